This is an optimization exercise on Yosys and OpenROAD, whose aim is small area, not a production implementation.
Function was checked by simulation only, so behaviour that the tests miss may differ from the original.
Order is by start time. A run may have started before the one above it ended, and the first run may already hold edits.
Not every run is shown, and edits may drop behaviour that the tests do not exercise.
Power and IR drop assume default switching activity.

===== config.mk =====
export PLATFORM = sky130hd
export DESIGN_NAME = regfile_responder
export DESIGN_NICKNAME = regfile_responder
export VERILOG_FILES = /design/flow/design.v
export SDC_FILE = /design/flow/constraint.sdc
export NUM_CORES = 4
export LEC_CHECK = 0
export CAP_MARGIN = 20
export CORE_MARGIN = 2
export CORE_UTILIZATION = 30
export PLACE_DENSITY = 0.45
export SLEW_MARGIN = 20

===== constraint.sdc =====
create_clock -name core_clock -period 7.5 [get_ports {clk}]
set_input_delay 1.5000 -clock core_clock [delete_from_list [all_inputs] [get_ports {clk}]]
set_output_delay 1.5000 -clock core_clock [all_outputs]
set_load 0.01 [all_outputs]

===== design.v =====
module regfile_responder #(
    parameter int DATA_W = 32,
    parameter int ADDR_W = 5
) (
    input  logic              clk,
    input  logic              reset,
    input  logic [ADDR_W-1:0] ReadAddr1,
    input  logic [ADDR_W-1:0] ReadAddr2,
    input  logic [ADDR_W-1:0] WriteAddr,
    input  logic [DATA_W-1:0] WriteData,
    input  logic              RegWrite,
    input  logic              ClearReq,
    output logic [DATA_W-1:0] ReadData1,
    output logic [DATA_W-1:0] ReadData2,
    output logic              ClearBusy,
    output logic              ClearDone,
    output logic              WriteDropped
);
    localparam int NUM_REGS = 2 ** ADDR_W;
    localparam logic [ADDR_W-1:0] LAST_PTR = '1;
    typedef enum logic {IDLE = 1'b0, CLEAR = 1'b1} state_t;
    state_t            state, state_next;
    logic [ADDR_W-1:0] ptr, ptr_next;
    logic              busy_next, done_next, dropped_next;
    logic              host_write, wr_en, clr_en;
    logic [DATA_W-1:0] regs [1:NUM_REGS-1];
    assign host_write = RegWrite && (WriteAddr != '0);
    always_comb begin
        state_next   = state;
        ptr_next     = ptr;
        done_next    = 1'b0;
        dropped_next = 1'b0;
        wr_en        = 1'b0;
        clr_en       = 1'b0;
        case (state)
            IDLE: begin
                wr_en = host_write;
                if (ClearReq) begin
                    state_next = CLEAR;
                    ptr_next   = ADDR_W'(1);
                end
            end
            CLEAR: begin
                clr_en       = 1'b1;
                dropped_next = host_write;
                if (ptr == LAST_PTR) begin
                    state_next = IDLE;
                    done_next  = 1'b1;
                end else begin
                    ptr_next = ptr + ADDR_W'(1);
                end
            end
            default: state_next = IDLE;
        endcase
        busy_next = (state_next == CLEAR);
    end
    always_ff @(posedge clk or negedge reset) begin
        if (!reset) begin
            state        <= IDLE;
            ptr          <= '0;
            ClearBusy    <= 1'b0;
            ClearDone    <= 1'b0;
            WriteDropped <= 1'b0;
        end else begin
            state        <= state_next;
            ptr          <= ptr_next;
            ClearBusy    <= busy_next;
            ClearDone    <= done_next;
            WriteDropped <= dropped_next;
        end
    end
    always_ff @(posedge clk or negedge reset) begin
        if (!reset) begin
            for (int i = 1; i < NUM_REGS; i++) begin
                regs[i] <= '0;
            end
        end else begin
            if (wr_en) begin
                regs[WriteAddr] <= WriteData;
            end
            if (clr_en) begin
                regs[ptr] <= '0;
            end
        end
    end
    always_comb begin
        ReadData1 = '0;
        if (ReadAddr1 != '0) begin
            if (wr_en && (WriteAddr == ReadAddr1)) begin
                ReadData1 = WriteData;
            end else begin
                ReadData1 = regs[ReadAddr1];
            end
        end
    end
    always_comb begin
        ReadData2 = '0;
        if (ReadAddr2 != '0) begin
            if (wr_en && (WriteAddr == ReadAddr2)) begin
                ReadData2 = WriteData;
            end else begin
                ReadData2 = regs[ReadAddr2];
            end
        end
    end
endmodule

===== run.sh =====
#!/bin/bash
# synth_recipe.tcl (not shown) runs the flow's synth.tcl, then flattens the netlist and writes it again
# the make line also repeats each setting of config.mk as NAME=value (left out here)
make -C /OpenROAD-flow-scripts/flow DESIGN_CONFIG=/design/flow/config.mk WORK_HOME=/design/flow/orfs CLKGATE_MAP_FILE= SYNTH_SCRIPT=/design/flow/synth_recipe.tcl finish

==> results of run 1 <==
## cell families (layout without fill, tap and decap cells)
group	after synthesis	after routing
compound gates	2018	2018
mux	157	157
xor+xnor	12	12
buf+inv	689	785
flops	1000	1000
fa+ha+maj	6	6
simple gates	2917	2917
other cells	0	78
## report_power, final
| part | switching [mW] | internal, mW |
|---|---|---|
| combinational | 2.30 | 0.695 |
| clock | 2.90 | 3.78 |
| sequential | 0.786 | 5.92 |
| total | 5.99 | 10.4 |
## placed cells by master (no fill, tap or decap), drive strengths merged, types with 23 or more instances in the layout
master         instances
a21oi               1083
a22oi                605
and3                  80
clkinv                27
nor2                 175
nand4                100
o21ai                 55
nor4                  57
diode                 78
buf                  430
a22o                  75
mux2                  33
a32oi                 29
mux2i                121
clkbuf               190
nor3                  88
nor2b                 23
nand2               2164
nand3                118
a2111oi               28
dfrtp               1000
nand2b                23
clkdlybuf4s50        105
## state kept, by name, indices dropped and copies added (netlist names)
name,flops
ClearBusy,1
ClearDone,1
WriteDropped,1
ptr,5
regs,992
## through the flow
stage	hold slack (ns)	utilization	total power, mW
6_report	0.524	0.359	16.4
5_1_grt	0.549	0.358	16.5
4_1_cts	0.524	0.356	16.1
3_5_place_dp	0.517	0.333	9.51
3_3_place_gp	0.513	0.332	9.48
2_1_floorplan	0.501	-	7.57
## final cells by class
cell class / instances / area share
multi-input cells: 5110 / 0.427
diodes: 78 / 0.00297
repair buffers: 535 / 0.0751
well taps: 2464 / 0.0469
inverters: 15 / 0.000856
clock buffers: 190 / 0.0581
clock inverters: 45 / 0.00845
flip-flops and latches: 1000 / 0.381
## path summary, 6_finish.rpt
path / endpoint / startpoint / slack, ns
max: ReadData2[20] / ReadAddr2[3] / 0.20
min: regs[26][31] / regs[26][31] / 0.52
max reg2reg: regs[7][20] / ClearBusy / 3.64
min reg2reg: regs[26][31] / regs[26][31] / 0.52
max in group asynchronous: regs[1][14] / reset / 5.15
min in group asynchronous: regs[18][9] / reset / 0.77
## metal layers
layer | vias up | track usage | routed length, um
li1 | 24017 | - | -
met1 | 34071 | 0.624 | 178000
met2 | 7676 | 0.679 | 190000
met3 | 2513 | 0.238 | 74400
met4 | 60 | 0.399 | 48300
met5 | - | 0.0120 | 551
## worst max-delay path: stages
cell	delay (ns)
buf_2	0.58
buf_4	0.34
buf_4	0.23
nand2b_1	0.48
nor4_1	0.12
a221oi_1	0.57
nand4_1	0.17
nor4_1	0.94
buf_4	0.25
a21oi_1	0.07
clkdlybuf4s50_1	0.51
==> metrics.yaml, run 1 <==
logic_synthesis:
  synth.avg_cell_area_um2: 8.15
  synth_seq_cells: 1000
  synth_top_area_cell: "dfrtp_1"
  synthTopCellsByCount: "2,163 x nand2_1, 1,083 x a21oi_1, 1,000 x dfrtp_1"
  syn_area_mm2: 0.0554
  synthSimpleGateAreaFrac: 0.228
  yosysSeqAreaShare: 0.451
  synth_area_leaders: "dfrtp_1 45%, nand2_1 15%, a21oi_1 9.8%"
  synthXorXnorAreaFrac: 0.00190
  synth_ff_type: "dfrtp_1"
  syn_inst: 6799
  synth-compound-area-share: 0.229
  async_flop_share: 1.00
  synth_edf_count: 0
  yosys.cell_types.count: 93
  muxShareOfSynthArea: 0.0298
  synth_comb_area_leader: "compound AO/OA/AOI/OAI gates"
  synthesis.nets: 6856
  yosys_warnings: 2
  synthAdderAreaFrac: 0.00135
  synth_top_area_frac: 0.451
  synth.most_common_cell: "nand2_1"
grt:
  grt_pass1_vias: 59841
  grt_use_total: 0.509
  grt_pass1_wl_um: 625000
  grt_max_degree: 154
  antenna_found_initial: 93
  overflow: 0
detailed_routing:
  drtPass1Iterations: 9
  drt_iter0_markers: 14746
  ant_nets: 0
  viasPerCell: 7.24
  post_drt_wl_per_cell_um: 52.1
  drcViolationCount: 0
  drt-total-wl_um: 492000
  via_count: 68337
floorplanning:
  rows: 157
  io_pins: 118
  core_mm2: 0.183
  die_y_um: 434
  die_area_mm2: 0.188
  die_x_um: 434
  start_util: 0.302
sta:
  worst_slew_pin_slew_ns: 1.37
  hold_viol: 0
  fmax_mhz: 137
  grt_setup_unrepaired: "false"
  slew_viol_final: 0
  clock_skew_ns: 0.0269
  fin_crit_sh: 0.973
  setup_viol: 0
  period_needed_ns: 7.30
  relSlewSlack: 0.0822
  setup_slack_ns: 0.200
  setup_tns_ns: 0
final_layout:
  fillers: 18993
  areaGrowthSynthToFinish_pct: 18.6
  multi_input_area_mm2: 0.0281
  seq_area_mm2: 0.0250
  nNetsFinal: 6850
  drive_above_1_share: 0.129
  stdcell_count: 9437
  fin_area_mm2: 0.0658
worst_hold_path:
  hold_path_depth: 2
  hp-class: "reg -> reg"
worst_setup_path:
  required_ns: 6.00
  worstPathArrival_ns: 5.80
  crit_fanout: 13
  reg2reg_depth: 8
  endpoint_kind: "primary output"
  worstSetupStartpointType: "input pin"
  worstSetupPathType: "in -> out"
power_and_ir_drop:
  p_per_area_mw_per_mm2: 249
  p_leak_nw: 26.8
  ir_drop_v: 0.000180
clock_tree:
  clk_latency_ns: 0.85
  cts_tree: "built"
  cts.path.max_buffers: 3
  ctsResizeCount: 0
  cts_setup_buffers: 0
  cts-root-buf: "clkbuf_16"
  clk_pin_slew_worst_paths_ns: 0.06
  cts_buffers: 131
  cts_hold_buf: 0
  cts.htree.levels: 4
  cts_sinks: 1000
flow_run:
  max-cap-violations: 0
placement:
  portBuffers: 117
  post-place-ws_ns: 0.489
  placed_cells_incl_taps: 9114
  place_area_mm2: 0.0610
  hpwlAfterDp_um: 309000
  place.gp.congestion: 1.09
run_status:
  status: "complete, no violations"
==> run 2: changes to the inputs <==
==> design.v (replaced) <==
module regfile_responder #(
    parameter int DATA_W = 32,
    parameter int ADDR_W = 5
) (
    input  logic              clk,
    input  logic              reset,
    input  logic [ADDR_W-1:0] ReadAddr1,
    input  logic [ADDR_W-1:0] ReadAddr2,
    input  logic [ADDR_W-1:0] WriteAddr,
    input  logic [DATA_W-1:0] WriteData,
    input  logic              RegWrite,
    input  logic              ClearReq,
    output logic [DATA_W-1:0] ReadData1,
    output logic [DATA_W-1:0] ReadData2,
    output logic              ClearBusy,
    output logic              ClearDone,
    output logic              WriteDropped
);
    localparam int NUM_REGS = 2 ** ADDR_W;
    logic              busy;           
    logic [ADDR_W-1:0] ptr;            
    logic [NUM_REGS-1:1] valid;
    logic [DATA_W-1:0] regs [1:NUM_REGS-1];
    logic host_write, wr_en;
    logic [NUM_REGS-1:1] we, clr;
    assign host_write = RegWrite && (WriteAddr != '0);
    assign wr_en      = host_write && !busy;
    assign ClearBusy  = busy;
    always_comb begin
        for (int r = 1; r < NUM_REGS; r++) begin
            we[r]  = wr_en && (WriteAddr == ADDR_W'(r));
            clr[r] = busy && (ptr == ADDR_W'(r));
        end
    end
    always_ff @(posedge clk or negedge reset) begin
        if (!reset) begin
            busy         <= 1'b0;
            ClearDone    <= 1'b0;
            WriteDropped <= 1'b0;
        end else begin
            ClearDone    <= busy && (ptr == '1);
            WriteDropped <= busy && host_write;
            if (busy) begin
                if (ptr == '1) busy <= 1'b0;
            end else if (ClearReq) begin
                busy <= 1'b1;
            end
        end
    end
    always_ff @(posedge clk) begin
        if (busy) ptr <= ptr + ADDR_W'(1);
        else      ptr <= ADDR_W'(1);
    end
    always_ff @(posedge clk or negedge reset) begin
        if (!reset) begin
            valid <= '0;
        end else begin
            for (int r = 1; r < NUM_REGS; r++) begin
                if (we[r])       valid[r] <= 1'b1;
                else if (clr[r]) valid[r] <= 1'b0;
            end
        end
    end
    always_ff @(posedge clk) begin
        for (int r = 1; r < NUM_REGS; r++) begin
            if (we[r]) regs[r] <= WriteData;
        end
    end
    logic byp1, byp2;
    logic [NUM_REGS-1:0] sel1, sel2;
    logic [NUM_REGS*DATA_W-1:0] words;
    assign byp1 = wr_en && (WriteAddr == ReadAddr1);
    assign byp2 = wr_en && (WriteAddr == ReadAddr2);
    always_comb begin
        sel1[0] = byp1;
        sel2[0] = byp2;
        words[DATA_W-1:0] = WriteData;
        for (int r = 1; r < NUM_REGS; r++) begin
            sel1[r] = (ReadAddr1 == ADDR_W'(r)) && valid[r] && !byp1;
            sel2[r] = (ReadAddr2 == ADDR_W'(r)) && valid[r] && !byp2;
            words[r*DATA_W +: DATA_W] = regs[r];
        end
    end
    regfile_andor #(.N(NUM_REGS), .W(DATA_W)) u_rd1 (.sel(sel1), .words(words), .y(ReadData1));
    regfile_andor #(.N(NUM_REGS), .W(DATA_W)) u_rd2 (.sel(sel2), .words(words), .y(ReadData2));
endmodule
module regfile_andor #(
    parameter int N = 32,
    parameter int W = 32
) (
    input  logic [N-1:0]   sel,
    input  logic [N*W-1:0] words,
    output logic [W-1:0]   y
);
    always_comb begin
        y = '0;
        for (int i = 0; i < N; i++) begin
            y = y | ({W{sel[i]}} & words[i*W +: W]);
        end
    end
endmodule
--- a/config.mk
+++ b/config.mk
@@ -10,3 +10,4 @@
 export CORE_UTILIZATION = 30
 export PLACE_DENSITY = 0.45
 export SLEW_MARGIN = 20
+export SYNTH_HIERARCHICAL = 1
==> metrics.yaml, run 2 <==
run_status:
  status: "complete, no violations"  # unchanged
flow_run:
  max-cap-violations: 0  # unchanged
detailed_routing:
  viasPerCell: 6.41  # was 7.24
  drcViolationCount: 0  # unchanged
  ant_nets: 0  # unchanged
  drt_iter0_markers: 4883  # was 14,746
  post_drt_wl_per_cell_um: 36.7  # was 52.1 um
  via_count: 32783  # was 68,337
  drtPass1Iterations: 8  # was 9
  drt-total-wl_um: 188000  # was 492,000 um
sta:
  setup_tns_ns: 0  # unchanged
  fmax_mhz: 137  # about the same
  period_needed_ns: 7.31  # was 7.30 ns
  worst_slew_pin_slew_ns: 1.22  # was 1.37 ns
  grt_setup_unrepaired: "false"  # unchanged
  hold_viol: 0  # unchanged
  slew_viol_final: 0  # unchanged
  relSlewSlack: 0.188  # was 0.0822
  hold_ws_ns: 0.453  # was 0.524 ns
  fin_crit_sh: 0.974  # was 0.973
  clock_skew_ns: 0.0230  # was 0.0269 ns
  setup_viol: 0  # unchanged
logic_synthesis:
  synthesis.nets: 2961  # was 6,856
  yosys_warnings: 9  # was 2
  synth_ff_type: "edfxtp_1"  # was dfrtp_1
  synth.avg_cell_area_um2: 15.0  # was 8.15 um^2
  synth_top_area_cell: "edfxtp_1"  # was dfrtp_1
  syn_inst: 2904  # was 6,799
  synth_area_leaders: "edfxtp_1 68%, a22oi_1 18%, nand4_1 3.9%"  # was dfrtp_1 45%, nand2_1 15%, a21oi_1 9.8%
  synth_edf_count: 992  # was 0
  synthTopCellsByCount: "1,024 x a22oi_1, 992 x edfxtp_1, 272 x nand4_1"  # was 2,163 x nand2_1, 1,083 x a21oi_1, 1,000 x dfrtp_1
  synth.most_common_cell: "a22oi_1"  # was nand2_1
  async_flop_share: 0.0330  # was 1.00
  yosys.cell_types.count: 39  # was 93
  synth_top_area_frac: 0.684  # was 0.451
  syn_area_mm2: 0.0435  # was 0.0554 mm^2
  yosysSeqAreaShare: 0.706  # was 0.451
  synth_seq_cells: 1031  # was 1,000
clock_tree:
  cts_hold_buf: 0  # unchanged
  cts_setup_buffers: 0  # unchanged
  cts_sinks: 1031  # was 1,000
  cts.htree.levels: 3  # was 4
  cts_buffers: 111  # was 131
  cts-root-buf: "clkbuf_16"  # unchanged
  cts.path.max_buffers: 3  # unchanged
  cts_tree: "built"  # unchanged
  clk_pin_slew_worst_paths_ns: 0.07  # was 0.06 ns
  clk_latency_ns: 0.74  # was 0.85 ns
  ctsResizeCount: 0  # unchanged
power_and_ir_drop:
  switchingPower_mw: 3.10  # was 5.99 mW
  power_frac_comb: 0.073  # was 0.183
  p_sw_frac: 0.235  # was 0.366
  p_int_mw: 10.1  # was 10.4 mW
  seqPwrFrac: 0.492  # was 0.409
  p_leak_nw: 15.9  # was 26.8 nW
  clockPowerShare: 0.435  # was 0.408
  p_per_area_mw_per_mm2: 253  # was 249 mW/mm^2
  ir_drop_v: 0.000180  # about the same
worst_setup_path:
  r2r_slack_ns: 3.84  # was 3.64 ns
  reg2reg_depth: 5  # was 8
  r2r_end: "regs[23][2]"  # was regs[7][20]
  slowest_stage: "or4_1"  # was nor4_1
  worstSetupStartpointType: "input pin"  # unchanged
  startpoint: "RegWrite"  # was ReadAddr2[3]
  required_ns: 6.00  # about the same
  endpoint_kind: "primary output"  # unchanged
  reg2reg_from: "busy"  # was ClearBusy
  worstPathCellList: "clkdlybuf4s50_1 > nor2b_1 > o31ai_4 > nor4_4 > buf_12 > nor2_4 > buf_4 > a22oi_1 > nand4_1 > or4_1 > clkdlybuf4s50_1"  # was buf_2 > buf_4 > buf_4 > nand2b_1 > nor4_1 > a221oi_1 > nand4_1 > nor4_1 > buf_4 > a21oi_1 > clkdlybuf4s50_1
  cpMostUsedCell: "clkdlybuf4s50_1"  # was buf_4
  worstPathArrival_ns: 5.81  # was 5.80 ns
  crit_fanout: 33  # was 13
  worstSetupPathType: "in -> out"  # unchanged
  critical-path-max-stage-delay_ns: 0.69  # was 0.94 ns
grt:
  grt_pass1_vias: 31747  # was 59,841
  grt_max_degree: 35  # was 154
  grt_pass1_wl_um: 255000  # was 625,000 um
  grt_use_total: 0.247  # was 0.509
  antenna_found_initial: 10  # was 93
  overflow: 0  # unchanged
final_layout:
  layout_commonest_cell: "a22oi_1"  # was nand2_1
  nNetsFinal: 3170  # was 6,850
  largest_register_ff_count: 992  # unchanged
  drive_above_1_share: 0.148  # was 0.129
  largestRegisters: "regs (992), valid (31), ptr (5)"  # was regs (992), ptr (5)
  regMostFlops: "regs"  # unchanged
  fillers: 13461  # was 18,993
  layout_common_cells: "1,024 x a22oi_1, 992 x edfxtp_1, 272 x nand4_1"  # was 2,147 x nand2_1, 1,083 x a21oi_1, 1,000 x dfrtp_1
  fin_util: 0.363  # was 0.359
  areaGrowthSynthToFinish_pct: 19.8  # was 18.6%
worst_hold_path:
  worstHoldStart: "ptr[0]"  # was regs[26][31]
  hp-class: "reg -> reg"  # unchanged
  hold_end: "ptr[0]"  # was regs[26][31]
  hold_path_depth: 1  # was 2
floorplanning:
  io_pins: 118  # unchanged
  die_x_um: 385  # was 434 um
  core_mm2: 0.144  # was 0.183 mm^2
  die_area_mm2: 0.148  # was 0.188 mm^2
  start_util: 0.303  # was 0.302
  rows: 139  # was 157
  die_y_um: 385  # was 434 um
placement:
  place.gp.congestion: 0.888  # was 1.09
  hpwlAfterDp_um: 117000  # was 309,000 um
  portBuffers: 117  # unchanged
## run 2: cell families (layout without fill, tap and decap cells)
kind of cell    Yosys count  in the layout  share of synthesized area
compound gates         1072           1072                      0.184
xor+xnor                 12             12                    0.00241
fa+ha+maj                 6              6                    0.00172
buf+inv                 229            532                     0.0268
flops                  1031           1031                      0.706
mux                       1              1                   0.000230
other cells               0              4                          0
simple gates            553            553                     0.0791
## run 2: per-stage QoR
| stage | cells | instance area [um^2] | total power, mW | worst slack (ns) |
|---|---|---|---|---|
| detailed placement | 4902 | 48400 | 7.57 | 0.333 |
| floorplan | 2904 | 43500 | 6.95 | 2.18 |
| global route | 5110 | 52100 | 13.6 | 0.131 |
| finish | 5114 | 52100 | 13.2 | 0.193 |
| CTS | 5109 | 52200 | 13.3 | 0.294 |
| global placement | 4901 | 48400 | 7.56 | 0.345 |
## run 2: worst max-delay path by stage
stage                    end  slack [ns]  depth (start not counted)
3_3_place_gp   ReadData2[12]        0.35                         11
2_1_floorplan   ReadData2[0]        2.18                         10
3_5_place_dp   ReadData2[29]        0.33                         11
6_report       ReadData2[29]        0.19                         11
5_1_grt        ReadData2[29]        0.13                         11
4_1_cts        ReadData2[29]        0.29                         11
## run 2: layout make-up
class | instances | area [um^2] | share of cell area
clock buffer | 137 | 2910 | 0.0557
multi-input combinational | 1644 | 12300 | 0.237
tap | 1903 | 2380 | 0.0457
timing repair buffer | 320 | 2890 | 0.0554
clock inverter | 70 | 851 | 0.0163
inverter | 5 | 18.8 | 0.000360
antenna | 4 | 10.0 | 0.000192
sequential | 1031 | 30700 | 0.590
## run 2: critical path: cells and delay by family
family	cells	cell delay [ns]
simple gates	5	2.20
buf+inv	4	1.69
compound gates	2	0.36
## run 2: routing by layer
metal	track usage	wire, um
met2	0.381	84300
met5	0.00195	50
met4	0.127	10100
met1	0.321	73800
met3	0.0617	19300
## run 2: power by group through the flow
stage               registers, mW  logic (mW)  clock network, mW
floorplan                    6.57       0.384                  0
global placement             6.61       0.946                  0
detailed placement           6.62       0.953                  0
CTS                          6.49       0.959               5.82
global route                 6.50        1.02               6.05
finish                       6.50       0.963               5.74
==> run 3: changes to the inputs <==
--- a/design.v
+++ b/design.v
@@ -67,35 +67,54 @@
         end
     end
     logic byp1, byp2;
+    logic [NUM_REGS-1:1] vsel;
     logic [NUM_REGS-1:0] sel1, sel2;
-    logic [NUM_REGS*DATA_W-1:0] words;
+    logic [DATA_W-1:0]   words [0:NUM_REGS-1];
     assign byp1 = wr_en && (WriteAddr == ReadAddr1);
     assign byp2 = wr_en && (WriteAddr == ReadAddr2);
     always_comb begin
-        sel1[0] = byp1;
-        sel2[0] = byp2;
-        words[DATA_W-1:0] = WriteData;
+        sel1[0]  = byp1;
+        sel2[0]  = byp2;
+        words[0] = WriteData;
         for (int r = 1; r < NUM_REGS; r++) begin
-            sel1[r] = (ReadAddr1 == ADDR_W'(r)) && valid[r] && !byp1;
-            sel2[r] = (ReadAddr2 == ADDR_W'(r)) && valid[r] && !byp2;
-            words[r*DATA_W +: DATA_W] = regs[r];
+            vsel[r]  = valid[r] && !we[r];
+            sel1[r]  = (ReadAddr1 == ADDR_W'(r)) && vsel[r];
+            sel2[r]  = (ReadAddr2 == ADDR_W'(r)) && vsel[r];
+            words[r] = regs[r];
         end
     end
-    regfile_andor #(.N(NUM_REGS), .W(DATA_W)) u_rd1 (.sel(sel1), .words(words), .y(ReadData1));
-    regfile_andor #(.N(NUM_REGS), .W(DATA_W)) u_rd2 (.sel(sel2), .words(words), .y(ReadData2));
-endmodule
-module regfile_andor #(
-    parameter int N = 32,
-    parameter int W = 32
-) (
-    input  logic [N-1:0]   sel,
-    input  logic [N*W-1:0] words,
-    output logic [W-1:0]   y
-);
-    always_comb begin
-        y = '0;
-        for (int i = 0; i < N; i++) begin
-            y = y | ({W{sel[i]}} & words[i*W +: W]);
+    for (genvar b = 0; b < DATA_W; b++) begin : g_bit
+        logic [NUM_REGS-1:0] col;
+        for (genvar r = 0; r < NUM_REGS; r++) begin : g_col
+            assign col[r] = words[r][b];
         end
+        regfile_andor32 u_rd1 (.sel(sel1), .d(col), .y(ReadData1[b]));
+        regfile_andor32 u_rd2 (.sel(sel2), .d(col), .y(ReadData2[b]));
     end
 endmodule
+module regfile_andor32 (
+    input  logic [31:0] sel,
+    input  logic [31:0] d,
+    output logic        y
+);
+    logic [10:0] n;
+    for (genvar k = 0; k < 10; k++) begin : g_aoi
+        regfile_aoi222 u_aoi (.a(sel[3*k +: 3]), .b(d[3*k +: 3]), .y(n[k]));
+    end
+    regfile_aoi22 u_aoi_last (.a(sel[31:30]), .b(d[31:30]), .y(n[10]));
+    assign y = ~&n;
+endmodule
+module regfile_aoi222 (
+    input  logic [2:0] a,
+    input  logic [2:0] b,
+    output logic       y
+);
+    assign y = ~|(a & b);
+endmodule
+module regfile_aoi22 (
+    input  logic [1:0] a,
+    input  logic [1:0] b,
+    output logic       y
+);
+    assign y = ~|(a & b);
+endmodule
==> config.mk (replaced) <==
export PLATFORM = sky130hd
export DESIGN_NAME = regfile_responder
export DESIGN_NICKNAME = regfile_responder
export VERILOG_FILES = /design/flow/design.v
export SDC_FILE = /design/flow/constraint.sdc
export NUM_CORES = 4
export LEC_CHECK = 0
export CAP_MARGIN = 0
export CORE_MARGIN = 2
export CORE_UTILIZATION = 55
export CTS_BUF_LIST = sky130_fd_sc_hd__clkbuf_8 sky130_fd_sc_hd__clkbuf_4
export CTS_CLUSTER_SIZE = 30
export PLACE_DENSITY = 0.65
export SLEW_MARGIN = 0
export SYNTH_HIERARCHICAL = 1
==> metrics.yaml, run 3 <==
sta:
  setup_tns_ns: 0  # unchanged
  grt_setup_unrepaired: "false"  # unchanged
  clock_skew_ns: 0.0300  # was 0.0230 ns
  setup_viol: 0  # unchanged
  setup_slack_ns: 0.239  # was 0.193 ns
  relSlewSlack: 0.183  # was 0.188
  fmax_mhz: 138  # was 137 MHz
  slew_viol_final: 0  # unchanged
  period_needed_ns: 7.26  # was 7.31 ns
  fin_crit_sh: 0.968  # was 0.974
  hold_ws_ns: 0.438  # was 0.453 ns
  worst_slew_pin_slew_ns: 1.22  # about the same
  hold_viol: 0  # unchanged
final_layout:
  nNetsFinal: 2789  # was 3,170
  fin_area_mm2: 0.0485  # was 0.0521 mm^2
  drive_above_1_share: 0.209  # was 0.148
  largestRegisters: "regs (992), valid (31), ptr (5)"  # unchanged
  largest_register_ff_count: 992  # unchanged
  regMostFlops: "regs"  # unchanged
  layout_commonest_cell: "edfxtp_1"  # was a22oi_1
  stdcell_count: 3831  # was 5,114
  areaGrowthSynthToFinish_pct: 17.5  # was 19.8%
  layout_common_cells: "992 x edfxtp_1, 640 x a222oi_1, 173 x clkbuf_8"  # was 1,024 x a22oi_1, 992 x edfxtp_1, 272 x nand4_1
  fin_util: 0.652  # was 0.363
detailed_routing:
  drtPass1Iterations: 14  # was 8
  drt_iter0_markers: 8437  # was 4,883
  post_drt_wl_per_cell_um: 42.2  # was 36.7 um
  drt-total-wl_um: 162000  # was 188,000 um
  drcViolationCount: 0  # unchanged
  via_count: 32384  # was 32,783
  ant_nets: 0  # unchanged
  viasPerCell: 8.45  # was 6.41
worst_setup_path:
  worstSetupStartpointType: "input pin"  # unchanged
  crit_fanout: 21  # was 33
  worstPathArrival_ns: 5.76  # was 5.81 ns
  worstSetupPathType: "in -> out"  # unchanged
  endpoint_kind: "primary output"  # unchanged
  required_ns: 6.00  # about the same
clock_tree:
  cts_hold_buf: 0  # unchanged
  cts_setup_buffers: 0  # unchanged
  clk_latency_ns: 0.82  # was 0.74 ns
  cts.htree.levels: 4  # was 3
  ctsResizeCount: 0  # unchanged
  cts_sinks: 1031  # unchanged
  cts_tree: "built"  # unchanged
  clk_pin_slew_worst_paths_ns: 0.05  # was 0.07 ns
  cts.path.max_buffers: 3  # unchanged
  cts-root-buf: "clkbuf_8"  # was clkbuf_16
  cts_buffers: 164  # was 111
power_and_ir_drop:
  switchingPower_mw: 3.04  # was 3.10 mW
  p_leak_nw: 15.4  # was 15.9 nW
  power_frac_comb: 0.094  # was 0.073
  clockPowerShare: 0.380  # was 0.435
  p_sw_frac: 0.246  # was 0.235
  p_int_mw: 9.32  # was 10.1 mW
  p_per_area_mw_per_mm2: 255  # was 253 mW/mm^2
  finalPower_mw: 12.4  # was 13.2 mW
  seqPwrFrac: 0.526  # was 0.492
  ir_drop_v: 0.000181  # was 0.000180 V
grt:
  grt_pass1_vias: 31568  # was 31,747
  overflow: 0  # unchanged
  grt_pass1_wl_um: 223000  # was 255,000 um
  grt_use_total: 0.412  # was 0.247
  grt_max_degree: 35  # unchanged
  antenna_found_initial: 7  # was 10
logic_synthesis:
  synthTopCellsByCount: "992 x edfxtp_1, 640 x a222oi_1, 130 x nand4_1"  # was 1,024 x a22oi_1, 992 x edfxtp_1, 272 x nand4_1
  synth.most_common_cell: "edfxtp_1"  # was a22oi_1
  yosys.cell_types.count: 44  # was 39
  synth_area_leaders: "edfxtp_1 72%, a222oi_1 16%, dfrtp_1 2.1%"  # was edfxtp_1 68%, a22oi_1 18%, nand4_1 3.9%
  yosys_warnings: 9  # unchanged
  yosysSeqAreaShare: 0.745  # was 0.706
  synth_top_area_frac: 0.722  # was 0.684
  synth_top_area_cell: "edfxtp_1"  # unchanged
  syn_area_mm2: 0.0412  # was 0.0435 mm^2
  synth.avg_cell_area_um2: 17.9  # was 15.0 um^2
  synth_seq_cells: 1031  # unchanged
  synth_ff_type: "edfxtp_1"  # unchanged
  synthesis.nets: 2365  # was 2,961
  syn_inst: 2308  # was 2,904
  async_flop_share: 0.0330  # unchanged
  synth_edf_count: 992  # unchanged
floorplanning:
  die_area_mm2: 0.0772  # was 0.148 mm^2
  core_mm2: 0.0743  # was 0.144 mm^2
  die_y_um: 278  # was 385 um
  rows: 100  # was 139
  start_util: 0.555  # was 0.303
  die_x_um: 278  # was 385 um
  io_pins: 118  # unchanged
worst_hold_path:
  hp-class: "reg -> reg"  # unchanged
placement:
  place_area_mm2: 0.0453  # was 0.0484 mm^2
  portBuffers: 117  # unchanged
  post-place-ws_ns: 0.388  # was 0.333 ns
  hpwlAfterDp_um: 90400  # was 117,000 um
  placed_cells_incl_taps: 3535  # was 4,902
  place.gp.congestion: 0.963  # was 0.888
run_status:
  status: "complete, no violations"  # unchanged
flow_run:
  max-cap-violations: 0  # unchanged
-- run 3: cell types whose count changed in the layout (fill, tap and decap cells not counted), moves of 63 or more --
cell       delta
a22oi_2      +64
or4_1        -63
nand4_1     -142
or3_1        +66
a222oi_1    +640
clkbuf_8    +172
clkbuf_16   -112
a22oi_1    -1024
-- run 3: per-layer routing --
| layer | up-vias | share of wire | GRT usage |
|---|---|---|---|
| li1 | 12201 | - | - |
| met1 | 15868 | 0.32 | 0.537 |
| met2 | 3587 | 0.41 | 0.566 |
| met3 | 713 | 0.20 | 0.190 |
| met4 | 15 | 0.063 | 0.238 |
| met5 | - | 0.0014 | 0.0131 |
-- run 3: power groups by stage --
stage | Clock, mW | Combinational [mW] | Sequential, mW
after floorplan | 0 | 0.491 | 6.58
after global placement | 0 | 1.11 | 6.61
after detailed placement | 0 | 1.13 | 6.61
after CTS | 4.70 | 1.13 | 6.49
after global routing | 4.95 | 1.22 | 6.51
final | 4.69 | 1.17 | 6.50
-- run 3: cells by family after synthesis --
logic type | Yosys count | share of synthesized area
xor gates and xnor gates | 12 | 0.00255
DFF | 1031 | 0.745
AOI/OAI and AO/OA | 783 | 0.185
buffers and inverters | 45 | 0.00413
and+or+nand+nor | 430 | 0.0614
muxes | 1 | 0.000243
adders and majority gates | 6 | 0.00182
-- run 3: worst max-delay path, stage by stage --
cell,delay [ns]
clkdlybuf4s50_1,0.61
or4b_2,0.82
o21ai_0,0.65
nor3_2,0.17
buf_12,0.22
a222oi_1,0.48
nand3_1,0.29
or3_1,0.47
clkdlybuf4s50_1,0.54
-- run 3: worst paths after layout --
check | end | depth (start not counted) | from | slack (ns)
min reg2reg | ptr[0] | 1 | ptr[0] | 0.44
max | ReadData2[25] | 9 | WriteAddr[1] | 0.24
max in group asynchronous | valid[10] | 2 | reset | 6.06
max reg2reg | regs[10][16] | 3 | busy | 3.94
min in group asynchronous | WriteDropped | 2 | reset | 1.08
min | ptr[0] | 1 | ptr[0] | 0.44
-- run 3: per-module statistics from Yosys, one instance, submodules excluded --
module | cells | times used | cell area, um^2
regfile_andor32 | 4 | 64 | 23.8
regfile_aoi22 | 1 | 64 | 12.5
regfile_aoi222 | 1 | 640 | 10.0
regfile_responder | 1348 | 1 | 32500
-- run 3: final cells by class --
type,instances,area [um^2]
repair buffers,288,2470
fillers,5177,25900
well taps,969,1210
clock buffers,231,2820
clock inverters,61,357
inverters,15,56.3
flip-flops and latches,1031,30700
multi-input cells,1232,10800
diodes,4,10.0
==> run 4: changes to the inputs <==
==> flow/run.sh (new file) <==
#!/bin/bash
set -euo pipefail
bash standard.sh \
  "CTS_ARGS=-sink_clustering_enable -repair_clock_nets -dont_use_dummy_load -buf_list sky130_fd_sc_hd__clkbuf_16 -sink_clustering_size 25 -sink_clustering_max_diameter 80" \
  "BUFFER_PORTS_ARGS=-buffer_cell sky130_fd_sc_hd__buf_1" \
  finish > standard.log 2>&1
==> standard.sh (new file) <==
#!/bin/bash
# synth_recipe.tcl (not shown) runs the flow's synth.tcl, then flattens the netlist and writes it again
# the make line also repeats each setting of config.mk as NAME=value (left out here)
make -C /OpenROAD-flow-scripts/flow DESIGN_CONFIG=/design/flow/config.mk WORK_HOME=/design/flow/orfs CLKGATE_MAP_FILE= SYNTH_SCRIPT=/design/flow/synth_recipe.tcl "${@:-finish}"
--- a/config.mk
+++ b/config.mk
@@ -7,9 +7,7 @@
 export LEC_CHECK = 0
 export CAP_MARGIN = 0
 export CORE_MARGIN = 2
-export CORE_UTILIZATION = 55
-export CTS_BUF_LIST = sky130_fd_sc_hd__clkbuf_8 sky130_fd_sc_hd__clkbuf_4
-export CTS_CLUSTER_SIZE = 30
-export PLACE_DENSITY = 0.65
+export CORE_UTILIZATION = 35
+export PLACE_DENSITY = 0.5
 export SLEW_MARGIN = 0
 export SYNTH_HIERARCHICAL = 1
removed: run.sh
==> metrics.yaml, run 4 <==
power_and_ir_drop:
  p_per_area_mw_per_mm2: 227  # was 255 mW/mm^2
  clockPowerShare: 0.286  # was 0.380
  switchingPower_mw: 2.62  # was 3.04 mW
  p_sw_frac: 0.248  # was 0.246
  seqPwrFrac: 0.614  # was 0.526
  p_leak_nw: 14.0  # was 15.4 nW
  p_int_mw: 7.94  # was 9.32 mW
  ir_drop_v: 0.000170  # was 0.000181 V
  power_frac_comb: 0.100  # was 0.094
logic_synthesis:
  syn_area_mm2: 0.0412  # unchanged
  async_flop_share: 0.0330  # unchanged
  synth_ff_type: "edfxtp_1"  # unchanged
  synth.most_common_cell: "edfxtp_1"  # unchanged
  synthesis.nets: 2365  # unchanged
  synth_top_area_cell: "edfxtp_1"  # unchanged
  yosysSeqAreaShare: 0.745  # unchanged
  yosys_warnings: 9  # unchanged
  syn_inst: 2308  # unchanged
  synthTopCellsByCount: "992 x edfxtp_1, 640 x a222oi_1, 130 x nand4_1"  # unchanged
  synth_area_leaders: "edfxtp_1 72%, a222oi_1 16%, dfrtp_1 2.1%"  # unchanged
  synth_seq_cells: 1031  # unchanged
  yosys.cell_types.count: 44  # unchanged
  synth_top_area_frac: 0.722  # unchanged
  synth.avg_cell_area_um2: 17.9  # unchanged
  synth_edf_count: 992  # unchanged
sta:
  clock_skew_ns: 0.0704  # was 0.0300 ns
  hold_viol: 0  # unchanged
  fmax_mhz: 148  # was 138 MHz
  fin_crit_sh: 0.899  # was 0.968
  period_needed_ns: 6.74  # was 7.26 ns
  setup_viol: 0  # unchanged
  setup_tns_ns: 0  # unchanged
  grt_setup_unrepaired: "false"  # unchanged
  slew_viol_final: 0  # unchanged
  relSlewSlack: 0.127  # was 0.183
  worst_slew_pin_slew_ns: 1.31  # was 1.22 ns
clock_tree:
  clk_latency_ns: 0.71  # was 0.82 ns
  ctsResizeCount: 0  # unchanged
  cts_buffers: 52  # was 164
  cts.path.max_buffers: 3  # unchanged
  cts_sinks: 1031  # unchanged
  clk_pin_slew_worst_paths_ns: 0.07  # was 0.05 ns
  cts_hold_buf: 0  # unchanged
  cts.htree.levels: 2  # was 4
  cts-root-buf: "clkbuf_16"  # was clkbuf_8
  cts_setup_buffers: 0  # unchanged
  cts_tree: "built"  # unchanged
worst_setup_path:
  worstSetupPathType: "in -> out"  # unchanged
  worstSetupStartpointType: "input pin"  # unchanged
  endpoint_kind: "primary output"  # unchanged
  required_ns: 6.00  # about the same
  reg2reg_from: "busy"  # unchanged
  worstPathArrival_ns: 5.24  # was 5.76 ns
  startpoint: "WriteAddr[3]"  # was WriteAddr[1]
  crit_fanout: 23  # was 21
  reg2reg_depth: 3  # unchanged
detailed_routing:
  viasPerCell: 7.36  # was 8.45
  post_drt_wl_per_cell_um: 40.5  # was 42.2 um
  top_layer_used: "met4"  # was met5
  ant_nets: 0  # unchanged
  drt_iter0_markers: 7009  # was 8,437
  met3_wirelength_um: 20400  # was 32,000 um
  drtPass1Iterations: 14  # unchanged
  met1Wirelength_um: 61600  # was 52,500 um
  drcViolationCount: 0  # unchanged
  dr_wl_met2_um: 76300  # was 67,000 um
  via_count: 30412  # was 32,384
  drt-total-wl_um: 167000  # was 162,000 um
final_layout:
  fin_area_mm2: 0.0465  # was 0.0485 mm^2
  drive_above_1_share: 0.145  # was 0.209
  largestRegisters: "regs (992), valid (31), ptr (5)"  # unchanged
  regMostFlops: "regs"  # unchanged
  nNetsFinal: 2665  # was 2,789
  antenna_cells: 0  # was 4
  largest_register_ff_count: 992  # unchanged
  layout_common_cells: "992 x edfxtp_1, 640 x a222oi_1, 155 x buf_4"  # was 992 x edfxtp_1, 640 x a222oi_1, 173 x clkbuf_8
  layout_commonest_cell: "edfxtp_1"  # unchanged
  areaGrowthSynthToFinish_pct: 12.8  # was 17.5%
worst_hold_path:
  hold_path_depth: 1  # unchanged
  worstHoldStart: "ptr[0]"  # unchanged
  hp-class: "reg -> reg"  # unchanged
floorplanning:
  io_pins: 118  # unchanged
  die_y_um: 347  # was 278 um
  start_util: 0.354  # was 0.555
  rows: 125  # was 100
  die_x_um: 347  # was 278 um
  core_mm2: 0.117  # was 0.0743 mm^2
  die_area_mm2: 0.121  # was 0.0772 mm^2
grt:
  antenna_found_initial: 9  # was 7
  grt_pass1_vias: 29978  # was 31,568
  grt_pass1_wl_um: 229000  # was 223,000 um
  overflow: 0  # unchanged
  grt_max_degree: 35  # unchanged
  grt_use_total: 0.267  # was 0.412
flow_run:
  max-cap-violations: 0  # unchanged
placement:
  place_area_mm2: 0.0452  # was 0.0453 mm^2
  portBuffers: 117  # unchanged
  place.gp.congestion: 0.896  # was 0.963
  hpwlAfterDp_um: 95300  # was 90,400 um
run_status:
  status: "complete, no violations"  # unchanged
## run 4: layout make-up
class | instances | area [um^2]
fill | 10445 | 70000
sequential | 1031 | 30700
multi-input combinational | 1232 | 10800
tap | 1524 | 1910
timing repair buffer | 276 | 1680
clock buffer | 52 | 1300
inverter | 15 | 56.3
## run 4: final timing paths
check	to	slack, ns
worst min-delay path	ptr[0]	0.44
min in group asynchronous	valid[2]	1.01
max in group asynchronous	valid[16]	5.81
worst max register to register	regs[3][17]	4.04
worst max-delay path	ReadData2[31]	0.76
worst min register to register	ptr[0]	0.44
## run 4: modules after synthesis, one instance, submodules excluded
module             cells inside  times used
regfile_andor32               4          64
regfile_aoi22                 1          64
regfile_responder          1348           1
regfile_aoi222                1         640
## run 4: layer usage
metal	vias to the layer above	GRT usage
li1	11818	-
met1	15627	0.343
met2	2475	0.430
met3	492	0.0602
met4	0	0.126
met5	-	0
## run 4: power by group through the flow
stage	sequential (mW)	clock (mW)	combinational (mW)
after CTS	6.49	3.05	1.05
after global routing	6.50	3.24	1.12
after detailed placement	6.62	0	1.05
final	6.49	3.02	1.06
after floorplan	6.58	0	0.491
after global placement	6.61	0	1.03
## run 4: logic make-up (layout without fill, tap and decap cells)
family                     count (synthesis)  in the layout  synth area share
muxes                                      1              1          0.000243
DFF                                     1031           1031             0.745
and+or+nand+nor                          430            430            0.0614
adders and majority gates                  6              6           0.00182
xor gates and xnor gates                  12             12           0.00255
AOI/OAI and AO/OA                        783            783             0.185
buffers and inverters                     45            343           0.00413
## run 4: critical path: stages
cell	delay, ns
buf_1	0.19
nor4b_1	0.77
nand4b_1	0.37
and4_2	0.62
buf_4	0.35
a222oi_1	0.44
nand4_1	0.22
or3_1	0.52
buf_1	0.17
## run 4: per-stage QoR
stage | setup slack, ns | hold WS [ns] | std cells | power, mW | util
2_1_floorplan | 0.377 | 0.404 | 2308 | 7.08 | -
3_3_place_gp | 0.795 | 0.425 | 4078 | 7.64 | 0.388
3_5_place_dp | 0.726 | 0.434 | 4078 | 7.66 | 0.388
4_1_cts | 0.740 | 0.452 | 4130 | 10.6 | 0.399
5_1_grt | 0.567 | 0.473 | 4130 | 10.9 | 0.399
6_report | 0.760 | 0.444 | 4130 | 10.6 | 0.399
==> run 5: changes to the inputs <==
--- a/design.v
+++ b/design.v
@@ -67,21 +67,25 @@
         end
     end
     logic byp1, byp2;
-    logic [NUM_REGS-1:1] vsel;
     logic [NUM_REGS-1:0] sel1, sel2;
     logic [DATA_W-1:0]   words [0:NUM_REGS-1];
     assign byp1 = wr_en && (WriteAddr == ReadAddr1);
     assign byp2 = wr_en && (WriteAddr == ReadAddr2);
+    logic [NUM_REGS-1:1] nvsel, ndec1, ndec2;
     always_comb begin
         sel1[0]  = byp1;
         sel2[0]  = byp2;
         words[0] = WriteData;
         for (int r = 1; r < NUM_REGS; r++) begin
-            vsel[r]  = valid[r] && !we[r];
-            sel1[r]  = (ReadAddr1 == ADDR_W'(r)) && vsel[r];
-            sel2[r]  = (ReadAddr2 == ADDR_W'(r)) && vsel[r];
+            nvsel[r] = !valid[r] || we[r];
+            ndec1[r] = ReadAddr1 != ADDR_W'(r);
+            ndec2[r] = ReadAddr2 != ADDR_W'(r);
             words[r] = regs[r];
         end
+    end
+    for (genvar r = 1; r < NUM_REGS; r++) begin : g_sel
+        regfile_nor2 u_sel1 (.a(ndec1[r]), .b(nvsel[r]), .y(sel1[r]));
+        regfile_nor2 u_sel2 (.a(ndec2[r]), .b(nvsel[r]), .y(sel2[r]));
     end
     for (genvar b = 0; b < DATA_W; b++) begin : g_bit
         logic [NUM_REGS-1:0] col;
@@ -97,12 +101,15 @@
     input  logic [31:0] d,
     output logic        y
 );
-    logic [10:0] n;
+    logic [9:0] n;
+    logic [2:0] p;
     for (genvar k = 0; k < 10; k++) begin : g_aoi
         regfile_aoi222 u_aoi (.a(sel[3*k +: 3]), .b(d[3*k +: 3]), .y(n[k]));
     end
-    regfile_aoi22 u_aoi_last (.a(sel[31:30]), .b(d[31:30]), .y(n[10]));
-    assign y = ~&n;
+    regfile_nand4 u_nand0 (.a(n[3:0]), .y(p[0]));
+    regfile_nand4 u_nand1 (.a(n[7:4]), .y(p[1]));
+    regfile_last  u_last  (.n(n[9:8]), .a(sel[31:30]), .b(d[31:30]), .y(p[2]));
+    assign y = |p;
 endmodule
 module regfile_aoi222 (
     input  logic [2:0] a,
@@ -111,10 +118,24 @@
 );
     assign y = ~|(a & b);
 endmodule
-module regfile_aoi22 (
+module regfile_last (
+    input  logic [1:0] n,
     input  logic [1:0] a,
     input  logic [1:0] b,
     output logic       y
 );
-    assign y = ~|(a & b);
+    assign y = ~(&n & ~|(a & b));
 endmodule
+module regfile_nand4 (
+    input  logic [3:0] a,
+    output logic       y
+);
+    assign y = ~&a;
+endmodule
+module regfile_nor2 (
+    input  logic a,
+    input  logic b,
+    output logic y
+);
+    assign y = ~(a | b);
+endmodule
==> metrics.yaml, run 5 <==
run_status:
  status: "complete, no violations"  # unchanged
sta:
  slew_viol_final: 0  # unchanged
  hold_viol: 0  # unchanged
  fin_crit_sh: 0.936  # was 0.899
  grt_setup_unrepaired: "false"  # unchanged
  clock_skew_ns: 0.0648  # was 0.0704 ns
  setup_viol: 0  # unchanged
  setup_tns_ns: 0  # unchanged
  fmax_mhz: 143  # was 148 MHz
  worst_slew_pin_slew_ns: 1.27  # was 1.31 ns
  relSlewSlack: 0.154  # was 0.127
  period_needed_ns: 7.02  # was 6.74 ns
worst_setup_path:
  required_ns: 6.00  # about the same
  endpoint_kind: "primary output"  # unchanged
  worstSetupPathType: "in -> out"  # unchanged
  worstPathArrival_ns: 5.52  # was 5.24 ns
  crit_fanout: 18  # was 23
  worstSetupStartpointType: "input pin"  # unchanged
floorplanning:
  io_pins: 118  # unchanged
  die_area_mm2: 0.120  # was 0.121 mm^2
  core_mm2: 0.116  # was 0.117 mm^2
  die_y_um: 347  # about the same
  die_x_um: 347  # about the same
  rows: 125  # unchanged
  start_util: 0.353  # was 0.354
power_and_ir_drop:
  ir_drop_v: 0.000149  # was 0.000170 V
  p_per_area_mw_per_mm2: 230  # was 227 mW/mm^2
  p_leak_nw: 14.0  # about the same
detailed_routing:
  viasPerCell: 7.38  # was 7.36
  ant_nets: 0  # unchanged
  drcViolationCount: 0  # unchanged
  drtPass1Iterations: 14  # unchanged
  drt-total-wl_um: 174000  # was 167,000 um
  via_count: 31118  # was 30,412
  post_drt_wl_per_cell_um: 41.3  # was 40.5 um
  drt_iter0_markers: 7516  # was 7,009
logic_synthesis:
  synthSimpleGateAreaFrac: 0.0655  # was 0.0614
  synth-compound-area-share: 0.177  # was 0.185
  async_flop_share: 0.0330  # unchanged
  synthXorXnorAreaFrac: 0.00256  # was 0.00255
  yosys.cell_types.count: 39  # was 44
  synth.most_common_cell: "edfxtp_1"  # unchanged
  synthTopCellsByCount: "992 x edfxtp_1, 640 x a222oi_1, 128 x nand4_1"  # was 992 x edfxtp_1, 640 x a222oi_1, 130 x nand4_1
  yosysSeqAreaShare: 0.749  # was 0.745
  muxShareOfSynthArea: 0  # was 0.000243
  synth_ff_type: "edfxtp_1"  # unchanged
  synthesis.nets: 2442  # was 2,365
  synth_top_area_cell: "edfxtp_1"  # unchanged
  synth.avg_cell_area_um2: 17.2  # was 17.9 um^2
  synthAdderAreaFrac: 0.00183  # was 0.00182
  synth_comb_area_leader: "compound AO/OA/AOI/OAI gates"  # unchanged
  synth_seq_cells: 1031  # unchanged
  synth_area_leaders: "edfxtp_1 73%, a222oi_1 16%, dfrtp_1 2.1%"  # was edfxtp_1 72%, a222oi_1 16%, dfrtp_1 2.1%
  synth_top_area_frac: 0.725  # was 0.722
  syn_inst: 2385  # was 2,308
  syn_area_mm2: 0.0411  # was 0.0412 mm^2
  yosys_warnings: 9  # unchanged
  synth_edf_count: 992  # unchanged
final_layout:
  drive_above_1_share: 0.117  # was 0.145
  areaGrowthSynthToFinish_pct: 13.5  # was 12.8%
  fillers: 10486  # was 10,445
  nNetsFinal: 2751  # was 2,665
  regMostFlops: "regs"  # unchanged
  layout_common_cells: "992 x edfxtp_1, 640 x a222oi_1, 156 x buf_4"  # was 992 x edfxtp_1, 640 x a222oi_1, 155 x buf_4
  largestRegisters: "regs (992), valid (31), ptr (5)"  # unchanged
  layout_commonest_cell: "edfxtp_1"  # unchanged
  stdcell_count: 4219  # was 4,130
  largest_register_ff_count: 992  # unchanged
grt:
  grt_use_total: 0.280  # was 0.267
  grt_max_degree: 35  # unchanged
  grt_pass1_vias: 30033  # was 29,978
  antenna_found_initial: 10  # was 9
  overflow: 0  # unchanged
  grt_pass1_wl_um: 237000  # was 229,000 um
clock_tree:
  cts_hold_buf: 0  # unchanged
  cts_tree: "built"  # unchanged
  cts-root-buf: "clkbuf_16"  # unchanged
  clk_pin_slew_worst_paths_ns: 0.09  # was 0.07 ns
  clk_latency_ns: 0.70  # was 0.71 ns
  cts_sinks: 1031  # unchanged
  cts_buffers: 51  # was 52
  cts.path.max_buffers: 3  # unchanged
  ctsResizeCount: 0  # unchanged
  cts_setup_buffers: 0  # unchanged
  cts.htree.levels: 2  # unchanged
placement:
  portBuffers: 117  # unchanged
  hpwlAfterDp_um: 104000  # was 95,300 um
  placed_cells_incl_taps: 4164  # was 4,078
  place.gp.congestion: 0.889  # was 0.896
flow_run:
  max-cap-violations: 0  # unchanged
worst_hold_path:
  hp-class: "reg -> reg"  # unchanged
==> run 5: cell count changes after synthesis, sizes merged, moves of 4 or more <==
cell,delta
nor2,+65
and3b,+4
nand2b,-6
and4,-7
nor4,-6
nor3,-41
buf,+4
nand2,+72
o21ai,-5
nand4b,-4
clkbuf,-7
nand3,+16
nor2b,+8
==> run 5: Yosys stat by module (local to each module, per instance) <==
module,times used,flops+latches,cell area (um^2)
regfile_aoi222,640,0,10.0
regfile_last,64,0,12.5
regfile_nor2,62,0,3.75
regfile_andor32,64,0,6.26
regfile_nand4,128,0,6.26
regfile_responder,1,1031,32400
==> run 5: stage by stage <==
step                      power (mW)  hold slack [ns]   util  cell area [um^2]  worst slack, ns
after global routing            11.0            0.488  0.401             46600            0.391
after floorplan                 7.09            0.403      -             41100            0.976
after CTS                       10.7            0.453  0.401             46600            0.515
final                           10.7            0.448  0.401             46600            0.482
after global placement          7.81            0.423  0.390             45300            0.613
after detailed placement        7.83            0.429  0.390             45300            0.565
==> run 5: routing by layer <==
| layer | vias to the layer above | global-route usage | share of wire |
|---|---|---|---|
| li1 | 12006 | - | - |
| met1 | 15968 | 0.365 | 0.37 |
| met2 | 2665 | 0.437 | 0.45 |
| met3 | 477 | 0.0803 | 0.14 |
| met4 | 2 | 0.113 | 0.045 |
| met5 | - | 0.00600 | 0.00055 |
==> run 5: path summary, 6_finish.rpt <==
path | startpoint | endpoint | slack (ns) | depth (start not counted)
worst max-delay path | WriteAddr[1] | ReadData2[28] | 0.48 | 10
worst min-delay path | ptr[0] | ptr[0] | 0.45 | 1
worst max register to register | busy | regs[9][9] | 4.46 | 5
worst min register to register | ptr[0] | ptr[0] | 0.45 | 1
max in group asynchronous | reset | valid[5] | 5.92 | 1
min in group asynchronous | reset | valid[7] | 0.98 | 1
==> run 5: area by class of cell <==
type                            count  area (um^2)  area share
Antenna cell                        3         7.51    0.000161
Clock buffer                       51         1280      0.0274
Inverter                           15         56.3     0.00121
Multi-Input combinational cell   1312        10800       0.232
Sequential cell                  1031        30700       0.660
Tap cell                         1524         1910      0.0409
Timing Repair Buffer              283         1810      0.0388
==> run 5: critical path, stage by stage <==
cell and delay (ns):
buf_1 0.43, nor2b_1 0.29, nand2_1 0.34, o21ai_0 0.81, nor2_4 0.32, buf_12 0.27, a222oi_1 0.63, nand4_1 0.31
or3_1 0.45, buf_1 0.14
==> run 5: kinds of logic (layout without fill, tap and decap cells) <==
| kind of cell | Yosys count | count (layout) |
|---|---|---|
| flops | 1031 | 1031 |
| other cells | 0 | 3 |
| xor+xnor | 12 | 12 |
| simple gates | 514 | 514 |
| fa+ha+maj | 6 | 6 |
| compound gates | 780 | 780 |
| buf+inv | 42 | 349 |
==> run 5: power breakdown <==
group          internal (mW)  total (mW)  switching (mW)
logic                  0.348        1.24           0.895
clock network           1.21        3.00            1.78
registers               6.41        6.49          0.0793
total                   7.97        10.7            2.76
==> run 6: changes to the inputs <==
--- a/design.v
+++ b/design.v
@@ -61,10 +61,14 @@
             end
         end
     end
-    always_ff @(posedge clk) begin
-        for (int r = 1; r < NUM_REGS; r++) begin
-            if (we[r]) regs[r] <= WriteData;
+    logic [NUM_REGS-1:1] nwe;
+    assign nwe = ~we;
+    for (genvar r = 1; r < NUM_REGS; r++) begin : g_row
+        logic [DATA_W-1:0] d;
+        for (genvar b = 0; b < DATA_W; b++) begin : g_bit
+            regfile_ao22 u_hold (.a(we[r]), .b(WriteData[b]), .c(nwe[r]), .d(regs[r][b]), .y(d[b]));
         end
+        always_ff @(posedge clk) regs[r] <= d;
     end
     logic byp1, byp2;
     logic [NUM_REGS-1:0] sel1, sel2;
@@ -126,6 +130,15 @@
 );
     assign y = ~(&n & ~|(a & b));
 endmodule
+module regfile_ao22 (
+    input  logic a,
+    input  logic b,
+    input  logic c,
+    input  logic d,
+    output logic y
+);
+    assign y = (a & b) | (c & d);
+endmodule
 module regfile_nand4 (
     input  logic [3:0] a,
     output logic       y
==> metrics.yaml, run 6 <==
worst_setup_path:
  r2r_end: "regs[14][13]"  # was regs[9][9]
  reg2reg_depth: 6  # was 5
  worstPathArrival_ns: 5.01  # was 5.52 ns
  worstSetupStartpointType: "input pin"  # unchanged
  r2r_slack_ns: 3.91  # was 4.46 ns
  worstSetupPathType: "in -> out"  # unchanged
  required_ns: 6.00  # about the same
  endpoint_kind: "primary output"  # unchanged
  crit_fanout: 19  # was 18
  reg2reg_from: "busy"  # unchanged
sta:
  grt_setup_unrepaired: "false"  # unchanged
  worst_slew_pin_slew_ns: 1.14  # was 1.27 ns
  fin_crit_sh: 0.868  # was 0.936
  setup_slack_ns: 0.992  # was 0.482 ns
  slew_viol_final: 0  # unchanged
  hold_ws_ns: 0.453  # was 0.448 ns
  relSlewSlack: 0.242  # was 0.154
  setup_tns_ns: 0  # unchanged
  fmax_mhz: 154  # was 143 MHz
  hold_viol: 0  # unchanged
  setup_viol: 0  # unchanged
  period_needed_ns: 6.51  # was 7.02 ns
  clock_skew_ns: 0.0337  # was 0.0648 ns
placement:
  post-place-ws_ns: 1.15  # was 0.565 ns
  place_area_mm2: 0.0442  # was 0.0453 mm^2
  hpwlAfterDp_um: 127000  # was 104,000 um
  placed_cells_incl_taps: 5161  # was 4,164
  place.gp.congestion: 0.899  # was 0.889
  portBuffers: 117  # unchanged
floorplanning:
  rows: 123  # was 125
  die_area_mm2: 0.117  # was 0.120 mm^2
  start_util: 0.354  # was 0.353
  core_mm2: 0.113  # was 0.116 mm^2
  io_pins: 118  # unchanged
  die_x_um: 342  # was 347 um
  die_y_um: 342  # was 347 um
clock_tree:
  cts-root-buf: "clkbuf_16"  # unchanged
  cts_hold_buf: 0  # unchanged
  cts.path.max_buffers: 3  # unchanged
  cts_setup_buffers: 0  # unchanged
  cts.htree.levels: 2  # unchanged
  clk_latency_ns: 0.69  # was 0.70 ns
  cts_sinks: 1031  # unchanged
  cts_tree: "built"  # unchanged
  ctsResizeCount: 0  # unchanged
  clk_pin_slew_worst_paths_ns: 0.10  # was 0.09 ns
  cts_buffers: 51  # unchanged
logic_synthesis:
  async_flop_share: 0.0330  # unchanged
  yosys.cell_types.count: 40  # was 39
  synth_area_leaders: "dfxtp_1 50%, a22o_1 22%, a222oi_1 16%"  # was edfxtp_1 73%, a222oi_1 16%, dfrtp_1 2.1%
  synthesis.nets: 3450  # was 2,442
  syn_inst: 3393  # was 2,385
  synth.avg_cell_area_um2: 11.8  # was 17.2 um^2
  syn_area_mm2: 0.0400  # was 0.0411 mm^2
  synthTopCellsByCount: "997 x dfxtp_1, 992 x a22o_1, 640 x a222oi_1"  # was 992 x edfxtp_1, 640 x a222oi_1, 128 x nand4_1
  synth_ff_type: "dfxtp_1"  # was edfxtp_1
  synth.most_common_cell: "dfxtp_1"  # was edfxtp_1
  synth_seq_cells: 1031  # unchanged
  yosysSeqAreaShare: 0.521  # was 0.749
  synth_edf_count: 0  # was 992
  yosys_warnings: 11  # was 9
  synth_top_area_frac: 0.499  # was 0.725
  synth_top_area_cell: "dfxtp_1"  # was edfxtp_1
grt:
  overflow: 0  # unchanged
  grt_use_total: 0.340  # was 0.280
  grt_pass1_wl_um: 288000  # was 237,000 um
  grt_pass1_vias: 36821  # was 30,033
  grt_max_degree: 35  # unchanged
  antenna_found_initial: 6  # was 10
run_status:
  status: "complete, no violations"  # unchanged
power_and_ir_drop:
  p_int_mw: 8.06  # was 7.97 mW
  p_per_area_mw_per_mm2: 249  # was 230 mW/mm^2
  seqPwrFrac: 0.604  # was 0.605
  switchingPower_mw: 3.27  # was 2.76 mW
  p_sw_frac: 0.288  # was 0.257
  power_frac_comb: 0.123  # was 0.116
  ir_drop_v: 0.000174  # was 0.000149 V
  p_leak_nw: 16.9  # was 14.0 nW
  clockPowerShare: 0.273  # was 0.279
flow_run:
  max-cap-violations: 0  # unchanged
final_layout:
  largest_register_ff_count: 992  # unchanged
  drive_above_1_share: 0.0921  # was 0.117
  fin_area_mm2: 0.0455  # was 0.0466 mm^2
  stdcell_count: 5217  # was 4,219
  largestRegisters: "regs (992), valid (31), ptr (5)"  # unchanged
  layout_commonest_cell: "dfxtp_1"  # was edfxtp_1
  nNetsFinal: 3771  # was 2,751
  layout_common_cells: "997 x dfxtp_1, 992 x a22o_1, 640 x a222oi_1"  # was 992 x edfxtp_1, 640 x a222oi_1, 156 x buf_4
  regMostFlops: "regs"  # unchanged
  areaGrowthSynthToFinish_pct: 13.8  # was 13.5%
worst_hold_path:
  worstHoldStart: "ptr[0]"  # unchanged
  hold_end: "ptr[0]"  # unchanged
  hp-class: "reg -> reg"  # unchanged
  hold_path_depth: 1  # unchanged
detailed_routing:
  via_count: 39658  # was 31,118
  drtPass1Iterations: 15  # was 14
  post_drt_wl_per_cell_um: 40.1  # was 41.3 um
  ant_nets: 0  # unchanged
  drt-total-wl_um: 209000  # was 174,000 um
  drcViolationCount: 0  # unchanged
  viasPerCell: 7.60  # was 7.38
  drt_iter0_markers: 8334  # was 7,516
-- run 6: final cells by class --
type / instances / area [um^2]
diodes: 5 / 12.5
fillers: 10813 / 67300
flip-flops and latches: 1031 / 20800
well taps: 1500 / 1880
repair buffers: 295 / 1950
inverters: 36 / 135
multi-input cells: 2299 / 19400
clock buffers: 51 / 1280
-- run 6: per-stage QoR --
| stage | power, mW | util |
|---|---|---|
| finish | 11.3 | 0.403 |
| global route | 11.7 | 0.403 |
| CTS | 11.3 | 0.403 |
| detailed placement | 8.29 | 0.392 |
| global placement | 8.26 | 0.392 |
| floorplan | 7.60 | - |
-- run 6: cells by family (layout without fill, tap and decap cells) --
kind of cell             Yosys count  count (layout)  synth area share
AO/OA/AOI/OAI                   1730            1730             0.395
XOR/XNOR                          12              12           0.00263
adder cells (fa/ha/maj)            6               6           0.00188
buffers and inverters             63             382           0.00670
flip-flops                      1031            1031             0.521
other                              0               5                 0
AND/OR/NAND/NOR                  551             551            0.0733
-- run 6: critical path: stages --
cell and delay [ns]:
buf_1 0.46, and3b_1 0.53, nand2_2 0.12, nand2_1 0.19, nor2_4 0.19, buf_4 0.23
a222oi_1 0.59, nand4_1 0.49, or3_1 0.52, buf_1 0.15
-- run 6: worst max path at each step --
stage	end	from	depth (start not counted)	slack [ns]
final	ReadData2[0]	WriteAddr[3]	10	0.99
after global routing	ReadData1[28]	WriteAddr[2]	10	0.96
after global placement	ReadData1[11]	WriteAddr[3]	10	1.16
after CTS	ReadData1[11]	WriteAddr[3]	10	1.14
after floorplan	ReadData2[0]	ReadAddr2[0]	7	1.04
after detailed placement	ReadData1[11]	WriteAddr[3]	10	1.15
-- run 6: modules after synthesis (local to each module, per instance) --
module | times used | cells inside | cell area, um^2
regfile_ao22 | 992 | 1 | 8.76
regfile_aoi222 | 640 | 1 | 10.0
regfile_andor32 | 64 | 1 | 6.26
regfile_nand4 | 128 | 1 | 6.26
regfile_responder | 1 | 1379 | 22600
regfile_last | 64 | 2 | 12.5
regfile_nor2 | 62 | 1 | 3.75
-- run 6: routing by layer --
metal	vias to the layer above	wire length (um)	part of all wire	global-route usage
li1	16047	-	-	-
met1	19739	82900	0.40	0.460
met2	3344	85000	0.41	0.478
met3	524	28500	0.14	0.105
met4	4	13000	0.062	0.192
met5	-	28	0.00013	0.00163
-- run 6: power groups by stage --
| stage | Combinational [mW] | Clock [mW] | Sequential, mW |
|---|---|---|---|
| 4_1_cts | 1.37 | 3.12 | 6.81 |
| 2_1_floorplan | 0.849 | 0 | 6.75 |
| 6_report | 1.39 | 3.09 | 6.84 |
| 5_1_grt | 1.49 | 3.29 | 6.93 |
| 3_5_place_dp | 1.37 | 0 | 6.92 |
| 3_3_place_gp | 1.34 | 0 | 6.92 |
==> run 7: changes to the inputs <==
--- a/design.v
+++ b/design.v
@@ -61,12 +61,15 @@
             end
         end
     end
-    logic [NUM_REGS-1:1] nwe;
-    assign nwe = ~we;
+    logic [NUM_REGS-1:1] nwe, we_d;
+    for (genvar r = 1; r < NUM_REGS; r++) begin : g_we
+        regfile_inv u_nwe (.a(we[r]), .y(nwe[r]));
+        regfile_inv u_we  (.a(nwe[r]), .y(we_d[r]));
+    end
     for (genvar r = 1; r < NUM_REGS; r++) begin : g_row
         logic [DATA_W-1:0] d;
         for (genvar b = 0; b < DATA_W; b++) begin : g_bit
-            regfile_ao22 u_hold (.a(we[r]), .b(WriteData[b]), .c(nwe[r]), .d(regs[r][b]), .y(d[b]));
+            regfile_ao22 u_hold (.a(we_d[r]), .b(WriteData[b]), .c(nwe[r]), .d(regs[r][b]), .y(d[b]));
         end
         always_ff @(posedge clk) regs[r] <= d;
     end
@@ -75,21 +78,23 @@
     logic [DATA_W-1:0]   words [0:NUM_REGS-1];
     assign byp1 = wr_en && (WriteAddr == ReadAddr1);
     assign byp2 = wr_en && (WriteAddr == ReadAddr2);
-    logic [NUM_REGS-1:1] nvsel, ndec1, ndec2;
+    logic [NUM_REGS-1:1] vsel, dec1, dec2, nsel1, nsel2;
     always_comb begin
         sel1[0]  = byp1;
         sel2[0]  = byp2;
         words[0] = WriteData;
         for (int r = 1; r < NUM_REGS; r++) begin
-            nvsel[r] = !valid[r] || we[r];
-            ndec1[r] = ReadAddr1 != ADDR_W'(r);
-            ndec2[r] = ReadAddr2 != ADDR_W'(r);
+            vsel[r]  = valid[r] && !we[r];
+            dec1[r]  = ReadAddr1 == ADDR_W'(r);
+            dec2[r]  = ReadAddr2 == ADDR_W'(r);
             words[r] = regs[r];
         end
     end
     for (genvar r = 1; r < NUM_REGS; r++) begin : g_sel
-        regfile_nor2 u_sel1 (.a(ndec1[r]), .b(nvsel[r]), .y(sel1[r]));
-        regfile_nor2 u_sel2 (.a(ndec2[r]), .b(nvsel[r]), .y(sel2[r]));
+        regfile_nand2 u_nsel1 (.a(dec1[r]), .b(vsel[r]), .y(nsel1[r]));
+        regfile_nand2 u_nsel2 (.a(dec2[r]), .b(vsel[r]), .y(nsel2[r]));
+        regfile_inv   u_sel1  (.a(nsel1[r]), .y(sel1[r]));
+        regfile_inv   u_sel2  (.a(nsel2[r]), .y(sel2[r]));
     end
     for (genvar b = 0; b < DATA_W; b++) begin : g_bit
         logic [NUM_REGS-1:0] col;
@@ -145,10 +150,16 @@
 );
     assign y = ~&a;
 endmodule
-module regfile_nor2 (
+module regfile_nand2 (
     input  logic a,
     input  logic b,
     output logic y
 );
-    assign y = ~(a | b);
+    assign y = ~(a & b);
 endmodule
+module regfile_inv (
+    input  logic a,
+    output logic y
+);
+    assign y = ~a;
+endmodule
==> metrics.yaml, run 7 <==
sta:
  setup_slack_ns: 0.475  # was 0.992 ns
  period_needed_ns: 7.03  # was 6.51 ns
  clock_skew_ns: 0.0551  # was 0.0337 ns
  setup_viol: 0  # unchanged
  setup_tns_ns: 0  # unchanged
  hold_viol: 0  # unchanged
  worst_slew_pin_slew_ns: 1.35  # was 1.14 ns
  grt_setup_unrepaired: "false"  # unchanged
  fmax_mhz: 142  # was 154 MHz
  slew_viol_final: 0  # unchanged
  relSlewSlack: 0.101  # was 0.242
  fin_crit_sh: 0.937  # was 0.868
power_and_ir_drop:
  power_frac_comb: 0.120  # was 0.123
  p_int_mw: 8.11  # was 8.06 mW
  clockPowerShare: 0.278  # was 0.273
  finalPower_mw: 11.3  # about the same
  p_per_area_mw_per_mm2: 250  # was 249 mW/mm^2
  p_sw_frac: 0.285  # was 0.288
  switchingPower_mw: 3.22  # was 3.27 mW
  ir_drop_v: 0.000151  # was 0.000174 V
  seqPwrFrac: 0.602  # was 0.604
  p_leak_nw: 17.5  # was 16.9 nW
clock_tree:
  ctsResizeCount: 0  # unchanged
  cts_sinks: 1031  # unchanged
  clk_pin_slew_worst_paths_ns: 0.07  # was 0.10 ns
  cts.htree.levels: 2  # unchanged
  clk_latency_ns: 0.71  # was 0.69 ns
  cts-root-buf: "clkbuf_16"  # unchanged
  cts.path.max_buffers: 3  # unchanged
  cts_setup_buffers: 0  # unchanged
  cts_hold_buf: 0  # unchanged
  cts_tree: "built"  # unchanged
  cts_buffers: 53  # was 51
final_layout:
  layout_common_cells: "997 x dfxtp_1, 992 x a22o_1, 640 x a222oi_1"  # unchanged
  nNetsFinal: 3880  # was 3,771
  areaGrowthSynthToFinish_pct: 12.2  # was 13.8%
  largestRegisters: "regs (992), valid (31), ptr (5)"  # unchanged
  regMostFlops: "regs"  # unchanged
  fin_util: 0.396  # was 0.403
  layout_commonest_cell: "dfxtp_1"  # unchanged
  drive_above_1_share: 0.0722  # was 0.0921
  fin_area_mm2: 0.0454  # was 0.0455 mm^2
  fillers: 11155  # was 10,813
  largest_register_ff_count: 992  # unchanged
floorplanning:
  die_area_mm2: 0.118  # was 0.117 mm^2
  start_util: 0.353  # was 0.354
  die_y_um: 344  # was 342 um
  core_mm2: 0.115  # was 0.113 mm^2
  rows: 124  # was 123
  die_x_um: 344  # was 342 um
  io_pins: 118  # unchanged
detailed_routing:
  drcViolationCount: 0  # unchanged
  drtPass1Iterations: 12  # was 15
  drt_iter0_markers: 8344  # was 8,334
  ant_nets: 0  # unchanged
  via_count: 39732  # was 39,658
  drt-total-wl_um: 207000  # was 209,000 um
  post_drt_wl_per_cell_um: 38.7  # was 40.1 um
  viasPerCell: 7.44  # was 7.60
run_status:
  status: "complete, no violations"  # unchanged
logic_synthesis:
  async_flop_share: 0.0330  # unchanged
  synth_top_area_cell: "dfxtp_1"  # unchanged
  synth_seq_cells: 1031  # unchanged
  syn_inst: 3499  # was 3,393
  synth_ff_type: "dfxtp_1"  # unchanged
  yosys_warnings: 11  # unchanged
  synth.most_common_cell: "dfxtp_1"  # unchanged
  synthesis.nets: 3556  # was 3,450
  synth_area_leaders: "dfxtp_1 49%, a22o_1 21%, a222oi_1 16%"  # was dfxtp_1 50%, a22o_1 22%, a222oi_1 16%
  synth_top_area_frac: 0.494  # was 0.499
  synthTopCellsByCount: "997 x dfxtp_1, 992 x a22o_1, 640 x a222oi_1"  # unchanged
  syn_area_mm2: 0.0404  # was 0.0400 mm^2
  synth_edf_count: 0  # unchanged
  yosys.cell_types.count: 47  # was 40
  synth.avg_cell_area_um2: 11.6  # was 11.8 um^2
  yosysSeqAreaShare: 0.515  # was 0.521
worst_setup_path:
  worstSetupPathType: "in -> out"  # unchanged
  crit_fanout: 25  # was 19
  worstSetupStartpointType: "input pin"  # unchanged
  worstPathArrival_ns: 5.53  # was 5.01 ns
  endpoint_kind: "primary output"  # unchanged
  required_ns: 6.00  # about the same
  r2r_slack_ns: 4.19  # was 3.91 ns
placement:
  place_area_mm2: 0.0440  # was 0.0442 mm^2
  portBuffers: 117  # unchanged
  post-place-ws_ns: 0.646  # was 1.15 ns
  hpwlAfterDp_um: 131000  # was 127,000 um
  place.gp.congestion: 0.984  # was 0.899
flow_run:
  max-cap-violations: 0  # unchanged
grt:
  grt_pass1_wl_um: 286000  # was 288,000 um
  grt_pass1_vias: 36473  # was 36,821
  overflow: 0  # unchanged
  grt_use_total: 0.334  # was 0.340
  antenna_found_initial: 30  # was 6
  grt_max_degree: 35  # unchanged
worst_hold_path:
  hp-class: "reg -> reg"  # unchanged
-- run 7: cell types whose count changed after synthesis, moves of 4 or more --
cell	previous run	this run
o21ai_0	29	41
o21a_1	0	11
nor3b_1	4	0
nand2b_1	5	13
o21ai_1	1	7
nand2_1	133	87
nand3_1	87	75
inv_1	36	140
nand4_1	136	131
nor3_1	3	22
nand3b_1	4	12
and2_1	4	11
-- run 7: path summary, 6_finish.rpt --
check,start,end,cells past startpoint
max in group asynchronous,reset,busy,1
worst max register to register,busy,regs[16][7],9
worst max-delay path,RegWrite,ReadData2[4],12
min in group asynchronous,reset,valid[5],1
worst min register to register,ptr[0],ptr[0],1
worst min-delay path,ptr[0],ptr[0],1
-- run 7: metal layers --
layer	vias up	wire [um]	track usage	part of all wire
met1	19836	81200	0.443	0.39
met4	20	12100	0.169	0.058
met2	3026	87400	0.496	0.42
met5	-	125	0	0.00060
met3	561	25900	0.0907	0.13
li1	16289	-	-	-
-- run 7: critical path, cell delays in order --
cell and delay (ns):
buf_1 0.32, buf_4 0.25, nor3b_2 0.30, nand4b_1 0.23, and2_1 0.27, nand2_1 0.05, inv_1 0.51, buf_4 0.40
a222oi_1 0.33, nand4_1 0.53, or3_1 0.63, buf_1 0.18
-- run 7: per-module statistics from Yosys (local to each module, per instance) --
module	cells	times used	area [um^2]
regfile_andor32	1	64	6.26
regfile_ao22	1	992	8.76
regfile_aoi222	1	640	10.0
regfile_inv	1	124	3.75
regfile_last	2	64	12.5
regfile_nand2	1	62	3.75
regfile_nand4	1	128	6.26
regfile_responder	1361	1	22600
-- run 7: kinds of logic after synthesis --
group           Yosys count  share of synthesized area
compound gates         1763                      0.395
simple gates            520                     0.0698
fa+ha+maj                 6                    0.00186
buf+inv                 167                     0.0163
flops                  1031                      0.515
xor+xnor                 12                    0.00260
-- run 7: final cells by class --
class                      count  area, um^2  share of cell area
antenna                        9        22.5            0.000496
clock buffer                  53        1330              0.0292
inverter                     140         526              0.0116
multi-input combinational   2301       19000               0.418
sequential                  1031       20800               0.459
tap                         1512        1890              0.0417
timing repair buffer         296        1820              0.0402
-- run 7: power groups by stage --
stage               Sequential (mW)  Combinational [mW]  Clock (mW)
floorplan                      6.74               0.861           0
CTS                            6.79                1.33        3.18
global placement               6.91                1.31           0
finish                         6.82                1.36        3.15
detailed placement             6.90                1.34           0
global route                   6.90                1.45        3.36
-- run 7: stage by stage --
step	cells	hold slack, ns
finish	5342	0.452
global route	5335	0.472
CTS	5333	0.452
detailed placement	5280	0.433
global placement	5280	0.425
floorplan	3499	0.403
==> run 8: changes to the inputs <==
--- a/design.v
+++ b/design.v
@@ -22,15 +22,22 @@
     logic [NUM_REGS-1:1] valid;
     logic [DATA_W-1:0] regs [1:NUM_REGS-1];
     logic host_write, wr_en;
-    logic [NUM_REGS-1:1] we, clr;
     assign host_write = RegWrite && (WriteAddr != '0);
     assign wr_en      = host_write && !busy;
     assign ClearBusy  = busy;
-    always_comb begin
-        for (int r = 1; r < NUM_REGS; r++) begin
-            we[r]  = wr_en && (WriteAddr == ADDR_W'(r));
-            clr[r] = busy && (ptr == ADDR_W'(r));
-        end
+    logic [3:0] wlo, plo, r1lo, r2lo;
+    logic [7:0] whi, phi, r1hi, r2hi;
+    for (genvar j = 0; j < 4; j++) begin : g_lo
+        assign wlo[j]  = WriteAddr[1:0] == 2'(j);
+        assign plo[j]  = ptr[1:0] == 2'(j);
+        assign r1lo[j] = ReadAddr1[1:0] == 2'(j);
+        assign r2lo[j] = ReadAddr2[1:0] == 2'(j);
+    end
+    for (genvar k = 0; k < 8; k++) begin : g_hi
+        assign whi[k]  = RegWrite && !busy && (WriteAddr[4:2] == 3'(k));
+        assign phi[k]  = busy && (ptr[4:2] == 3'(k));
+        assign r1hi[k] = ReadAddr1[4:2] == 3'(k);
+        assign r2hi[k] = ReadAddr2[4:2] == 3'(k);
     end
     always_ff @(posedge clk or negedge reset) begin
         if (!reset) begin
@@ -51,20 +58,17 @@
         if (busy) ptr <= ptr + ADDR_W'(1);
         else      ptr <= ADDR_W'(1);
     end
+    logic [NUM_REGS-1:1] nwe, we_d, nclr, nkeep, valid_d;
+    for (genvar r = 1; r < NUM_REGS; r++) begin : g_we
+        regfile_nand2 u_nwe   (.a(wlo[r % 4]), .b(whi[r / 4]), .y(nwe[r]));
+        regfile_inv   u_we    (.a(nwe[r]), .y(we_d[r]));
+        regfile_nand2 u_nclr  (.a(plo[r % 4]), .b(phi[r / 4]), .y(nclr[r]));
+        regfile_nand2 u_nkeep (.a(valid[r]), .b(nclr[r]), .y(nkeep[r]));
+        regfile_nand2 u_vnext (.a(nwe[r]), .b(nkeep[r]), .y(valid_d[r]));
+    end
     always_ff @(posedge clk or negedge reset) begin
-        if (!reset) begin
-            valid <= '0;
-        end else begin
-            for (int r = 1; r < NUM_REGS; r++) begin
-                if (we[r])       valid[r] <= 1'b1;
-                else if (clr[r]) valid[r] <= 1'b0;
-            end
-        end
-    end
-    logic [NUM_REGS-1:1] nwe, we_d;
-    for (genvar r = 1; r < NUM_REGS; r++) begin : g_we
-        regfile_inv u_nwe (.a(we[r]), .y(nwe[r]));
-        regfile_inv u_we  (.a(nwe[r]), .y(we_d[r]));
+        if (!reset) valid <= '0;
+        else        valid <= valid_d;
     end
     for (genvar r = 1; r < NUM_REGS; r++) begin : g_row
         logic [DATA_W-1:0] d;
@@ -78,21 +82,18 @@
     logic [DATA_W-1:0]   words [0:NUM_REGS-1];
     assign byp1 = wr_en && (WriteAddr == ReadAddr1);
     assign byp2 = wr_en && (WriteAddr == ReadAddr2);
-    logic [NUM_REGS-1:1] vsel, dec1, dec2, nsel1, nsel2;
+    logic [NUM_REGS-1:1] nsel1, nsel2;
     always_comb begin
         sel1[0]  = byp1;
         sel2[0]  = byp2;
         words[0] = WriteData;
         for (int r = 1; r < NUM_REGS; r++) begin
-            vsel[r]  = valid[r] && !we[r];
-            dec1[r]  = ReadAddr1 == ADDR_W'(r);
-            dec2[r]  = ReadAddr2 == ADDR_W'(r);
             words[r] = regs[r];
         end
     end
     for (genvar r = 1; r < NUM_REGS; r++) begin : g_sel
-        regfile_nand2 u_nsel1 (.a(dec1[r]), .b(vsel[r]), .y(nsel1[r]));
-        regfile_nand2 u_nsel2 (.a(dec2[r]), .b(vsel[r]), .y(nsel2[r]));
+        regfile_nand4 u_nsel1 (.a({r1lo[r % 4], r1hi[r / 4], valid[r], nwe[r]}), .y(nsel1[r]));
+        regfile_nand4 u_nsel2 (.a({r2lo[r % 4], r2hi[r / 4], valid[r], nwe[r]}), .y(nsel2[r]));
         regfile_inv   u_sel1  (.a(nsel1[r]), .y(sel1[r]));
         regfile_inv   u_sel2  (.a(nsel2[r]), .y(sel2[r]));
     end
==> metrics.yaml, run 8 <==
power_and_ir_drop:
  p_leak_nw: 17.0  # was 17.5 nW
  clockPowerShare: 0.295  # was 0.278
  switchingPower_mw: 2.88  # was 3.22 mW
  p_per_area_mw_per_mm2: 235  # was 250 mW/mm^2
  ir_drop_v: 0.000172  # was 0.000151 V
  p_int_mw: 7.61  # was 8.11 mW
  power_frac_comb: 0.094  # was 0.120
  p_sw_frac: 0.274  # was 0.285
  seqPwrFrac: 0.611  # was 0.602
clock_tree:
  cts_sinks: 1031  # unchanged
  cts_hold_buf: 0  # unchanged
  cts_tree: "built"  # unchanged
  cts.htree.levels: 2  # unchanged
  cts_setup_buffers: 0  # unchanged
  cts.path.max_buffers: 3  # unchanged
  cts_buffers: 51  # was 53
  cts-root-buf: "clkbuf_16"  # unchanged
  ctsResizeCount: 0  # unchanged
  clk_pin_slew_worst_paths_ns: 0.08  # was 0.07 ns
  clk_latency_ns: 0.71  # about the same
floorplanning:
  die_x_um: 341  # was 344 um
  start_util: 0.353  # about the same
  io_pins: 118  # unchanged
  die_area_mm2: 0.116  # was 0.118 mm^2
  rows: 123  # was 124
  die_y_um: 341  # was 344 um
  core_mm2: 0.113  # was 0.115 mm^2
logic_synthesis:
  synth_edf_count: 0  # unchanged
  synth_area_leaders: "dfxtp_1 50%, a22o_1 22%, a222oi_1 16%"  # was dfxtp_1 49%, a22o_1 21%, a222oi_1 16%
  synth_ff_type: "dfxtp_1"  # unchanged
  yosys.cell_types.count: 28  # was 47
  yosys_warnings: 11  # unchanged
  synth.most_common_cell: "dfxtp_1"  # unchanged
  synth.avg_cell_area_um2: 11.8  # was 11.6 um^2
  async_flop_share: 0.0330  # unchanged
  synth_seq_cells: 1031  # unchanged
  syn_area_mm2: 0.0398  # was 0.0404 mm^2
  synth_top_area_cell: "dfxtp_1"  # unchanged
  synthesis.nets: 3421  # was 3,556
  synth_top_area_frac: 0.502  # was 0.494
  synthTopCellsByCount: "997 x dfxtp_1, 992 x a22o_1, 640 x a222oi_1"  # unchanged
  yosysSeqAreaShare: 0.523  # was 0.515
  syn_inst: 3365  # was 3,499
worst_setup_path:
  worstSetupPathType: "in -> out"  # unchanged
  worstSetupStartpointType: "input pin"  # unchanged
  required_ns: 6.00  # about the same
  worstPathArrival_ns: 5.48  # was 5.53 ns
  crit_fanout: 22  # was 25
  endpoint_kind: "primary output"  # unchanged
detailed_routing:
  viasPerCell: 7.54  # was 7.44
  drcViolationCount: 0  # unchanged
  drt-total-wl_um: 204000  # was 207,000 um
  ant_nets: 0  # unchanged
  drt_iter0_markers: 8743  # was 8,344
  drtPass1Iterations: 14  # was 12
  post_drt_wl_per_cell_um: 39.3  # was 38.7 um
  via_count: 39178  # was 39,732
final_layout:
  areaGrowthSynthToFinish_pct: 12.3  # was 12.2%
  layout_commonest_cell: "dfxtp_1"  # unchanged
  regMostFlops: "regs"  # unchanged
  layout_common_cells: "997 x dfxtp_1, 992 x a22o_1, 640 x a222oi_1"  # unchanged
  drive_above_1_share: 0.0747  # was 0.0722
  largest_register_ff_count: 992  # unchanged
  largestRegisters: "regs (992), valid (31), ptr (5)"  # unchanged
  fin_util: 0.396  # about the same
  fillers: 10933  # was 11,155
  nNetsFinal: 3741  # was 3,880
grt:
  grt_pass1_vias: 36209  # was 36,473
  grt_use_total: 0.331  # was 0.334
  overflow: 0  # unchanged
  grt_pass1_wl_um: 281000  # was 286,000 um
  grt_max_degree: 36  # was 35
  antenna_found_initial: 11  # was 30
sta:
  setup_viol: 0  # unchanged
  grt_setup_unrepaired: "false"  # unchanged
  relSlewSlack: 0.214  # was 0.101
  fin_crit_sh: 0.930  # was 0.937
  slew_viol_final: 0  # unchanged
  setup_slack_ns: 0.522  # was 0.475 ns
  setup_tns_ns: 0  # unchanged
  clock_skew_ns: 0.0849  # was 0.0551 ns
  fmax_mhz: 143  # was 142 MHz
  period_needed_ns: 6.98  # was 7.03 ns
  hold_viol: 0  # unchanged
  worst_slew_pin_slew_ns: 1.18  # was 1.35 ns
run_status:
  status: "complete, no violations"  # unchanged
placement:
  portBuffers: 117  # unchanged
  hpwlAfterDp_um: 124000  # was 131,000 um
  place.gp.congestion: 0.903  # was 0.984
  post-place-ws_ns: 0.730  # was 0.646 ns
worst_hold_path:
  hp-class: "reg -> reg"  # unchanged
flow_run:
  max-cap-violations: 0  # unchanged
## run 8: cell types whose count changed after synthesis, sizes merged, moves of 10 or more
cell    previous run  this run
clkbuf            15         4
inv              140        96
nand2             88       132
nand3             75        65
nand3b            13         0
nand4            131       192
nor2              73        18
nor3              22         6
o21a              11         0
o21ai             48         0
## run 8: layout make-up
class / count / area [um^2] / area share
Sequential cell: 1031 / 20800 / 0.466
Multi-Input combinational cell: 2228 / 18600 / 0.417
Tap cell: 1500 / 1880 / 0.0420
Timing Repair Buffer: 277 / 1680 / 0.0375
Clock buffer: 51 / 1280 / 0.0286
Inverter: 96 / 360 / 0.00807
Antenna cell: 10 / 25.0 / 0.000560
## run 8: power by group through the flow
stage                     logic, mW  registers, mW  clock network [mW]
after CTS                     0.963           6.38                3.11
final                         0.988           6.41                3.09
after global placement        0.945           6.50                   0
after global routing           1.05           6.46                3.30
after detailed placement      0.964           6.50                   0
after floorplan               0.593           6.38                   0
## run 8: worst paths after layout
| path | startpoint | end | slack [ns] | cells past startpoint |
|---|---|---|---|---|
| min in group asynchronous | reset | valid[29] | 0.98 | 1 |
| setup / recovery | RegWrite | ReadData2[5] | 0.52 | 12 |
| hold / removal | ptr[0] | ptr[0] | 0.45 | 1 |
| hold reg to reg | ptr[0] | ptr[0] | 0.45 | 1 |
| setup reg to reg | busy | regs[19][0] | 3.84 | 8 |
| max in group asynchronous | reset | valid[6] | 5.81 | 1 |
## run 8: stage by stage
| step | instance area [um^2] | cells | hold slack [ns] | total power, mW |
|---|---|---|---|---|
| 4_1_cts | 44600 | 5183 | 0.451 | 10.5 |
| 5_1_grt | 44700 | 5190 | 0.459 | 10.8 |
| 3_3_place_gp | 43400 | 5132 | 0.423 | 7.45 |
| 2_1_floorplan | 39800 | 3365 | 0.403 | 6.98 |
| 3_5_place_dp | 43400 | 5132 | 0.432 | 7.46 |
| 6_report | 44700 | 5193 | 0.449 | 10.5 |
## run 8: cells by family (layout without fill, tap and decap cells)
logic type / after synthesis / after routing / synth area share
compound gates: 1696 / 1696 / 0.392
xor+xnor: 12 / 12 / 0.00264
fa+ha+maj: 5 / 5 / 0.00157
buf+inv: 106 / 424 / 0.0102
flops: 1031 / 1031 / 0.523
mux: 1 / 1 / 0.000252
other cells: 0 / 10 / 0
simple gates: 514 / 514 / 0.0702
## run 8: metal layers
metal,part of all wire,track usage,up-vias
li1,-,-,15944
met5,0.00014,0,-
met2,0.42,0.481,3187
met4,0.060,0.182,4
met3,0.13,0.0814,499
met1,0.39,0.450,19544
## run 8: critical path, stage by stage
cell and delay (ns):
buf_1 0.09, nor2b_1 0.27, nand2b_1 0.17, nor2_1 0.47, nand2_2 0.07, buf_4 0.26, nand4_1 0.13, inv_1 0.49
a222oi_1 1.14, nand4_1 0.24, or3_1 0.48, buf_1 0.15
## run 8: modules after synthesis (local to each module, per instance)
module / flip-flops and latches / times used
regfile_responder: 1031 / 1
regfile_ao22: 0 / 992
regfile_aoi222: 0 / 640
regfile_andor32: 0 / 64
regfile_last: 0 / 64
regfile_inv: 0 / 93
regfile_nand4: 0 / 190
regfile_nand2: 0 / 124
==> run 9: changes to the inputs <==
==> flow/run.sh (replaced) <==
#!/bin/bash
set -euo pipefail
bash standard.sh \
  "CTS_ARGS=-sink_clustering_enable -repair_clock_nets -dont_use_dummy_load -buf_list sky130_fd_sc_hd__clkbuf_16 -sink_clustering_size 25 -sink_clustering_max_diameter 80" \
  "BUFFER_PORTS_ARGS=-buffer_cell sky130_fd_sc_hd__buf_1" \
  "POST_GLOBAL_PLACE_TCL=$PWD/flow/post_gp.tcl" \
  finish > standard.log 2>&1
==> flow/post_gp.tcl (new file) <==
# After global placement: on nets with 20 or more pins, drop the buffers that placement's
# electrical repair put in and drive the net from a stronger inverter or port buffer instead.
# The later repair_design and repair_timing steps fix anything still out of limits.
estimate_parasitics -placement
set block [ord::get_db_block]
set bufs {}
foreach inst [$block getInsts] {
  if {![string match "place*" [$inst getName]]} continue
  if {![string match "*__buf_*" [[$inst getMaster] getName]]} continue
  lappend bufs [get_cells [$inst getName]]
}
puts "post_gp: removing [llength $bufs] buffers"
if {[llength $bufs] > 0} { remove_buffers $bufs }
set cnt 0
foreach inst [$block getInsts] {
  set m [[$inst getMaster] getName]
  set new ""
  switch -glob $m {
    *__inv_1 {set new sky130_fd_sc_hd__inv_4}
    *__buf_1 {set new sky130_fd_sc_hd__buf_4}
  }
  if {$new == ""} continue
  foreach it [$inst getITerms] {
    if {![$it isOutputSignal]} continue
    set net [$it getNet]
    if {$net == "NULL"} continue
    if {[llength [$net getITerms]] < 20} continue
    replace_cell [get_cells [$inst getName]] $new
    incr cnt
  }
}
puts "post_gp: upsized $cnt drivers"
estimate_parasitics -placement
==> metrics.yaml, run 9 <==
floorplanning:
  io_pins: 118  # unchanged
  start_util: 0.353  # unchanged
  core_mm2: 0.113  # unchanged
  die_y_um: 341  # unchanged
  die_area_mm2: 0.116  # unchanged
  die_x_um: 341  # unchanged
  rows: 123  # unchanged
flow_run:
  max-cap-violations: 1  # was 0
sta:
  slew_viol_final: 19  # was 0
  fmax_mhz: 133  # was 143 MHz
  setup_slack_ns: -0.00802  # was 0.522 ns
  relSlewSlack: -0.0544  # was 0.214
  setup_viol: 2  # was 0
  grt_setup_unrepaired: "false"  # unchanged
  fin_crit_sh: 1.00  # was 0.930
  hold_viol: 0  # unchanged
  worst_slew_pin_slew_ns: 1.58  # was 1.18 ns
  period_needed_ns: 7.51  # was 6.98 ns
  clock_skew_ns: 0.0500  # was 0.0849 ns
worst_setup_path:
  cpMostUsedCell: "nand4_1"
  required_ns: 6.00  # about the same
  worstSetupPathType: "in -> out"  # unchanged
  slowest_stage: "nand2_2"  # was a222oi_1
  crit_family: "simple AND/OR/NAND/NOR gates"  # unchanged
  worstSetupStartpointType: "input pin"  # unchanged
  path_depth: 9  # was 12
  worstPathCellList: "nor2b_1 > nand2b_1 > nor3_2 > nand2_2 > nand4_1 > inv_4 > a222oi_1 > nand4_1 > or3_1"  # was buf_1 > nor2b_1 > nand2b_1 > nor2_1 > nand2_2 > buf_4 > nand4_1 > inv_1 > a222oi_1 > nand4_1 > or3_1 > buf_1
  r2r_end: "regs[21][9]"  # was regs[19][0]
  reg2reg_from: "busy"  # unchanged
  crit_fanout: 36  # was 22
  r2r_slack_ns: 3.43  # was 3.84 ns
  reg2reg_depth: 6  # was 8
  worstPathArrival_ns: 6.01  # was 5.48 ns
  worst-path-buf-inv: 1  # was 4
  endpoint_kind: "primary output"  # unchanged
  critical-path-max-stage-delay_ns: 0.90  # was 1.14 ns
final_layout:
  layout_common_cells: "997 x dfxtp_1, 992 x a22o_1, 640 x a222oi_1"  # unchanged
  drive_above_1_share: 0.0548  # was 0.0747
  largest_register_ff_count: 992  # unchanged
  areaGrowthSynthToFinish_pct: 9.02  # was 12.3%
  layout_commonest_cell: "dfxtp_1"  # unchanged
  regMostFlops: "regs"  # unchanged
  nNetsFinal: 3473  # was 3,741
  largestRegisters: "regs (992), valid (31), ptr (5)"  # unchanged
  stdcell_count: 4922  # was 5,193
detailed_routing:
  post_drt_wl_per_cell_um: 40.8  # was 39.3 um
  drt-total-wl_um: 201000  # was 204,000 um
  dr_wl_met2_um: 84300  # was 85,500 um
  drtPass1Iterations: 11  # was 14
  top_layer_used: "met4"  # was met5
  drcViolationCount: 0  # unchanged
  met3_wirelength_um: 26500  # was 26,000 um
  met1Wirelength_um: 78400  # was 80,200 um
  drt_iter0_markers: 9016  # was 8,743
  via_count: 38368  # was 39,178
  viasPerCell: 7.80  # was 7.54
  ant_nets: 0  # unchanged
logic_synthesis:
  yosys_warnings: 11  # unchanged
  syn_area_mm2: 0.0398  # unchanged
  synth_edf_count: 0  # unchanged
  synth_area_leaders: "dfxtp_1 50%, a22o_1 22%, a222oi_1 16%"  # unchanged
  synthesis.nets: 3421  # unchanged
  synth_top_area_cell: "dfxtp_1"  # unchanged
  synth_ff_type: "dfxtp_1"  # unchanged
  synth.avg_cell_area_um2: 11.8  # unchanged
  async_flop_share: 0.0330  # unchanged
  yosysSeqAreaShare: 0.523  # unchanged
  synth_top_area_frac: 0.502  # unchanged
  syn_inst: 3365  # unchanged
  synth.most_common_cell: "dfxtp_1"  # unchanged
  synth_seq_cells: 1031  # unchanged
  yosys.cell_types.count: 28  # unchanged
  synthTopCellsByCount: "997 x dfxtp_1, 992 x a22o_1, 640 x a222oi_1"  # unchanged
clock_tree:
  cts_sinks: 1031  # unchanged
  cts_buffers: 51  # unchanged
  clk_latency_ns: 0.70  # was 0.71 ns
  cts-root-buf: "clkbuf_16"  # unchanged
  cts_hold_buf: 0  # unchanged
  cts.htree.levels: 2  # unchanged
  cts_tree: "built"  # unchanged
  clk_pin_slew_worst_paths_ns: 0.07  # was 0.08 ns
  cts.path.max_buffers: 3  # unchanged
power_and_ir_drop:
  p_per_area_mw_per_mm2: 238  # was 235 mW/mm^2
  p_leak_nw: 15.8  # was 17.0 nW
  finalPower_mw: 10.3  # was 10.5 mW
  ir_drop_v: 0.000167  # was 0.000172 V
placement:
  hpwlAfterDp_um: 113000  # was 124,000 um
  post-place-ws_ns: -0.0558  # was 0.730 ns
  placed_cells_incl_taps: 4862  # was 5,132
  portBuffers: 117  # unchanged
grt:
  overflow: 0  # unchanged
  grt_pass1_wl_um: 278000  # was 281,000 um
  grt_use_total: 0.325  # was 0.331
  antenna_found_initial: 7  # was 11
  grt_max_degree: 37  # was 36
  grt_pass1_vias: 35521  # was 36,209
worst_hold_path:
  hold_end: "ptr[0]"  # unchanged
  hp-class: "reg -> reg"  # unchanged
  worstHoldStart: "ptr[0]"  # unchanged
  hold_path_depth: 1  # unchanged
run_status:
  status: "failed layout checks"  # was complete, no violations
  failed_checks: "max-capacitance violations, max-slew violations, negative setup slack"
-- run 9: layer usage --
metal,vias to the layer above,track usage
li1,15442,-
met1,19241,0.433
met2,3197,0.479
met3,488,0.0951
met4,0,0.164
met5,-,0
-- run 9: area by class of cell --
cell class | count | area [um^2]
fill | 10866 | 69300
sequential | 1031 | 20800
multi-input combinational | 2229 | 18700
tap | 1500 | 1880
clock buffer | 51 | 1280
inverter | 96 | 574
timing repair buffer | 8 | 119
antenna | 7 | 17.5
-- run 9: worst max-delay path by stage --
stage                  from  slack [ns]            end
3_5_place_dp   WriteAddr[1]       -0.06  ReadData2[11]
6_report           RegWrite      -0.008  ReadData2[14]
5_1_grt            RegWrite        0.11  ReadData2[14]
2_1_floorplan  ReadAddr1[2]        1.11   ReadData1[0]
3_3_place_gp       RegWrite        0.72  ReadData1[10]
4_1_cts        WriteAddr[1]        0.06   ReadData1[8]
-- run 9: through the flow --
stage | utilization | area [um^2] | hold WS (ns) | setup TNS (ns)
floorplan | - | 39800 | 0.403 | 0
global placement | 0.385 | 43400 | 0.423 | 0
detailed placement | 0.373 | 42000 | 0.435 | -0.120
CTS | 0.384 | 43300 | 0.450 | 0
global route | 0.385 | 43300 | 0.456 | 0
finish | 0.385 | 43300 | 0.453 | -0.00884
-- run 9: Yosys stat by module, one instance, submodules excluded --
| module | cells | area [um^2] |
|---|---|---|
| regfile_andor32 | 1 | 6.26 |
| regfile_ao22 | 1 | 8.76 |
| regfile_aoi222 | 1 | 10.0 |
| regfile_inv | 1 | 3.75 |
| regfile_last | 2 | 12.5 |
| regfile_nand2 | 1 | 3.75 |
| regfile_nand4 | 1 | 6.26 |
| regfile_responder | 1134 | 21500 |
-- run 9: logic make-up (layout without fill, tap and decap cells) --
group / after synthesis / in the layout / synth area share
adders and majority gates: 5 / 5 / 0.00157
and+or+nand+nor: 514 / 515 / 0.0702
other: 0 / 7 / 0
muxes: 1 / 1 / 0.000252
AOI/OAI and AO/OA: 1696 / 1696 / 0.392
xor gates and xnor gates: 12 / 12 / 0.00264
buffers and inverters: 106 / 155 / 0.0102
DFF: 1031 / 1031 / 0.523
-- run 9: timing repair --
action                     4_1_cts  5_1_grt
setup endpoints to repair        3       26
gates resized for setup          1        3
setup buffers                    0        0
cloned                           0        1
pin swaps                        0        3
-- run 9: where the power goes --
part / switching [mW] / total [mW] / internal (mW)
sequential: 0.424 / 6.41 / 5.98
combinational: 0.434 / 0.814 / 0.380
clock: 1.87 / 3.08 / 1.21
total: 2.73 / 10.3 / 7.58
==> run 10: changes to the inputs <==
--- a/flow/post_gp.tcl
+++ b/flow/post_gp.tcl
@@ -16,7 +16,7 @@
   set m [[$inst getMaster] getName]
   set new ""
   switch -glob $m {
-    *__inv_1 {set new sky130_fd_sc_hd__inv_4}
+    *__inv_1 {set new sky130_fd_sc_hd__inv_6}
     *__buf_1 {set new sky130_fd_sc_hd__buf_4}
   }
   if {$new == ""} continue
--- a/config.mk
+++ b/config.mk
@@ -5,9 +5,9 @@
 export SDC_FILE = /design/flow/constraint.sdc
 export NUM_CORES = 4
 export LEC_CHECK = 0
-export CAP_MARGIN = 0
+export CAP_MARGIN = 25
 export CORE_MARGIN = 2
 export CORE_UTILIZATION = 35
 export PLACE_DENSITY = 0.5
-export SLEW_MARGIN = 0
+export SLEW_MARGIN = 25
 export SYNTH_HIERARCHICAL = 1
==> metrics.yaml, run 10 <==
run_status:
  status: "complete, no violations"  # was failed layout checks
grt:
  grt_use_total: 0.325  # about the same
  grt_max_degree: 37  # unchanged
  overflow: 0  # unchanged
  grt_pass1_wl_um: 277000  # was 278,000 um
  grt_pass1_vias: 35518  # was 35,521
  antenna_found_initial: 15  # was 7
final_layout:
  layout_commonest_cell: "dfxtp_1"  # unchanged
  layout_common_cells: "997 x dfxtp_1, 992 x a22o_1, 640 x a222oi_1"  # unchanged
  areaGrowthSynthToFinish_pct: 10.4  # was 9.02%
  fin_area_mm2: 0.0439  # was 0.0433 mm^2
  drive_above_1_share: 0.0593  # was 0.0548
  regMostFlops: "regs"  # unchanged
  largestRegisters: "regs (992), valid (31), ptr (5)"  # unchanged
  fin_util: 0.390  # was 0.385
  largest_register_ff_count: 992  # unchanged
  fillers: 10827  # was 10,866
  nNetsFinal: 3483  # was 3,473
worst_setup_path:
  worstSetupPathType: "in -> out"  # unchanged
  path_depth: 9  # unchanged
  crit_family: "simple AND/OR/NAND/NOR gates"  # unchanged
  slowest_stage: "nor3_1"  # was nand2_2
  critical-path-max-stage-delay_ns: 0.74  # was 0.90 ns
  worst-path-buf-inv: 1  # unchanged
  crit_fanout: 36  # unchanged
  required_ns: 6.00  # about the same
  worstPathArrival_ns: 5.64  # was 6.01 ns
  endpoint_kind: "primary output"  # unchanged
  worstSetupStartpointType: "input pin"  # unchanged
  worstPathCellList: "nor2b_1 > nand2b_1 > nor3_1 > nand2_4 > nand4_1 > inv_6 > a222oi_1 > nand4_1 > or3_1"  # was nor2b_1 > nand2b_1 > nor3_2 > nand2_2 > nand4_1 > inv_4 > a222oi_1 > nand4_1 > or3_1
  reg2reg_depth: 6  # unchanged
  cpMostUsedCell: "nand4_1"  # unchanged
power_and_ir_drop:
  seqPwrFrac: 0.621  # was 0.622
  p_int_mw: 7.58  # about the same
  switchingPower_mw: 2.73  # about the same
  ir_drop_v: 0.000173  # was 0.000167 V
  p_sw_frac: 0.265  # was 0.264
  power_frac_comb: 0.080  # was 0.079
  p_leak_nw: 16.2  # was 15.8 nW
  clockPowerShare: 0.299  # about the same
  p_per_area_mw_per_mm2: 235  # was 238 mW/mm^2
detailed_routing:
  drt-total-wl_um: 200000  # was 201,000 um
  met1Wirelength_um: 77600  # was 78,400 um
  drt_iter0_markers: 8939  # was 9,016
  via_count: 38443  # was 38,368
  ant_nets: 0  # unchanged
  met3_wirelength_um: 26400  # was 26,500 um
  drcViolationCount: 0  # unchanged
  top_layer_used: "met5"  # was met4
  viasPerCell: 7.79  # was 7.80
  post_drt_wl_per_cell_um: 40.6  # was 40.8 um
  dr_wl_met2_um: 83200  # was 84,300 um
  drtPass1Iterations: 13  # was 11
clock_tree:
  cts_sinks: 1031  # unchanged
  ctsResizeCount: 0  # was 1
  clk_pin_slew_worst_paths_ns: 0.08  # was 0.07 ns
  cts_buffers: 51  # unchanged
  cts-root-buf: "clkbuf_16"  # unchanged
  cts_hold_buf: 0  # unchanged
  cts_tree: "built"  # unchanged
  cts.htree.levels: 2  # unchanged
  cts.path.max_buffers: 3  # unchanged
  cts_setup_buffers: 0  # unchanged
  clk_latency_ns: 0.70  # about the same
placement:
  portBuffers: 117  # unchanged
  hpwlAfterDp_um: 115000  # was 113,000 um
  place_area_mm2: 0.0426  # was 0.0420 mm^2
logic_synthesis:
  synthesis.nets: 3421  # unchanged
  synth_top_area_cell: "dfxtp_1"  # unchanged
  async_flop_share: 0.0330  # unchanged
  synthTopCellsByCount: "997 x dfxtp_1, 992 x a22o_1, 640 x a222oi_1"  # unchanged
  synth_edf_count: 0  # unchanged
  synth.most_common_cell: "dfxtp_1"  # unchanged
  syn_inst: 3365  # unchanged
  synth_top_area_frac: 0.502  # unchanged
  syn_area_mm2: 0.0398  # unchanged
  yosysSeqAreaShare: 0.523  # unchanged
  synth_ff_type: "dfxtp_1"  # unchanged
  yosys.cell_types.count: 28  # unchanged
  synth_seq_cells: 1031  # unchanged
  synth.avg_cell_area_um2: 11.8  # unchanged
  synth_area_leaders: "dfxtp_1 50%, a22o_1 22%, a222oi_1 16%"  # unchanged
  yosys_warnings: 11  # unchanged
sta:
  period_needed_ns: 7.14  # was 7.51 ns
  clock_skew_ns: 0.0555  # was 0.0500 ns
  slew_viol_final: 0  # was 19
  hold_viol: 0  # unchanged
  relSlewSlack: 0.241  # was -0.0544
  setup_tns_ns: 0  # was -0.00884 ns
  grt_setup_unrepaired: "false"  # unchanged
  fin_crit_sh: 0.952  # was 1.00
  fmax_mhz: 140  # was 133 MHz
  worst_slew_pin_slew_ns: 1.14  # was 1.58 ns
  setup_viol: 0  # was 2
floorplanning:
  die_y_um: 341  # unchanged
  io_pins: 118  # unchanged
  die_x_um: 341  # unchanged
  core_mm2: 0.113  # unchanged
  rows: 123  # unchanged
  start_util: 0.353  # unchanged
  die_area_mm2: 0.116  # unchanged
worst_hold_path:
  hold_path_depth: 1  # unchanged
  hp-class: "reg -> reg"  # unchanged
flow_run:
  max-cap-violations: 0  # was 1
[run 10: cell counts after synthesis]
No cell type changed its count.
[run 10: worst reg2reg max path, stage by stage (launching register included)]
cell	delay [ns]
dfrtp_1	0.54
nor2b_1	0.30
nand2_1	0.18
nor2_1	0.65
nand2_2	0.85
clkinv_2	0.89
a22o_1	0.29
[run 10: layout make-up]
| type | count | area [um^2] | area share |
|---|---|---|---|
| Sequential cell | 1031 | 20800 | 0.474 |
| Multi-Input combinational cell | 2228 | 18800 | 0.428 |
| Tap cell | 1500 | 1880 | 0.0428 |
| Clock buffer | 51 | 1280 | 0.0291 |
| Inverter | 96 | 777 | 0.0177 |
| Timing Repair Buffer | 19 | 333 | 0.00758 |
| Antenna cell | 7 | 17.5 | 0.000399 |
[run 10: final timing paths]
kind / start / to / slack, ns
max: RegWrite / ReadData1[2] / 0.36
min: ptr[0] / ptr[0] / 0.46
max reg2reg: busy / regs[12][27] / 3.78
min reg2reg: ptr[0] / ptr[0] / 0.46
max in group asynchronous: reset / valid[14] / 6.85
min in group asynchronous: reset / valid[31] / 0.49
[run 10: modules after synthesis, one instance, submodules excluded]
module	cell area, um^2	times used	cells inside	flip-flops and latches
regfile_nand2	3.75	124	1	0
regfile_nand4	6.26	190	1	0
regfile_last	12.5	64	2	0
regfile_inv	3.75	93	1	0
regfile_responder	21500	1	1134	1031
regfile_aoi222	10.0	640	1	0
regfile_ao22	8.76	992	1	0
regfile_andor32	6.26	64	1	0
[run 10: metrics by stage]
step	hold slack, ns	setup slack [ns]	instances	power [mW]
4_1_cts	0.454	0.162	4925	10.3
5_1_grt	0.461	0.357	4930	10.7
2_1_floorplan	0.403	1.11	3365	6.98
3_5_place_dp	0.436	0.183	4874	7.31
6_report	0.456	0.362	4932	10.3
3_3_place_gp	0.423	0.720	5132	7.45
[run 10: routing by layer]
metal  global-route usage  vias up
met3               0.0790      550
met4                0.182        8
met2                0.471     3256
met5                    0        -
met1                0.440    19176
li1                     -    15453
[run 10: cells by family (layout without fill, tap and decap cells)]
family                     after synthesis  after routing  synth area share
adders and majority gates                5              5           0.00157
buffers and inverters                  106            166            0.0102
muxes                                    1              1          0.000252
other                                    0              7                 0
and+or+nand+nor                        514            514            0.0702
AOI/OAI and AO/OA                     1696           1696             0.392
xor gates and xnor gates                12             12           0.00264
DFF                                   1031           1031             0.523
[run 10: power groups by stage]
stage,clock network [mW],logic (mW),registers [mW]
final,3.09,0.825,6.41
after global routing,3.31,0.880,6.47
after CTS,3.12,0.803,6.39
after detailed placement,0,0.803,6.50
after global placement,0,0.945,6.50
after floorplan,0,0.593,6.38

## afterwards: timing with drivers on the ports
No port has a modelled driver above. Below, the same layouts with a new extraction and two added sets of constraints.
Step 1 assumes that a clkbuf_16 drives the clock port and a buf_2 every other input.
Step 2, shift: input delay + t, output delay - t, t = (earliest + latest rising clock arrival at the registers) / 2. This alone moves slack from input paths to output paths.
Three values: ideal ports, drivers, drivers and shift; two values: the first two.
run | t (ns) | setup slack, ns | worst register clock-pin slew, ns | worst data-port slew with drivers (ns) | pins driven straight from the clock port
run 1 | 0.919 | 0.200 / 0.089 / 0.089 | 0.07 / 0.07 | 0.20 | 1
run 2 | 0.811 | 0.193 / 0.163 / 0.163 | 0.07 / 0.07 | 0.13 | 1
run 3 | 0.877 | 0.239 / 0.206 / 0.206 | 0.07 / 0.07 | 0.15 | 1
run 4 | 0.734 | 0.760 / 0.733 / 0.733 | 0.10 / 0.10 | 0.04 | 1
run 5 | 0.723 | 0.482 / 0.452 / 0.452 | 0.10 / 0.10 | 0.08 | 1
run 6 | 0.758 | 0.992 / 0.960 / 0.960 | 0.11 / 0.11 | 0.07 | 1
run 7 | 0.759 | 0.475 / 0.318 / 0.318 | 0.11 / 0.11 | 0.18 | 1
run 8 | 0.742 | 0.522 / 0.488 / 0.488 | 0.11 / 0.11 | 0.16 | 1
run 9 | 0.744 | -0.008 / -0.051 / -0.051 | 0.11 / 0.11 | 0.95 | 1
run 10 | 0.738 | 0.362 / 0.318 / 0.318 | 0.11 / 0.11 | 0.92 | 1
For run 7, which loses most, drivers alone change the setup slack by -0.157 ns; drivers and shift together by -0.157 ns.
